This design comes from an exercise in tuning for small area, a short achievable clock period and few clock cycles on the open sky130 flow, not from production work.
Only simulation tests tie the RTL to the original design; equivalence was not proved.
Order is by start time. A run may have started before the one above it ended, and the first run may already hold edits.
Not every run is shown, and edits may drop behaviour that the tests do not exercise.
Power figures rest on the tool's default switching activity, not on a simulated workload.

==> flow/config.mk <==
export PLATFORM = sky130hd
export DESIGN_NAME = rc4_encrypt
export DESIGN_NICKNAME = rc4_encrypt
export VERILOG_FILES = /design/flow/design.v
export SDC_FILE = /design/flow/constraint.sdc
export NUM_CORES = 4
export LEC_CHECK = 0
export CAP_MARGIN = 20
export CORE_MARGIN = 2
export CORE_UTILIZATION = 40
export PLACE_DENSITY = 0.6
export SETUP_SLACK_MARGIN = 0.4
export SLEW_MARGIN = 20
==> flow/design.v <==
module rc4_encrypt #(
    parameter int unsigned KEY_BYTES = 3
) (
    input  logic                   clk,
    input  logic                   clr,
    input  logic                   start,
    input  logic [8*KEY_BYTES-1:0] secret_key,
    output logic                   busy,
    input  logic                   pt_valid,
    input  logic [7:0]             pt_data,
    input  logic                   pt_last,
    output logic                   pt_ready,
    output logic                   ct_valid,
    output logic [7:0]             ct_data,
    output logic                   ct_last,
    input  logic                   ct_ready,
    output logic                   done
);
    localparam int unsigned KW = 8 * KEY_BYTES;
    localparam int unsigned FD = 4;           
    logic          r_busy;
    logic          r_ksa;                     
    logic          r_str;                     
    logic          r_sw;                      
    logic [7:0]    r_r;                       
    logic [7:0]    r_dk;                      
    logic [7:0]    r_lag;                     
    logic [KW-1:0] r_key;
    logic [2:0]    r_cnt;                     
    logic          r_done;
    logic [2047:0] r_p;
    logic          r_kv;
    logic [7:0]    r_sj;
    logic [7:0]    r_sar;                     
    logic [7:0]    r_f [FD];
    logic [2:0]    r_fc;
    logic          r_pr;
    logic          r_ov, r_ol, r_sv, r_sl;
    logic [7:0]    r_od, r_sd;
    logic [7:0] w_sa, w_sum, w_addr, w_sj;
    logic [7:0] w_kbn;
    assign w_sa   = r_p[7:0];
    assign w_sum  = r_dk + w_sa;
    assign w_addr = r_sw ? w_sum : 8'd0;
    assign w_sj   = r_p[w_addr*8 +: 8];
    assign w_kbn  = (KEY_BYTES > 1) ? r_key[KW-9 -: 8] : r_key[KW-1 -: 8];
    logic [7:0] w_tp, w_k, w_head, w_ct;
    assign w_tp   = r_sar + r_sj;
    assign w_k    = r_p[w_tp*8 +: 8];
    assign w_head = (r_fc != 3'd0) ? r_f[0] : w_k;
    assign w_ct   = pt_data ^ w_head;
    logic w_accept, w_x, w_pop, w_ox, w_endks, w_lastx;
    assign w_accept = start & ~r_busy;
    assign w_x      = pt_valid & r_pr;
    assign w_pop    = w_x;
    assign w_ox     = r_ov & ct_ready;
    assign w_endks  = r_ksa & (r_r == 8'd255);
    assign w_lastx  = w_ox & r_ol;
    logic       n_ksa, n_str, n_sv, n_ov;
    logic [7:0] n_lag;
    logic [2:0] n_cnt;
    always_comb begin
        n_ksa = (r_ksa & ~w_endks) | (~r_busy & w_accept);
        n_str = (r_str & ~(w_x & pt_last)) | w_endks;
        if (w_endks)        n_lag = 8'd255;
        else if (r_sw)      n_lag = r_lag;
        else                n_lag = r_lag + 8'd1;
        if (w_endks | ~r_busy) n_cnt = 3'd0;
        else                   n_cnt = r_cnt + {2'b0, r_sw & r_str} - {2'b0, w_pop};
        if (~r_ov | ct_ready) begin
            n_ov = r_sv | w_x;
            n_sv = 1'b0;
        end else begin
            n_ov = 1'b1;
            n_sv = r_sv | w_x;
        end
    end
    always_ff @(posedge clk) begin
        if (clr) begin
            r_busy <= 1'b0;
            r_ksa  <= 1'b0;
            r_str  <= 1'b0;
            r_sw   <= 1'b0;
            r_pr   <= 1'b0;
            r_ov   <= 1'b0;
            r_sv   <= 1'b0;
            r_done <= 1'b0;
            r_kv   <= 1'b0;
            r_cnt  <= 3'd0;
            r_fc   <= 3'd0;
        end else begin
            r_busy <= (r_busy & ~w_lastx) | w_accept;
            r_done <= r_busy & w_lastx;
            r_ksa  <= n_ksa;
            r_str  <= n_str;
            r_lag  <= n_lag;
            r_cnt  <= n_cnt;
            r_sw   <= n_ksa | (n_str & (n_lag == 8'd0) & (n_cnt < 3'(FD)));
            r_pr   <= n_str & (n_cnt != 3'd0) & ~n_sv;
            r_ov   <= n_ov;
            r_sv   <= n_sv;
            r_kv   <= r_sw & r_str;
            if (w_endks | ~r_busy) r_fc <= 3'd0;
            else                   r_fc <= r_fc + {2'b0, r_kv} - {2'b0, w_pop};
        end
    end
    always_ff @(posedge clk) begin
        if (~r_busy) begin
            r_r   <= 8'd0;
            r_key <= secret_key;
            r_dk  <= secret_key[KW-1 -: 8];
        end else begin
            r_r <= r_r + 8'd1;
            if (r_ksa) begin
                r_key <= {r_key[KW-9:0], r_key[KW-1 -: 8]};
                r_dk  <= w_endks ? 8'd0 : w_sum + w_kbn - 8'd1;
            end else begin
                r_dk  <= (r_sw ? w_sum : r_dk) - 8'd1;
            end
        end
        r_sj  <= w_sj;
        r_sar <= w_sa - r_r - 8'd1;
        for (int n = 0; n < FD; n++) begin
            if (w_pop) begin
                if (n + 1 < FD && 3'(n + 1) < r_fc) r_f[n] <= r_f[n+1];
                else                               r_f[n] <= w_k;
            end else begin
                if (3'(n) >= r_fc) r_f[n] <= w_k;
            end
        end
        if (~r_ov | ct_ready) begin
            r_od <= r_sv ? r_sd : w_ct;
            r_ol <= r_sv ? r_sl : pt_last;
        end else if (w_x) begin
            r_sd <= w_ct;
            r_sl <= pt_last;
        end
    end
    always_ff @(posedge clk) begin
        for (int p = 0; p < 256; p++) begin
            if (~r_busy)
                r_p[p*8 +: 8] <= 8'(p);
            else if (p == 255)
                r_p[p*8 +: 8] <= w_sj;
            else if (w_addr == 8'(p + 1))
                r_p[p*8 +: 8] <= w_sa;
            else
                r_p[p*8 +: 8] <= r_p[(p+1)*8 +: 8];
        end
    end
    assign busy     = r_busy;
    assign pt_ready = r_pr;
    assign ct_valid = r_ov;
    assign ct_data  = r_od;
    assign ct_last  = r_ol;
    assign done     = r_done;
endmodule
==> flow/constraint.sdc <==
create_clock -name core_clock -period 13.5 [get_ports {clk}]
set_input_delay 2.7000 -clock core_clock [delete_from_list [all_inputs] [get_ports {clk}]]
set_output_delay 2.7000 -clock core_clock [all_outputs]
set_load 0.01 [all_outputs]
==> flow/run.sh <==
#!/bin/bash
# synth_recipe.tcl (not shown) runs the flow's synth.tcl, then flattens the netlist and writes it again
# the make line also repeats each setting of config.mk as NAME=value (left out here)
make -C /OpenROAD-flow-scripts/flow DESIGN_CONFIG=/design/flow/config.mk WORK_HOME=/design/flow/orfs CLKGATE_MAP_FILE= SYNTH_SCRIPT=/design/flow/synth_recipe.tcl finish
==> flow_summary.ini, run 1 <==
[sta]
final_max_slew_viol_count = 0
relSlewSlack_pct = 8.54
worst_slew_pin_slew_ps = 1360
setup-violations-final = 0
tns_ps = 0
period_minus_slack_ps = 6620
max_freq_mhz = 151
fin_crit_sh_pct = 49.0
finalClockSkew_ps = 96.2
hold_viol = 0
rsz0062_at_grt = false
holdWs_ps = 431

[route]
drt_drc_violations_left = 0
wire_per_inst_um = 31.9
routed_via_density = 6.85
drt-initial-drc-count = 22000
finalWirelength_mm = 544
top_layer = met5
num_vias = 117000
met1_length_mm = 199
drtPass1Iterations = 11
ant_nets = 0
route.met3.wl_mm = 82.4
dr_wl_met2_mm = 220

[setup_path]
startpoint_type = flop
cp_cell_sequence = ha_4 > fa_4 > buf_4 > buf_4 > mux4_2 > mux4_2 > nand2_1 > nand2_1 > a2111oi_2 > nor4_4 > or4b_1 > nand4_1
cp_top_family = buffers and inverters
worst_path_max_delay_cell = fa_4
r2r_cells = 12
critPathMaxStageDelay_ps = 1160
rrSetupSlack_ps = 6880
path_class = flop to flop
startpoint = r_sj[0]
crit_arrival_ps = 7430
rr_startpoint = r_sj[0]
worstReg2RegEnd = r_od[2]
cp_max_fo = 56
cp_num_buf_inv = 2
cp_num_cells = 12
required_ps = 14310
critPathCaptureType = flop

[job]
max_cap_violations = 0

[yosys]
async_reset_ff_share_pct = 0
yosys.area.top_type = dfxtp_1
synth_fp_nets = 13900
synthesis.instances = 13800
ys_warn_count = 2
synthTopCellsByCount = nand2_1, dfxtp_1, a21oi_1
ys_seq_area_share_pct = 39.2
ys_seq_elements = 2177
synthMostInstantiatedCell = nand2_1
synthFlopType = dfxtp_1
avgSynthCellArea_um2 = 8.21
ys_types = 89
synth-edff-count = 82
yosys.area.top_type_share_pct = 37.0
synth_area_um2 = 113000
synthTopCellsByArea = dfxtp_1, nand2_1, mux4_2, a21oi_1, nand3_1

[cts]
cts_resized = 0
cts-root-buf = clkbuf_16
clk_path_buf_depth = 4
cts_tree = built
clock-sinks = 2177
hold_buffers = 0
clock_latency_ps = 990
h-tree-depth = 4
clk_pin_slew_worst_paths_ps = 60
post_cts_buffers = 0
numCtsBuffers = 238

[layout]
drive_gt1_share_pct = 13.0
synthToLayoutAreaGrowth_pct = 9.86
finalNetCount = 13200

[place]
gp_congestion = 1.03
portBuffers = 50
hpwl_mm = 336

[grt]
grt_overflow = 0
track_usage_pct = 36.3
grt_pass1_vias = 105000
antenna_found_initial = 41
grt_first_pass_wirelength_mm = 776
grt_max_degree = 196

[floorplanning]
start_util_pct = 40.2
die_w_um = 536
die_y_um = 536
core_area_um2 = 282000
die_area_um2 = 287000
pin_count = 51
num_rows = 195

[power]
vdd_ir_drop_max_v = 0.000201
p_per_area_nw_per_um2 = 192
leakagePower_nw = 42.7

[min_path]
hold_path.class = flop to flop
worstHoldEndpoint = r_p[1256]
min-delay-start = r_p[1264]
holdPathStages = 2

[status]
status = timing/DRC/antenna clean
==> flip-flops by register name, summed over array words and instances, names as in the netlist <==
name,count
r_sj,8
r_cnt,3
r_lag,8
r_f,32
r_ov,1
r_dk,8
r_fc,3
r_kv,1
r_done,1
r_ksa,1
r_sw,1
r_sv,1
r_str,1
r_od,8
r_sl,1
r_p,2048
r_ol,1
r_busy,1
r_key,24
r_sar,8
r_r,8
r_sd,8
r_pr,1
==> worst max-delay path by stage <==
stage               to  slack (ps)
2_1_floorplan     r_sw        8980
3_3_place_gp   r_sd[5]        7140
3_5_place_dp   r_od[2]        7330
4_1_cts        r_od[2]        7270
5_1_grt        r_od[2]        6960
6_report       r_od[2]        6880
==> cell type report <==
type	count	area (um^2)
inverter	60	243
clock inverter	85	1100
fill	27800	158000
timing repair buffer	300	2720
clock buffer	344	6970
sequential	2177	44400
antenna	44	110
tap	3743	4680
multi-input combinational	10300	64200
==> worst register-to-register path: cells and delay by family, from the launching register on <==
family / cells / cell delay [ps]
compound gates: 1 / 1080
simple gates: 5 / 1100
mux: 2 / 980
buf+inv: 2 / 1630
fa+ha+maj: 2 / 1330
flops: 1 / 320
==> routing by layer <==
metal | vias up | track usage (%)
met3 | 2335 | 13.6
met5 | - | 0.866
met2 | 10000 | 50.7
met4 | 45 | 23.7
li1 | 48200 | -
met1 | 56200 | 46.5
==> kinds of logic (layout without fill, tap and decap cells) <==
family | count (synthesis) | after routing | synth area share, %
mux | 975 | 975 | 15.0
xor+xnor | 58 | 58 | 0.475
buf+inv | 1315 | 789 | 4.75
flops | 2177 | 2177 | 39.2
compound gates | 3716 | 3716 | 19.6
fa+ha+maj | 49 | 49 | 0.581
other cells | 0 | 44 | 0
simple gates | 5503 | 5503 | 20.4
==> power by group <==
group / switching, mW / internal [mW] / leakage, nW
Clock: 2.95 / 4.02 / 3.98
Sequential: 0.243 / 6.87 / 17.9
Combinational: 6.62 / 3.16 / 20.8
Total: 9.82 / 14.1 / 42.7
==> layout by cell type (no fill, tap or decap), types with 125 or more instances in the layout <==
| cell | instances |
|---|---|
| a21oi_1 | 1385 |
| a22oi_1 | 272 |
| buf_4 | 222 |
| clkbuf_16 | 240 |
| dfxtp_1 | 2085 |
| mux2_2 | 261 |
| mux2i_1 | 159 |
| mux4_2 | 555 |
| nand2_1 | 3683 |
| nand3_1 | 1123 |
| nor2_1 | 306 |
| nor2_2 | 125 |
| o21ai_0 | 933 |
| o22ai_1 | 493 |
==> through the flow <==
step	cell area (um^2)	util, %	instances	setup slack (ps)	power [mW]
4_1_cts	124000	44.1	17000	7270	23.2
6_report	124000	44.1	17100	6880	23.9
3_5_place_dp	116000	41.2	16600	7330	16.3
2_1_floorplan	113000	-	13800	8980	12.9
5_1_grt	124000	44.1	17000	6960	24.1
3_3_place_gp	116000	41.2	16600	7140	16.3
Testbench counts, summed over its fixed seeds: cycles 31,668.
==> run 2: changes to the inputs <==
==> flow/flow/run.sh (new file) <==
#!/bin/bash
# Standard ORFS layout, with repair_timing aiming for setup slack well beyond
# the clock's (the SDC is unchanged; only the repair target moves).
set -euo pipefail
bash standard.sh SETUP_SLACK_MARGIN=${MARGIN:-9} finish > make_finish.log 2>&1
==> flow/standard.sh (new file) <==
#!/bin/bash
# synth_recipe.tcl (not shown) runs the flow's synth.tcl, then flattens the netlist and writes it again
# the make line also repeats each setting of config.mk as NAME=value (left out here)
make -C /OpenROAD-flow-scripts/flow DESIGN_CONFIG=/design/flow/config.mk WORK_HOME=/design/flow/orfs CLKGATE_MAP_FILE= SYNTH_SCRIPT=/design/flow/synth_recipe.tcl "${@:-finish}"
--- a/flow/config.mk
+++ b/flow/config.mk
@@ -9,5 +9,4 @@
 export CORE_MARGIN = 2
 export CORE_UTILIZATION = 40
 export PLACE_DENSITY = 0.6
-export SETUP_SLACK_MARGIN = 0.4
 export SLEW_MARGIN = 20
removed: flow/run.sh
==> flow_summary.ini, run 2 <==
[sta]
period_minus_slack_ps = 4870
setup-violations-final = 0
holdWs_ps = 445
max_freq_mhz = 205
finalClockSkew_ps = 75.2
worst_slew_pin_slew_ps = 1280
hold_viol = 0
tns_ps = 0
final_max_slew_viol_count = 0
rsz0062_at_grt = true
relSlewSlack_pct = 14.1
fin_crit_sh_pct = 36.1

[route]
routed_via_density = 6.98
drt_drc_violations_left = 0
drtPass1Iterations = 14
finalWirelength_mm = 582
num_vias = 121000
wire_per_inst_um = 33.6
drt-initial-drc-count = 24400
ant_nets = 0

[yosys]
ys_seq_area_share_pct = 39.2
yosys.area.top_type = dfxtp_1
synth-edff-count = 82
synthesis.instances = 13800
synth_fp_nets = 13900
synthFlopType = dfxtp_1
ys_seq_elements = 2177
ys_types = 89
synth_area_um2 = 113000
synthTopCellsByCount = nand2_1, dfxtp_1, a21oi_1
yosys.area.top_type_share_pct = 37.0
ys_warn_count = 2
synthTopCellsByArea = dfxtp_1, nand2_1, mux4_2, a21oi_1, nand3_1
async_reset_ff_share_pct = 0
synthMostInstantiatedCell = nand2_1
avgSynthCellArea_um2 = 8.21

[cts]
cts-root-buf = clkbuf_16
cts_tree = built
hold_buffers = 0
clk_pin_slew_worst_paths_ps = 60
clock_latency_ps = 980
clock-sinks = 2177
h-tree-depth = 4
numCtsBuffers = 238
clk_path_buf_depth = 4

[setup_path]
crit_arrival_ps = 5780
critPathCaptureType = flop
startpoint_type = flop
worst_path_max_delay_cell = buf_6
required_ps = 14400
path_class = flop to flop
cp_cell_sequence = ha_4 > nand2_4 > buf_6 > buf_6 > o22ai_1 > a21oi_1 > mux2i_2 > o22ai_1 > o21ai_1 > a31oi_1 > a221oi_2 > nand3_1
cp_max_fo = 44
critPathMaxStageDelay_ps = 580
r2r_cells = 12

[place]
portBuffers = 50
postPlaceCellArea_um2 = 116000
gp_congestion = 1.02
dp.cells = 16600
hpwl_mm = 336

[layout]
drive_gt1_share_pct = 16.5
fin_area_um2 = 131000
finalNetCount = 13400
top_regs = r_p (2048), r_f (32), r_key (24)
multiInputGateArea_um2 = 66100
largest_reg_flops = 2048
layout_common_cells = nand2_1, dfxtp_1, a21oi_1
largest-register = r_p
final_common_cell = nand2_1
final_cells = 17300
seq_area_um2 = 44400
synthToLayoutAreaGrowth_pct = 15.2
fillers = 27100

[job]
max_cap_violations = 0

[power]
p_per_area_nw_per_um2 = 202
vdd_ir_drop_max_v = 0.000180
leakagePower_nw = 45.2
p_total_mw = 26.4

[grt]
grt_pass1_vias = 108000
track_usage_pct = 38.2
grt_max_degree = 189
antenna_found_initial = 42
grt_first_pass_wirelength_mm = 808
grt_overflow = 0

[status]
status = timing/DRC/antenna clean

[floorplanning]
die_y_um = 536
num_rows = 195
core_area_um2 = 282000
die_w_um = 536
pin_count = 51
start_util_pct = 40.2
die_area_um2 = 287000

[min_path]
holdPathStages = 2
hold_path.class = flop to flop
run 2: cell counts after synthesis:
No cell type changed its count.
run 2: layer usage:
layer	global-route usage, %	up-vias	routed length (um)
met1	47.3	57600	202000
met3	16.2	2995	96400
met2	52.3	11400	229000
met4	28.2	40	54000
met5	0.366	-	607
li1	-	48900	-
run 2: area by class of cell:
cell class              instances  share of cell area [%]
clock buffers                 348                    5.30
multi-input cells           10300                    50.7
inverters                      60                   0.206
clock inverters                78                   0.664
repair buffers                562                    5.45
diodes                         33                  0.0633
flip-flops and latches       2177                    34.0
well taps                    3743                    3.59
repair inverters                3                  0.0259
run 2: where the power goes:
| part | switching (mW) | internal (mW) | total, mW |
|---|---|---|---|
| clock network | 2.95 | 3.83 | 6.78 |
| registers | 0.216 | 6.87 | 7.09 |
| logic | 8.04 | 4.44 | 12.5 |
| total | 11.2 | 15.1 | 26.4 |
run 2: logic make-up (layout without fill, tap and decap cells):
group	Yosys count	after routing	share of synthesized area, %
AND/OR/NAND/NOR	5503	5514	20.4
AO/OA/AOI/OAI	3716	3716	19.6
flip-flops	2177	2177	39.2
buffers and inverters	1315	1051	4.75
multiplexers	975	975	15.0
XOR/XNOR	58	58	0.475
adder cells (fa/ha/maj)	49	49	0.581
other	0	33	0
run 2: worst max-delay path, delay by kind of cell (launching register included):
family	cells	cell delay (ps)
mux	1	230
compound gates	6	2030
buf+inv	2	1140
flops	1	420
fa+ha+maj	1	280
simple gates	2	600
run 2: per-stage QoR:
stage	setup WS (ps)	utilization, %
after floorplan	9000	-
after global placement	6910	41.2
after detailed placement	7000	41.2
after CTS	8780	45.5
after global routing	8790	46.3
final	8630	46.3
run 2: path summary, 6_finish.rpt:
check	end	slack, ps	start
hold / removal	r_p[530]	450	r_p[538]
hold reg to reg	r_p[530]	450	r_p[538]
setup reg to reg	r_p[2040]	8630	r_p[0]
setup / recovery	r_p[2040]	8630	r_p[0]
run 2: repair_timing:
item	CTS	global route
pin swaps	73	69
gates resized for setup	489	200
gates cloned	49	18
setup buffers	99	90
setup endpoints to repair	2037	1493
==> run 3: changes to the inputs <==
==> flow/design.v (replaced) <==
module rc4_encrypt #(
    parameter int unsigned KEY_BYTES = 3
) (
    input  logic                   clk,
    input  logic                   clr,
    input  logic                   start,
    input  logic [8*KEY_BYTES-1:0] secret_key,
    output logic                   busy,
    input  logic                   pt_valid,
    input  logic [7:0]             pt_data,
    input  logic                   pt_last,
    output logic                   pt_ready,
    output logic                   ct_valid,
    output logic [7:0]             ct_data,
    output logic                   ct_last,
    input  logic                   ct_ready,
    output logic                   done
);
    localparam int unsigned KW = 8 * KEY_BYTES;
    localparam int unsigned FD = 4;           
    logic          r_busy;                    
    logic          r_init;                    
    logic          r_ksa;                     
    logic          r_str;                     
    logic          r_sw;                      
    logic [7:0]    r_r;                       
    logic [7:0]    r_pend;                    
    logic [7:0]    r_addr;                    
    logic [7:0]    r_lag;                     
    logic [KW-1:0] r_key;
    logic          r_done;
    logic [2047:0] r_p;
    logic          r_b1v, r_b2v;
    logic [7:0]    r_sj;
    logic [7:0]    r_sar;                     
    logic [7:0]    r_t2;                      
    logic [7:0]    r_f [FD];
    logic [2:0]    r_fc;
    logic          r_pr;
    logic          r_ov, r_ol, r_sv, r_sl;
    logic [7:0]    r_od, r_sd;
    logic [7:0] w_sa, w_p1, w_p2, w_sj, w_kbn;
    assign w_sa  = r_p[7:0];
    assign w_p1  = ~r_p[15:8];
    assign w_p2  = r_p[23:16];
    assign w_kbn = (KEY_BYTES > 1) ? r_key[KW-9 -: 8] : r_key[KW-1 -: 8];
    logic       w_endks;
    logic [7:0] w_pend_ks, w_pend_st, w_pend_end, w_pend;
    assign w_endks    = r_ksa & (r_r == 8'd255);
    assign w_pend_ks  = (r_pend == 8'd1) ? (w_sa + w_kbn) : (r_pend + w_p1 + w_kbn - 8'd1);
    assign w_pend_st  = (r_pend == 8'd1) ? w_sa : (r_pend + w_p1 - 8'd1);
    assign w_pend_end = ((r_pend == 8'd2) ? w_sa : w_p2) - 8'd1;
    always_comb begin
        if (r_ksa)      w_pend = w_endks ? w_pend_end : w_pend_ks;
        else if (r_sw)  w_pend = w_pend_st;
        else            w_pend = r_pend;
    end
    logic [7:0] w_tp, w_am1, w_t2;
    assign w_tp  = r_sar + r_sj;
    assign w_am1 = r_addr - 8'd1;
    assign w_t2  = (w_tp == 8'd255) ? w_am1 : (w_tp == w_am1) ? 8'd255 : w_tp;
    logic [7:0] w_k, w_head, w_ct;
    assign w_k    = r_p[r_t2*8 +: 8] ^ {8{r_t2[0]}};
    assign w_head = (r_fc != 3'd0) ? r_f[0] : w_k;
    assign w_ct   = pt_data ^ w_head;
    logic w_accept, w_pop, w_lastx;
    assign w_accept = start & ~r_busy;
    assign w_pop    = pt_valid & r_pr;
    assign w_lastx  = r_ov & ct_ready & r_ol;
    logic       n_ksa, n_str, n_sv, n_ov, n_sw;
    logic [7:0] n_lag;
    logic [2:0] n_fc, n_occ;
    always_comb begin
        n_ksa = (r_ksa & ~w_endks) | w_accept;
        n_str = (r_str & ~(w_pop & pt_last)) | w_endks;
        if (w_endks)       n_lag = 8'd255;
        else if (r_sw)     n_lag = r_lag;
        else               n_lag = r_lag + 8'd1;
        n_fc  = r_fc + {2'b0, r_b2v} - {2'b0, w_pop};
        n_occ = r_fc + {2'b0, r_b2v} + {2'b0, r_b1v} + {2'b0, r_sw & r_str};
        n_sw  = n_ksa | (n_str & (n_lag == 8'd0) & (n_occ < 3'(FD)));
        if (~r_ov | ct_ready) begin
            n_ov = r_sv | w_pop;
            n_sv = 1'b0;
        end else begin
            n_ov = 1'b1;
            n_sv = r_sv | w_pop;
        end
    end
    always_ff @(posedge clk) begin
        if (clr) begin
            r_busy <= 1'b0;
            r_init <= 1'b1;
            r_ksa  <= 1'b0;
            r_str  <= 1'b0;
            r_sw   <= 1'b0;
            r_pr   <= 1'b0;
            r_ov   <= 1'b0;
            r_sv   <= 1'b0;
            r_done <= 1'b0;
            r_b1v  <= 1'b0;
            r_b2v  <= 1'b0;
            r_fc   <= 3'd0;
        end else begin
            r_busy <= (r_busy & ~w_lastx) | w_accept;
            r_init <= ~((r_busy & ~w_lastx) | w_accept);
            r_done <= r_busy & w_lastx;
            r_ksa  <= n_ksa;
            r_str  <= n_str;
            r_sw   <= n_sw;
            r_pr   <= n_str & ((n_fc != 3'd0) | r_b1v) & ~n_sv;
            r_ov   <= n_ov;
            r_sv   <= n_sv;
            r_b1v  <= r_sw & r_str;
            r_b2v  <= r_b1v;
            r_fc   <= r_init ? 3'd0 : n_fc;
        end
    end
    always_ff @(posedge clk) begin
        r_lag <= n_lag;
        if (r_init) begin
            r_r    <= 8'd0;
            r_key  <= secret_key;
            r_pend <= secret_key[KW-1 -: 8];
            r_addr <= secret_key[KW-1 -: 8];
        end else begin
            r_r    <= r_r + 8'd1;
            if (r_ksa) r_key <= {r_key[KW-9:0], r_key[KW-1 -: 8]};
            r_pend <= w_pend;
            r_addr <= n_sw ? w_pend : 8'd0;
        end
        r_sj  <= w_sj;
        r_sar <= w_sa - r_r - 8'd2;
        r_t2  <= w_t2;
        for (int n = 0; n < FD; n++) begin
            if (w_pop) begin
                if (n + 1 < FD && 3'(n + 1) < r_fc) r_f[n] <= r_f[n+1];
                else                               r_f[n] <= w_k;
            end else begin
                if (3'(n) >= r_fc) r_f[n] <= w_k;
            end
        end
        if (~r_ov | ct_ready) begin
            r_od <= r_sv ? r_sd : w_ct;
            r_ol <= r_sv ? r_sl : pt_last;
        end else if (w_pop) begin
            r_sd <= w_ct;
            r_sl <= pt_last;
        end
    end
    logic [255:0] w_eq, w_a, w_n;
    logic [7:0]   w_bus [2][2];
    always_comb begin
        for (int p = 0; p < 256; p++) w_eq[p] = (r_addr == 8'(p));
        w_sj = 8'd0;
        for (int p = 0; p < 256; p++) w_sj = w_sj | ({8{w_eq[p]}} & (r_p[p*8 +: 8] ^ {8{p[0]}}));
        for (int p = 0; p < 255; p++) begin
            w_a[p] = r_init | w_eq[p+1];
            w_n[p] = ~r_init & ~w_eq[p+1];
        end
        w_a[255] = 1'b0;
        w_n[255] = ~r_init;
        for (int k1 = 0; k1 < 2; k1++)
            for (int k2 = 0; k2 < 2; k2++)
                w_bus[k1][k2] = r_init ? {8{k2[0]}} : (w_sa ^ {8{k1[0]}});
    end
    logic [2047:0] w_pd;
    for (genvar p = 0; p < 255; p++) begin : g_ent
        for (genvar b = 0; b < 8; b++) begin : g_bit
            rc4_sbox_bit u_bit (
                .x(w_bus[p % 2 ? 0 : 1][(((p >> b) ^ p) % 2) ? 0 : 1][b]), .a(w_a[p]),
                .up(r_p[(p+1)*8 + b]), .n(w_n[p]), .d(w_pd[p*8 + b])
            );
        end
    end
    assign w_pd[255*8 +: 8] = ~(w_sj | {8{r_init}});
    always_ff @(posedge clk) begin
        r_p <= w_pd;
    end
    assign busy     = r_busy;
    assign pt_ready = r_pr;
    assign ct_valid = r_ov;
    assign ct_data  = r_od;
    assign ct_last  = r_ol;
    assign done     = r_done;
endmodule
module rc4_sbox_bit (
    input  logic x,
    input  logic a,
    input  logic up,
    input  logic n,
    output logic d
);
    assign d = ~((x & a) | (up & n));
endmodule
==> flow/flow/run.sh (replaced) <==
#!/bin/bash
# Standard ORFS layout with three changes to how it is made (constraints unchanged):
#  - the S-box bit cells, which synthesis keeps as their own small module, are
#    mapped by ABC to a22oi_2; they drive only a flip-flop input, so they are
#    set to a22oi_1 before placement (the resizer may still upsize any of them);
#  - repair_timing aims for a larger setup slack than the clock needs;
#  - ports are buffered with buf_4 instead of the default delay-style buffer.
set -euo pipefail
EXTRA=(SETUP_SLACK_MARGIN=${MARGIN:-9} "BUFFER_PORTS_ARGS=-buffer_cell sky130_fd_sc_hd__buf_4")
bash standard.sh "${EXTRA[@]}" do-yosys-canonicalize do-yosys > make_synth.log 2>&1
NET=$(ls orfs/results/*/rc4_encrypt/base/1_2_yosys.v)
sed -i 's/sky130_fd_sc_hd__a22oi_2 /sky130_fd_sc_hd__a22oi_1 /' "$NET"
bash standard.sh "${EXTRA[@]}" ${FINAL_TARGET:-finish} > make_finish.log 2>&1
--- a/flow/config.mk
+++ b/flow/config.mk
@@ -10,3 +10,5 @@
 export CORE_UTILIZATION = 40
 export PLACE_DENSITY = 0.6
 export SLEW_MARGIN = 20
+export SYNTH_HIERARCHICAL = 1
+export SYNTH_MINIMUM_KEEP_SIZE = 0
==> flow_summary.ini, run 3 <==
[grt]
track_usage_pct = 82.7
grt_pass1_vias = 125000
grt_max_degree = 101
grt_overflow = 1445
grt_first_pass_wirelength_mm = 1420

[place]
gp_congestion = 1.44
hpwl_mm = 723
portBuffers = 50

[floorplanning]
die_w_um = 502
start_util_pct = 40.3
num_rows = 182
die_y_um = 502
pin_count = 51

[yosys]
synth_fp_nets = 9536
synth_area_um2 = 99300
avgSynthCellArea_um2 = 10.5
synthesis.instances = 9432
ys_warn_count = 11

[cts]
numCtsBuffers = 231
clk_path_buf_depth = 3
h-tree-depth = 4
cts-root-buf = clkbuf_16

[status]
toolErrorMsg = [ERROR GRT-0116] Global routing finished with congestion. Check the congestion regions in the DRC Viewer.
status = aborted with a tool error
stop_stage = global routing
==> run 3: stage by stage <==
step	worst slack (ps)	power [mW]	instance area [um^2]	instances
2_1_floorplan	8580	13.7	99300	9432
3_3_place_gp	6900	18.6	105000	12600
3_5_place_dp	6920	18.7	105000	12700
4_1_cts	8800	26.0	115000	13100
==> run 3: power groups by stage <==
stage	clock network (mW)	logic (mW)	registers (mW)
after CTS	6.81	9.72	9.51
after detailed placement	0	8.96	9.70
after global placement	0	8.87	9.72
after floorplan	0	5.56	8.11
==> run 3: worst max-delay path by stage <==
stage                    from        end  slack (ps)
CTS                 r_addr[1]  r_p[2043]        8800
detailed placement    r_t2[0]    r_sd[7]        6920
global placement      r_t2[0]    r_sd[0]        6900
floorplan              r_init  r_p[1025]        8580
==> run 3: routing by layer <==
layer	GRT usage, %	GRT overflow
met1	85.0	66
met2	91.7	802
met3	75.4	75
met4	76.0	487
met5	51.2	15
==> run 3: what timing repair did <==
item	4_1_cts
resized for setup	232
hold buffers	0
setup buffers	42
pin swaps	25
gates cloned	13
endpoints found under the setup margin	100
Testbench counts for the RTL of run 3, summed over its fixed seeds: cycles 31,748.
==> run 4: changes to the inputs <==
--- a/flow/design.v
+++ b/flow/design.v
@@ -41,8 +41,9 @@
     logic [7:0]    r_od, r_sd;
     logic [7:0] w_sa, w_p1, w_p2, w_sj, w_kbn;
     assign w_sa  = r_p[7:0];
-    assign w_p1  = ~r_p[15:8];
+    assign w_p1  = r_p[15:8];
     assign w_p2  = r_p[23:16];
+    assign w_sj  = r_p[r_addr*8 +: 8];
     assign w_kbn = (KEY_BYTES > 1) ? r_key[KW-9 -: 8] : r_key[KW-1 -: 8];
     logic       w_endks;
     logic [7:0] w_pend_ks, w_pend_st, w_pend_end, w_pend;
@@ -60,7 +61,7 @@
     assign w_am1 = r_addr - 8'd1;
     assign w_t2  = (w_tp == 8'd255) ? w_am1 : (w_tp == w_am1) ? 8'd255 : w_tp;
     logic [7:0] w_k, w_head, w_ct;
-    assign w_k    = r_p[r_t2*8 +: 8] ^ {8{r_t2[0]}};
+    assign w_k    = r_p[r_t2*8 +: 8];
     assign w_head = (r_fc != 3'd0) ? r_f[0] : w_k;
     assign w_ct   = pt_data ^ w_head;
     logic w_accept, w_pop, w_lastx;
@@ -148,34 +149,17 @@
             r_sl <= pt_last;
         end
     end
-    logic [255:0] w_eq, w_a, w_n;
-    logic [7:0]   w_bus [2][2];
-    always_comb begin
-        for (int p = 0; p < 256; p++) w_eq[p] = (r_addr == 8'(p));
-        w_sj = 8'd0;
-        for (int p = 0; p < 256; p++) w_sj = w_sj | ({8{w_eq[p]}} & (r_p[p*8 +: 8] ^ {8{p[0]}}));
-        for (int p = 0; p < 255; p++) begin
-            w_a[p] = r_init | w_eq[p+1];
-            w_n[p] = ~r_init & ~w_eq[p+1];
+    always_ff @(posedge clk) begin
+        for (int p = 0; p < 256; p++) begin
+            if (r_init)
+                r_p[p*8 +: 8] <= 8'(p);
+            else if (p == 255)
+                r_p[p*8 +: 8] <= w_sj;
+            else if (r_addr == 8'(p + 1))
+                r_p[p*8 +: 8] <= w_sa;
+            else
+                r_p[p*8 +: 8] <= r_p[(p+1)*8 +: 8];
         end
-        w_a[255] = 1'b0;
-        w_n[255] = ~r_init;
-        for (int k1 = 0; k1 < 2; k1++)
-            for (int k2 = 0; k2 < 2; k2++)
-                w_bus[k1][k2] = r_init ? {8{k2[0]}} : (w_sa ^ {8{k1[0]}});
-    end
-    logic [2047:0] w_pd;
-    for (genvar p = 0; p < 255; p++) begin : g_ent
-        for (genvar b = 0; b < 8; b++) begin : g_bit
-            rc4_sbox_bit u_bit (
-                .x(w_bus[p % 2 ? 0 : 1][(((p >> b) ^ p) % 2) ? 0 : 1][b]), .a(w_a[p]),
-                .up(r_p[(p+1)*8 + b]), .n(w_n[p]), .d(w_pd[p*8 + b])
-            );
-        end
-    end
-    assign w_pd[255*8 +: 8] = ~(w_sj | {8{r_init}});
-    always_ff @(posedge clk) begin
-        r_p <= w_pd;
     end
     assign busy     = r_busy;
     assign pt_ready = r_pr;
@@ -184,12 +168,3 @@
     assign ct_last  = r_ol;
     assign done     = r_done;
 endmodule
-module rc4_sbox_bit (
-    input  logic x,
-    input  logic a,
-    input  logic up,
-    input  logic n,
-    output logic d
-);
-    assign d = ~((x & a) | (up & n));
-endmodule
==> flow/flow/run.sh (replaced) <==
#!/bin/bash
# Standard ORFS layout with two changes to how it is made (constraints unchanged):
#  - repair_timing aims for a larger setup slack than the clock needs;
#  - ports are buffered with buf_4 instead of the default delay-style buffer.
set -euo pipefail
EXTRA=(SETUP_SLACK_MARGIN=${MARGIN:-9} "BUFFER_PORTS_ARGS=-buffer_cell sky130_fd_sc_hd__buf_4")
bash standard.sh "${EXTRA[@]}" ${FINAL_TARGET:-finish} > make_finish.log 2>&1
--- a/flow/config.mk
+++ b/flow/config.mk
@@ -10,5 +10,3 @@
 export CORE_UTILIZATION = 40
 export PLACE_DENSITY = 0.6
 export SLEW_MARGIN = 20
-export SYNTH_HIERARCHICAL = 1
-export SYNTH_MINIMUM_KEEP_SIZE = 0
==> flow_summary.ini, run 4 <==
[layout]
fin_area_um2 = 124000
largest_reg_flops = 2048
finalNetCount = 11100
synthToLayoutAreaGrowth_pct = 10.2
final_cells = 15000
top_regs = r_p (2048), r_f (32), r_key (24)
largest-register = r_p
final_core_util_pct = 44.3
final_common_cell = nand2_1
drive_gt1_share_pct = 17.6
layout_common_cells = nand2_1, dfxtp_1, mux4_2

[setup_path]
rr_startpoint = r_t2[3]
rrSetupSlack_ps = 8720
cp_max_fo = 28
critPathCaptureType = flop
required_ps = 14180
startpoint_type = flop
worstReg2RegEnd = r_od[4]
path_class = flop to flop
r2r_cells = 11
crit_arrival_ps = 5460

[route]
wire_per_inst_um = 32.1
finalWirelength_mm = 481
drt_drc_violations_left = 0
routed_via_density = 6.66
ant_nets = 0
num_vias = 99700
drt-initial-drc-count = 16100
drtPass1Iterations = 9

[cts]
clk_path_buf_depth = 3
numCtsBuffers = 231
clock-sinks = 2192
h-tree-depth = 4
hold_buffers = 0
clock_latency_ps = 960
cts-root-buf = clkbuf_16
clk_pin_slew_worst_paths_ps = 60
cts_tree = built

[power]
vdd_ir_drop_max_v = 0.000171
leakagePower_nw = 42.9
p_total_mw = 21.1
p_per_area_nw_per_um2 = 171

[grt]
grt_pass1_vias = 93900
antenna_found_initial = 28
track_usage_pct = 32.6
grt_max_degree = 195
grt_overflow = 0
grt_first_pass_wirelength_mm = 684

[yosys]
synth-edff-count = 74
yosys.area_share.adder_pct = 0.735
ys_types = 86
synthTopCellsByCount = nand2_1, dfxtp_1, mux4_2
synth_area_um2 = 112000
ys_warn_count = 2
synth-compound-area-share_pct = 12.3
synth_comb_area_leader = multiplexers
synth_simple_gate_area_share_pct = 14.9
yosys.area.top_type_share_pct = 37.8
ys_seq_area_share_pct = 39.7
synthesis.instances = 11600
synthMostInstantiatedCell = nand2_1
ys_seq_elements = 2192
yosys.area.top_type = dfxtp_1
avgSynthCellArea_um2 = 9.71
synthTopCellsByArea = dfxtp_1, mux4_2, nand2_1, mux2i_1, a21oi_1
synthMuxAreaShare_pct = 27.1
synthXorXnorAreaFrac_pct = 0.656
synth_fp_nets = 11700
synthFlopType = dfxtp_1
async_reset_ff_share_pct = 0

[place]
portBuffers = 50
dp.cells = 14500
hpwl_mm = 311
gp_congestion = 1.01
place_ws_ps = 6880
postPlaceCellArea_um2 = 115000

[floorplanning]
die_area_um2 = 285000
start_util_pct = 40.2
core_area_um2 = 279000
die_y_um = 534
num_rows = 194
pin_count = 51
die_w_um = 534

[min_path]
hold_path.class = flop to flop
holdPathStages = 2
worstHoldEndpoint = r_p[1194]
min-delay-start = r_p[1202]

[sta]
finalClockSkew_ps = 92.0
relSlewSlack_pct = 16.5
setup-violations-final = 0
period_minus_slack_ps = 4780
max_freq_mhz = 209
final_max_slew_viol_count = 0
fin_crit_sh_pct = 35.4
tns_ps = 0
worst_slew_pin_slew_ps = 1250
hold_viol = 0
layout_setup_ws_ps = 8720
rsz0062_at_grt = false
holdWs_ps = 418

[status]
status = timing/DRC/antenna clean

[job]
max_cap_violations = 0
[run 4: layout make-up]
type	count	area (um^2)
Fill cell	26200	156000
Multi-Input combinational cell	8217	63000
Sequential cell	2192	44700
Clock buffer	355	6950
Tap cell	3724	4660
Timing Repair Buffer	307	3190
Clock inverter	77	980
Inverter	69	282
Antenna cell	19	47.5
[run 4: cells by family (layout without fill, tap and decap cells)]
| group | Yosys count | after routing |
|---|---|---|
| AND/OR/NAND/NOR | 4171 | 4171 |
| AO/OA/AOI/OAI | 2246 | 2246 |
| flip-flops | 2192 | 2192 |
| multiplexers | 1656 | 1656 |
| buffers and inverters | 1153 | 808 |
| XOR/XNOR | 81 | 81 |
| adder cells (fa/ha/maj) | 63 | 63 |
| other | 0 | 19 |
[run 4: repair_timing]
item | 4_1_cts | 5_1_grt
resized for setup | 76 | 32
setup buffers | 7 | 27
pin swaps | 1 | 4
gates cloned | 8 | 2
endpoints found under the hold margin | 0 | 0
endpoints found under the setup margin | 467 | 141
[run 4: power by group]
group          internal, mW  leakage (nW)  switching [mW]
combinational          2.60          20.9            4.57
sequential             6.91          18.1           0.376
clock                  3.77          3.90            2.91
[run 4: worst max path at each step]
stage / start / end / slack (ps) / cells past startpoint
3_5_place_dp: r_t2[0] / r_f[1][6] / 6880 / 11
5_1_grt: r_t2[0] / r_f[2][3] / 8990 / 11
6_report: r_t2[3] / r_od[4] / 8720 / 11
2_1_floorplan: pt_valid / r_f[1][0] / 9140 / 5
4_1_cts: r_t2[0] / r_f[1][6] / 8920 / 11
3_3_place_gp: r_t2[0] / r_sd[6] / 6940 / 12
[run 4: critical path, stage by stage (launching register included)]
cell and delay (ps):
dfxtp_4 670, buf_16 320, nor2b_4 450, buf_4 410, buf_8 390, a22o_1 240
nor4_1 50, o311ai_1 580, o2111ai_2 440, o31ai_1 490, xor2_1 150, mux2_2 280
[run 4: routing by layer]
layer  global-route usage (%)  wire length, um
met1                     41.2           173000
met2                     47.5           205000
met3                     10.8            66200
met4                     21.8            36900
met5                        0              116
Testbench counts for the RTL of run 4, summed over its fixed seeds: cycles 31,748.
==> run 5: changes to the inputs <==
--- a/flow/design.v
+++ b/flow/design.v
@@ -41,9 +41,8 @@
     logic [7:0]    r_od, r_sd;
     logic [7:0] w_sa, w_p1, w_p2, w_sj, w_kbn;
     assign w_sa  = r_p[7:0];
-    assign w_p1  = r_p[15:8];
+    assign w_p1  = ~r_p[15:8];
     assign w_p2  = r_p[23:16];
-    assign w_sj  = r_p[r_addr*8 +: 8];
     assign w_kbn = (KEY_BYTES > 1) ? r_key[KW-9 -: 8] : r_key[KW-1 -: 8];
     logic       w_endks;
     logic [7:0] w_pend_ks, w_pend_st, w_pend_end, w_pend;
@@ -61,7 +60,7 @@
     assign w_am1 = r_addr - 8'd1;
     assign w_t2  = (w_tp == 8'd255) ? w_am1 : (w_tp == w_am1) ? 8'd255 : w_tp;
     logic [7:0] w_k, w_head, w_ct;
-    assign w_k    = r_p[r_t2*8 +: 8];
+    assign w_k    = r_p[r_t2*8 +: 8] ^ {8{r_t2[0]}};
     assign w_head = (r_fc != 3'd0) ? r_f[0] : w_k;
     assign w_ct   = pt_data ^ w_head;
     logic w_accept, w_pop, w_lastx;
@@ -149,17 +148,33 @@
             r_sl <= pt_last;
         end
     end
+    logic [255:0] w_eq, w_a, w_n;
+    logic [7:0]   w_bus [2][2];
+    assign w_sj = r_p[r_addr*8 +: 8] ^ {8{r_addr[0]}};
+    always_comb begin
+        for (int p = 0; p < 256; p++) w_eq[p] = (r_addr == 8'(p));
+        for (int p = 0; p < 255; p++) begin
+            w_a[p] = r_init | w_eq[p+1];
+            w_n[p] = ~r_init & ~w_eq[p+1];
+        end
+        w_a[255] = 1'b0;
+        w_n[255] = ~r_init;
+        for (int k1 = 0; k1 < 2; k1++)
+            for (int k2 = 0; k2 < 2; k2++)
+                w_bus[k1][k2] = r_init ? {8{k2[0]}} : (w_sa ^ {8{k1[0]}});
+    end
+    logic [2047:0] w_pd;
+    for (genvar p = 0; p < 255; p++) begin : g_ent
+        for (genvar b = 0; b < 8; b++) begin : g_bit
+            rc4_sbox_bit u_bit (
+                .x(w_bus[p % 2 ? 0 : 1][(((p >> b) ^ p) % 2) ? 0 : 1][b]), .a(w_a[p]),
+                .up(r_p[(p+1)*8 + b]), .n(w_n[p]), .d(w_pd[p*8 + b])
+            );
+        end
+    end
+    assign w_pd[255*8 +: 8] = ~(w_sj | {8{r_init}});
     always_ff @(posedge clk) begin
-        for (int p = 0; p < 256; p++) begin
-            if (r_init)
-                r_p[p*8 +: 8] <= 8'(p);
-            else if (p == 255)
-                r_p[p*8 +: 8] <= w_sj;
-            else if (r_addr == 8'(p + 1))
-                r_p[p*8 +: 8] <= w_sa;
-            else
-                r_p[p*8 +: 8] <= r_p[(p+1)*8 +: 8];
-        end
+        r_p <= w_pd;
     end
     assign busy     = r_busy;
     assign pt_ready = r_pr;
@@ -168,3 +183,12 @@
     assign ct_last  = r_ol;
     assign done     = r_done;
 endmodule
+module rc4_sbox_bit (
+    input  logic x,
+    input  logic a,
+    input  logic up,
+    input  logic n,
+    output logic d
+);
+    assign d = ~((x & a) | (up & n));
+endmodule
==> flow/flow/run.sh (replaced) <==
#!/bin/bash
# Standard ORFS layout with three changes to how it is made (constraints unchanged):
#  - the S-box bit cells, which synthesis keeps as their own small module, are
#    mapped by ABC to a22oi_2; they drive only a flip-flop input, so they are
#    set to a22oi_1 before placement (the resizer may still upsize any of them);
#  - repair_timing aims for a larger setup slack than the clock needs;
#  - ports are buffered with buf_4 instead of the default delay-style buffer.
set -euo pipefail
EXTRA=(SETUP_SLACK_MARGIN=${MARGIN:-9} "BUFFER_PORTS_ARGS=-buffer_cell sky130_fd_sc_hd__buf_4")
bash standard.sh "${EXTRA[@]}" do-yosys-canonicalize do-yosys > make_synth.log 2>&1
NET=$(ls orfs/results/*/rc4_encrypt/base/1_2_yosys.v)
sed -i 's/sky130_fd_sc_hd__a22oi_2 /sky130_fd_sc_hd__a22oi_1 /' "$NET"
bash standard.sh "${EXTRA[@]}" ${FINAL_TARGET:-finish} > make_finish.log 2>&1
--- a/flow/config.mk
+++ b/flow/config.mk
@@ -8,5 +8,10 @@
 export CAP_MARGIN = 20
 export CORE_MARGIN = 2
 export CORE_UTILIZATION = 40
+export CTS_BUF_LIST = sky130_fd_sc_hd__clkbuf_16
+export CTS_CLUSTER_DIAMETER = 60
+export CTS_CLUSTER_SIZE = 24
 export PLACE_DENSITY = 0.6
 export SLEW_MARGIN = 20
+export SYNTH_HIERARCHICAL = 1
+export SYNTH_MINIMUM_KEEP_SIZE = 0
==> flow_summary.ini, run 5 <==
[setup_path]
cp_max_fo = 34
r2r_cells = 11
required_ps = 14110
cp_cell_sequence = buf_8 > and2_1 > buf_4 > nand2_2 > o211ai_1 > nor4_2 > or3_1 > nor3_2 > xnor2_2 > mux2i_1 > xnor2_1
startpoint_type = flop
critPathCaptureType = flop
critPathMaxStageDelay_ps = 720
worst_path_max_delay_cell = o211ai_1
path_class = flop to flop
startpoint = r_t2[2]
crit_arrival_ps = 5320
rr_startpoint = r_t2[2]

[route]
ant_nets = 0
num_vias = 82500
drtPass1Iterations = 9
route.met3.wl_mm = 57.8
finalWirelength_mm = 424
routed_via_density = 7.27
met1_length_mm = 153
wire_per_inst_um = 37.4
drt_drc_violations_left = 0
dr_wl_met2_mm = 181
top_layer = met5
drt-initial-drc-count = 12500

[layout]
final_common_cell = a22oi_1
largest_reg_flops = 2048
top_regs = r_p (2048), r_f (32), r_key (24)
finalNetCount = 7962
seq_area_um2 = 44700
synthToLayoutAreaGrowth_pct = 11.0
layout_common_cells = a22oi_1, dfxtp_1, mux4_2
fin_area_um2 = 112000
multiInputGateArea_um2 = 53100
drive_gt1_share_pct = 23.0
largest-register = r_p
final_cells = 11400
fillers = 22900

[sta]
rsz0062_at_grt = true
holdWs_ps = 431
max_freq_mhz = 212
finalClockSkew_ps = 51.6
period_minus_slack_ps = 4710
tns_ps = 0
hold_viol = 0
setup-violations-final = 0
fin_crit_sh_pct = 34.9
worst_slew_pin_slew_ps = 1360
relSlewSlack_pct = 9.44
final_max_slew_viol_count = 0

[min_path]
min-delay-start = r_p[1744]
hold_path.class = flop to flop
holdPathStages = 1

[floorplanning]
die_w_um = 506
die_y_um = 506
core_area_um2 = 251000
start_util_pct = 40.2
die_area_um2 = 256000
num_rows = 184
pin_count = 51

[grt]
antenna_found_initial = 26
grt_max_degree = 91
grt_overflow = 0
track_usage_pct = 32.1
grt_first_pass_wirelength_mm = 601
grt_pass1_vias = 80800

[place]
postPlaceCellArea_um2 = 105000
dp.cells = 11000
portBuffers = 50
gp_congestion = 0.983
hpwl_mm = 279

[cts]
numCtsBuffers = 159
h-tree-depth = 4
clk_pin_slew_worst_paths_ps = 80
cts_tree = built
cts-root-buf = clkbuf_16
clock-sinks = 2192
clock_latency_ps = 900
clk_path_buf_depth = 3

[yosys]
synthesis.instances = 7892
ys_warn_count = 11
synth_area_um2 = 101000
avgSynthCellArea_um2 = 12.8
synth_fp_nets = 7993

[power]
p_per_area_nw_per_um2 = 216
vdd_ir_drop_max_v = 0.000135
p_total_mw = 24.2
leakagePower_nw = 42.4

[job]
max_cap_violations = 0

[status]
status = timing/DRC/antenna clean
==> run 5: routing by layer <==
metal / track usage [%] / vias to the layer above
met5: 0 / -
met4: 21.1 / 16
met3: 11.1 / 1392
met2: 46.2 / 6262
met1: 40.7 / 42300
li1: - / 32600
==> run 5: critical path, delay by kind of cell, from the launching register on <==
| family | cells | cell delay, ps |
|---|---|---|
| muxes | 1 | 150 |
| and+or+nand+nor | 5 | 1730 |
| buffers and inverters | 2 | 810 |
| AOI/OAI and AO/OA | 1 | 720 |
| xor gates and xnor gates | 2 | 400 |
| DFF | 1 | 590 |
==> run 5: worst paths after layout <==
kind               end  slack [ps]
max            r_sd[4]        8790
min          r_p[1736]         430
max reg2reg    r_sd[4]        8790
min reg2reg  r_p[1736]         430
==> run 5: stage by stage <==
| step | util, % | setup WS [ps] |
|---|---|---|
| 2_1_floorplan | - | 8630 |
| 3_3_place_gp | 41.7 | 6810 |
| 3_5_place_dp | 41.8 | 7130 |
| 4_1_cts | 44.4 | 9010 |
| 5_1_grt | 44.6 | 9000 |
| 6_report | 44.6 | 8790 |
==> run 5: timing repair <==
item,4_1_cts,5_1_grt
gates resized for setup,102,39
setup endpoints to repair,1800,35
hold buffers,0,0
endpoints found under the hold margin,0,0
pin swaps,3,5
gates cloned,10,2
setup buffers,15,12
==> run 5: layout make-up <==
class	instances	area share, %
Tap cell	3348	3.74
Timing Repair Buffer	273	2.65
Clock buffer	165	3.69
Antenna cell	12	0.0268
Sequential cell	2192	39.9
Multi-Input combinational cell	4893	47.4
Inverter	342	1.16
Clock inverter	133	1.41
==> run 5: report_power, final <==
| part | leakage [nW] | total [mW] | internal [mW] | switching (mW) |
|---|---|---|---|---|
| combinational | 21.2 | 10.4 | 4.34 | 6.10 |
| clock | 2.77 | 5.37 | 2.55 | 2.83 |
| sequential | 18.5 | 8.39 | 7.54 | 0.852 |
| total | 42.4 | 24.2 | 14.4 | 9.78 |
Testbench counts for the RTL of run 5, summed over its fixed seeds: cycles 31,748.
==> run 6: changes to the inputs <==
--- a/flow/design.v
+++ b/flow/design.v
@@ -190,5 +190,5 @@
     input  logic n,
     output logic d
 );
-    assign d = ~((x & a) | (up & n));
+    assign d = ~((x | n) & (up | a));
 endmodule
==> flow/flow/run.sh (replaced) <==
#!/bin/bash
# Standard ORFS layout with two changes to how it is made (constraints unchanged):
#  - repair_timing aims for a larger setup slack than the clock needs;
#  - ports are buffered with buf_4 instead of the default delay-style buffer.
set -euo pipefail
EXTRA=(SETUP_SLACK_MARGIN=${MARGIN:-9} "BUFFER_PORTS_ARGS=-buffer_cell sky130_fd_sc_hd__buf_4")
bash standard.sh "${EXTRA[@]}" ${FINAL_TARGET:-finish} > make_finish.log 2>&1
==> flow_summary.ini, run 6 <==
[route]
routed_via_density = 7.50
ant_nets = 0
wire_per_inst_um = 38.3
drt_drc_violations_left = 0
met1_length_mm = 153
finalWirelength_mm = 428
drt-initial-drc-count = 13800
num_vias = 83700
route.met3.wl_mm = 61.9
drtPass1Iterations = 6
dr_wl_met2_mm = 181
top_layer = met5

[floorplanning]
start_util_pct = 40.3
die_area_um2 = 250000
num_rows = 181
pin_count = 51
core_area_um2 = 244000
die_y_um = 500
die_w_um = 500

[power]
switching_share_pct = 40.4
p_sw_mw = 9.64
p_per_area_nw_per_um2 = 219
vdd_ir_drop_max_v = 0.000139
p_total_mw = 23.8
p_seq_share_pct = 34.9
comb_power_share_pct = 42.7
clkPwrFrac_pct = 22.4
leakagePower_nw = 40.2
internal_power_mw = 14.2

[layout]
final_cells = 11200
top_regs = r_p (2048), r_f (32), r_key (24)
drive_gt1_share_pct = 22.5
fillers = 22100
largest_reg_flops = 2048
finalNetCount = 7923
layout_common_cells = dfxtp_1, o22ai_1, mux4_2
synthToLayoutAreaGrowth_pct = 10.8
final_common_cell = dfxtp_1
fin_area_um2 = 109000
largest-register = r_p
final_core_util_pct = 44.7

[setup_path]
startpoint = r_t2[2]
startpoint_type = flop
path_class = flop to flop
critPathCaptureType = flop
r2r_cells = 11
crit_arrival_ps = 5360
required_ps = 14130
rr_startpoint = r_t2[2]
cp_max_fo = 40

[grt]
grt_first_pass_wirelength_mm = 600
grt_pass1_vias = 79900
antenna_found_initial = 23
grt_max_degree = 150
grt_overflow = 0
track_usage_pct = 33.0

[place]
place_ws_ps = 7140
portBuffers = 50
dp.cells = 10800
gp_congestion = 1.01
postPlaceCellArea_um2 = 102000
hpwl_mm = 279

[yosys]
ys_types = 80
synthesis.instances = 7892
synth_area_um2 = 98300
ys_seq_area_share_pct = 45.4
ys_seq_elements = 2192
yosys.area.top_type_share_pct = 43.1
synthTopCellsByArea = dfxtp_1, mux4_2, o22ai_1, edfxtp_1, mux2i_1
yosys.area.top_type = dfxtp_1
synthMostInstantiatedCell = dfxtp_1
synth-edff-count = 74
avgSynthCellArea_um2 = 12.5
async_reset_ff_share_pct = 0
synth_fp_nets = 7993
ys_warn_count = 11
synthTopCellsByCount = dfxtp_1, o22ai_1, mux4_2
synthFlopType = dfxtp_1

[cts]
clk_path_buf_depth = 3
clock_latency_ps = 900
cts-root-buf = clkbuf_16
clock-sinks = 2192
h-tree-depth = 4
clk_pin_slew_worst_paths_ps = 100
cts_tree = built
numCtsBuffers = 152

[min_path]
holdPathStages = 1
hold_path.class = flop to flop
min-delay-start = r_p[305]

[sta]
fin_crit_sh_pct = 35.0
worst_slew_pin_slew_ps = 1380
holdWs_ps = 420
setup-violations-final = 0
tns_ps = 0
finalClockSkew_ps = 57.4
period_minus_slack_ps = 4730
max_freq_mhz = 211
hold_viol = 0
relSlewSlack_pct = 8.33
layout_setup_ws_ps = 8770
final_max_slew_viol_count = 0
rsz0062_at_grt = true

[status]
status = timing/DRC/antenna clean

[job]
max_cap_violations = 0
[run 6: per-layer routing]
metal | vias to the layer above | track usage [%]
met3 | 1542 | 11.2
met5 | - | 0
met4 | 24 | 20.2
met2 | 7162 | 47.9
met1 | 42300 | 42.2
li1 | 32700 | -
[run 6: final timing paths]
kind | endpoint | slack [ps]
worst max-delay path | r_sd[3] | 8770
worst min-delay path | r_p[297] | 420
worst max register to register | r_sd[3] | 8770
worst min register to register | r_p[297] | 420
[run 6: power by group through the flow]
| stage | registers, mW | logic (mW) | clock network, mW |
|---|---|---|---|
| 2_1_floorplan | 8.02 | 6.25 | 0 |
| 3_3_place_gp | 8.40 | 9.17 | 0 |
| 3_5_place_dp | 8.45 | 9.23 | 0 |
| 4_1_cts | 8.27 | 9.64 | 5.34 |
| 5_1_grt | 8.38 | 10.3 | 5.58 |
| 6_report | 8.32 | 10.2 | 5.34 |
[run 6: timing repair]
item / 4_1_cts / 5_1_grt
gates resized for setup: 91 / 40
setup endpoints to repair: 1959 / 89
gates cloned: 8 / 3
hold buffers: 0 / 0
setup buffers: 10 / 5
pin swaps: 4 / 1
[run 6: critical path: stages (launching register included)]
cell      delay, ps
dfxtp_2         460
buf_6           520
and2_2          450
buf_4           390
a221oi_1        150
o21ai_0         200
o21ai_0         430
nor4_4          860
nor4b_4         240
xnor2_2         400
mux2i_1         160
xnor2_1         150
[run 6: modules after synthesis, one instance, submodules excluded]
module        cells  flops+latches
rc4_sbox_bit      1              0
rc4_encrypt    5852           2192
[run 6: layout make-up]
class                   count  area (um^2)  area share [%]
inverters                 342         1310            1.20
well taps                3202         4010            3.68
multi-input cells        4893        50600            46.5
diodes                     13         32.5          0.0299
repair buffers            241         2690            2.47
clock inverters           123         1620            1.49
clock buffers             159         3980            3.65
flip-flops and latches   2192        44700            41.0
[run 6: kinds of logic after synthesis]
kind of cell	Yosys count	share of synthesized area, %
adders and majority gates	63	0.840
DFF	2192	45.4
and+or+nand+nor	496	2.68
muxes	1341	27.3
buffers and inverters	807	3.73
xor gates and xnor gates	97	0.909
AOI/OAI and AO/OA	2896	19.1
Testbench counts for the RTL of run 6, summed over its fixed seeds: cycles 31,748.
==> run 7: changes to the inputs <==
--- a/flow/design.v
+++ b/flow/design.v
@@ -60,7 +60,13 @@
     assign w_am1 = r_addr - 8'd1;
     assign w_t2  = (w_tp == 8'd255) ? w_am1 : (w_tp == w_am1) ? 8'd255 : w_tp;
     logic [7:0] w_k, w_head, w_ct;
-    assign w_k    = r_p[r_t2*8 +: 8] ^ {8{r_t2[0]}};
+    logic [255:0] w_eqk;
+    logic [7:0]   w_kraw;
+    always_comb begin
+        for (int p = 0; p < 256; p++) w_eqk[p] = (r_t2 == 8'(p));
+    end
+    rc4_sbox_read u_rdk (.q(r_p), .e(w_eqk), .y(w_kraw));
+    assign w_k    = w_kraw ^ {8{r_t2[0]}};
     assign w_head = (r_fc != 3'd0) ? r_f[0] : w_k;
     assign w_ct   = pt_data ^ w_head;
     logic w_accept, w_pop, w_lastx;
@@ -150,7 +156,9 @@
     end
     logic [255:0] w_eq, w_a, w_n;
     logic [7:0]   w_bus [2][2];
-    assign w_sj = r_p[r_addr*8 +: 8] ^ {8{r_addr[0]}};
+    logic [7:0]   w_sjraw;
+    rc4_sbox_read u_rdj (.q(r_p), .e(w_eq), .y(w_sjraw));
+    assign w_sj = w_sjraw ^ {8{r_addr[0]}};
     always_comb begin
         for (int p = 0; p < 256; p++) w_eq[p] = (r_addr == 8'(p));
         for (int p = 0; p < 255; p++) begin
@@ -192,3 +200,27 @@
 );
     assign d = ~((x | n) & (up | a));
 endmodule
+module rc4_sbox_read (
+    input  logic [2047:0] q,
+    input  logic [255:0]  e,
+    output logic [7:0]    y
+);
+    for (genvar b = 0; b < 8; b++) begin : g_bit
+        logic [31:0] w_g;
+        for (genvar g = 0; g < 32; g++) begin : g_grp
+            logic [7:0] w_q;
+            for (genvar k = 0; k < 8; k++) begin : g_ent
+                assign w_q[k] = q[(8*g + k)*8 + b];
+            end
+            rc4_sbox_read8 u_leaf (.q(w_q), .e(e[8*g +: 8]), .y(w_g[g]));
+        end
+        assign y[b] = |w_g;
+    end
+endmodule
+module rc4_sbox_read8 (
+    input  logic [7:0] q,
+    input  logic [7:0] e,
+    output logic       y
+);
+    assign y = |(q & e);
+endmodule
==> flow_summary.ini, run 7 <==
[grt]
grt_overflow = 0
grt_max_degree = 157
track_usage_pct = 41.7
grt_pass1_vias = 87800
antenna_found_initial = 36
grt_first_pass_wirelength_mm = 672

[job]
max_cap_violations = 0

[layout]
drive_gt1_share_pct = 10.4
largest-register = r_p
finalNetCount = 9426
largest_reg_flops = 2048
top_regs = r_p (2048), r_f (32), r_key (24)
final_common_cell = dfxtp_1
layout_common_cells = dfxtp_1, a22oi_1, o22ai_1
fillers = 20600
synthToLayoutAreaGrowth_pct = 15.5
final_cells = 12300

[yosys]
yosys.area.top_type = dfxtp_1
synthFlopType = dfxtp_1
ys_warn_count = 11
synthTopCellsByArea = dfxtp_1, a22oi_1, o22ai_1, nand4_1, nor2_1
ys_seq_area_share_pct = 51.2
synth_fp_nets = 9085
async_reset_ff_share_pct = 0
synthesis.instances = 8985
avgSynthCellArea_um2 = 9.71
synthMostInstantiatedCell = dfxtp_1
yosys.area.top_type_share_pct = 48.6
synth_area_um2 = 87200
synth-edff-count = 74
ys_seq_elements = 2192
synthTopCellsByCount = dfxtp_1, a22oi_1, o22ai_1
ys_types = 72

[route]
wire_per_inst_um = 39.5
routed_via_density = 7.64
drtPass1Iterations = 10
drt_drc_violations_left = 0
num_vias = 94200
drt-initial-drc-count = 18200
ant_nets = 0
finalWirelength_mm = 487

[sta]
rsz0062_at_grt = true
max_freq_mhz = 214
worst_slew_pin_slew_ps = 1260
finalClockSkew_ps = 46.1
final_max_slew_viol_count = 0
setup-violations-final = 0
tns_ps = 0
relSlewSlack_pct = 15.8
hold_viol = 0
period_minus_slack_ps = 4680
fin_crit_sh_pct = 34.7

[cts]
numCtsBuffers = 164
clock-sinks = 2192
h-tree-depth = 4
clock_latency_ps = 910
clk_path_buf_depth = 3
cts-root-buf = clkbuf_16
clk_pin_slew_worst_paths_ps = 100
cts_tree = built
hold_buffers = 0

[setup_path]
path_class = flop to flop
cp_cell_sequence = inv_1 > ha_1 > nand3_2 > buf_6 > buf_8 > nor2_1 > a22oi_1 > nand4_1 > nor4_4 > nand4_1 > or2_1 > xor2_1 > nor2_1
startpoint_type = flop
crit_arrival_ps = 5420
critPathMaxStageDelay_ps = 790
cp_max_fo = 18
worst_path_max_delay_cell = nor4_4
critPathCaptureType = flop
cp_num_buf_inv = 3
required_ps = 14240
cp_top_family = simple AND/OR/NAND/NOR gates

[min_path]
hold_path.class = flop to flop

[power]
leakagePower_nw = 35.6
vdd_ir_drop_max_v = 0.000140
p_per_area_nw_per_um2 = 183

[floorplanning]
pin_count = 51
die_area_um2 = 222000
start_util_pct = 40.2
core_area_um2 = 217000
die_y_um = 471
num_rows = 171
die_w_um = 471

[place]
dp.cells = 12000
portBuffers = 50
hpwl_mm = 336
gp_congestion = 1.07

[status]
status = timing/DRC/antenna clean
==> run 7: cell types whose count changed in the layout (fill, tap and decap cells not counted), sizes merged, moves of 129 or more <==
cell / before / now
mux4: 1062 / 0
nand4: 27 / 553
a22oi: 212 / 2051
nor2: 101 / 609
o21ai: 69 / 303
mux2i: 212 / 6
buf: 230 / 359
a21o: 266 / 9
==> run 7: stage by stage <==
stage / power, mW / utilization [%] / instance area [um^2] / worst slack, ps / hold slack, ps
after floorplan: 10.3 / - / 87200 / 8750 / 418
after global placement: 12.3 / 42.7 / 92600 / 6810 / 427
after detailed placement: 12.4 / 42.8 / 92900 / 7310 / 439
after CTS: 18.0 / 46.2 / 100000 / 8990 / 427
after global routing: 18.9 / 46.4 / 101000 / 8950 / 447
final: 18.4 / 46.5 / 101000 / 8820 / 433
==> run 7: worst paths after layout <==
| check | startpoint | to | slack, ps | cells past startpoint |
|---|---|---|---|---|
| worst min register to register | r_p[503] | r_p[495] | 430 | 1 |
| worst max-delay path | r_addr[1] | r_p[2043] | 8820 | 13 |
| worst max register to register | r_addr[1] | r_p[2043] | 8820 | 13 |
| worst min-delay path | r_p[503] | r_p[495] | 430 | 1 |
==> run 7: layer usage <==
layer  vias up  GRT usage (%)  wire length (um)
li1      38100              -                 -
met3      1998           13.2             66700
met2      8073           60.8            202000
met4        32           23.0             33000
met5         -              0               218
met1     45900           54.3            186000
==> run 7: logic make-up (layout without fill, tap and decap cells) <==
kind of cell    count (synthesis)  in the layout  share of synthesized area [%]
xor+xnor                       91             91                          0.914
simple gates                 1535           1537                           9.10
mux                            32             32                          0.404
compound gates               4536           4536                           35.2
flops                        2192           2192                           51.2
other cells                     0             10                              0
fa+ha+maj                      62             62                          0.932
buf+inv                       537           1015                           2.33
==> run 7: repair_timing <==
item,4_1_cts,5_1_grt
cloned,1,2
endpoints found under the setup margin,64,29
pin swaps,25,29
resized for setup,200,105
setup buffers,32,24
==> run 7: power breakdown <==
part           leakage, nW  internal, mW  switching (mW)
sequential            18.5          7.50            1.02
combinational         14.2          1.48            2.97
clock                 2.91          2.63            2.84
==> run 7: worst reg2reg max path: cells and delay by family (launching register included) <==
family	cells	cell delay [ps]
compound gates	1	330
xor+xnor	1	190
fa+ha+maj	1	310
buf+inv	3	910
flops	1	510
simple gates	7	2310
==> run 7: per-module statistics from Yosys (local to each module, per instance) <==
module          area (um^2)  flops+latches
rc4_sbox_bit           6.26              0
rc4_encrypt           54700           2192
rc4_sbox_read           601              0
rc4_sbox_read8         36.3              0
==> run 7: final cells by class <==
| type | count | area (um^2) | share of cell area (%) |
|---|---|---|---|
| Antenna cell | 10 | 25.0 | 0.0248 |
| Clock buffer | 171 | 4280 | 4.25 |
| Clock inverter | 134 | 1620 | 1.60 |
| Inverter | 347 | 1340 | 1.33 |
| Multi-Input combinational cell | 6258 | 42100 | 41.7 |
| Sequential cell | 2192 | 44700 | 44.3 |
| Tap cell | 2854 | 3570 | 3.54 |
| Timing Repair Buffer | 363 | 3220 | 3.20 |
Testbench counts for the RTL of run 7, summed over its fixed seeds: cycles 31,748.
==> run 8: changes to the inputs <==
--- a/flow/design.v
+++ b/flow/design.v
@@ -157,7 +157,7 @@
     logic [255:0] w_eq, w_a, w_n;
     logic [7:0]   w_bus [2][2];
     logic [7:0]   w_sjraw;
-    rc4_sbox_read u_rdj (.q(r_p), .e(w_eq), .y(w_sjraw));
+    rc4_sbox_read u_rdj (.q(r_p), .e({w_a[254:0], w_eq[0]}), .y(w_sjraw));
     assign w_sj = w_sjraw ^ {8{r_addr[0]}};
     always_comb begin
         for (int p = 0; p < 256; p++) w_eq[p] = (r_addr == 8'(p));
@@ -206,21 +206,21 @@
     output logic [7:0]    y
 );
     for (genvar b = 0; b < 8; b++) begin : g_bit
-        logic [31:0] w_g;
-        for (genvar g = 0; g < 32; g++) begin : g_grp
-            logic [7:0] w_q;
-            for (genvar k = 0; k < 8; k++) begin : g_ent
-                assign w_q[k] = q[(8*g + k)*8 + b];
-            end
-            rc4_sbox_read8 u_leaf (.q(w_q), .e(e[8*g +: 8]), .y(w_g[g]));
-        end
-        assign y[b] = |w_g;
-    end
-endmodule
-module rc4_sbox_read8 (
-    input  logic [7:0] q,
-    input  logic [7:0] e,
-    output logic       y
-);
-    assign y = |(q & e);
-endmodule
+        logic [85:0] w_gn;
+        for (genvar g = 0; g < 85; g++) begin : g_grp
+            rc4_sbox_read3 u_leaf (
+                .q({q[(3*g + 2)*8 + b], q[(3*g + 1)*8 + b], q[(3*g)*8 + b]}),
+                .e(e[3*g +: 3]), .yn(w_gn[g])
+            );
+        end
+        assign w_gn[85] = ~(q[255*8 + b] & e[255]);
+        assign y[b] = ~&w_gn;
+    end
+endmodule
+module rc4_sbox_read3 (
+    input  logic [2:0] q,
+    input  logic [2:0] e,
+    output logic       yn
+);
+    assign yn = ~|(q & e);
+endmodule
==> flow_summary.ini, run 8 <==
[sta]
finalClockSkew_ps = 57.8
hold_viol = 0
holdWs_ps = 429
rsz0062_at_grt = true
relSlewSlack_pct = 9.77
tns_ps = 0
max_freq_mhz = 186
final_max_slew_viol_count = 0
period_minus_slack_ps = 5380
fin_crit_sh_pct = 39.9
worst_slew_pin_slew_ps = 1350
setup-violations-final = 0

[min_path]
hold_path.class = flop to flop

[grt]
grt_pass1_vias = 79800
grt_first_pass_wirelength_mm = 627
antenna_found_initial = 33
grt_overflow = 0
grt_max_degree = 120
track_usage_pct = 41.0

[yosys]
ys_warn_count = 11
synthMostInstantiatedCell = dfxtp_1
synthTopCellsByCount = dfxtp_1, o22ai_1, a222oi_1
ys_types = 75
ys_seq_elements = 2192
synth-compound-area-share_pct = 35.4
synthesis.instances = 7748
synthXorXnorAreaFrac_pct = 1.06
async_reset_ff_share_pct = 0
synthTopCellsByArea = dfxtp_1, a222oi_1, o22ai_1, edfxtp_1, nand4_1
ys_seq_area_share_pct = 53.3
yosys.area_share.adder_pct = 0.972
synth_simple_gate_area_share_pct = 6.62
synth_fp_nets = 7848
synthMuxAreaShare_pct = 0.469
yosys.area.top_type_share_pct = 50.7
synth-edff-count = 74
yosys.area.top_type = dfxtp_1
synth_area_um2 = 83700
synthFlopType = dfxtp_1
synth_comb_area_leader = compound AO/OA/AOI/OAI gates
avgSynthCellArea_um2 = 10.8

[power]
p_per_area_nw_per_um2 = 192
p_total_mw = 18.8
p_sw_mw = 6.96
vdd_ir_drop_max_v = 0.000169
clkPwrFrac_pct = 28.2
switching_share_pct = 37.0
internal_power_mw = 11.8
p_seq_share_pct = 44.2
leakagePower_nw = 36.5
comb_power_share_pct = 27.6

[cts]
cts_tree = built
h-tree-depth = 4
clk_pin_slew_worst_paths_ps = 100
clock_latency_ps = 880
clock-sinks = 2192
clk_path_buf_depth = 3
numCtsBuffers = 161
cts-root-buf = clkbuf_16

[setup_path]
rrSetupSlack_ps = 8120
startpoint_type = flop
required_ps = 14080
startpoint = r_t2[1]
path_class = flop to flop
r2r_cells = 15
critPathCaptureType = flop
crit_arrival_ps = 5960
rr_startpoint = r_t2[1]
cp_max_fo = 5
worstReg2RegEnd = r_od[0]
cp-endpoint = r_od[0]

[floorplanning]
num_rows = 167
die_w_um = 461
start_util_pct = 40.3
die_y_um = 461
pin_count = 51
die_area_um2 = 213000
core_area_um2 = 207000

[layout]
synthToLayoutAreaGrowth_pct = 17.0
finalNetCount = 8277
largest-register = r_p
largest_reg_flops = 2048
final_common_cell = dfxtp_1
top_regs = r_p (2048), r_f (32), r_key (24)
layout_common_cells = dfxtp_1, o22ai_1, a222oi_1
drive_gt1_share_pct = 12.7

[route]
ant_nets = 0
wire_per_inst_um = 41.4
drtPass1Iterations = 17
drt_drc_violations_left = 0
num_vias = 89500
finalWirelength_mm = 461
drt-initial-drc-count = 26200
routed_via_density = 8.05

[place]
hpwl_mm = 308
portBuffers = 50
gp_congestion = 1.05

[job]
max_cap_violations = 0

[status]
status = timing/DRC/antenna clean
-- run 8: cell types whose count changed after synthesis, moves of 32 or more --
cell      delta
o21ai_0    -262
a21o_1     +258
nor4_1      -63
nand4_1    -225
nor2_1     -256
a222oi_1  +1360
a22oi_1   -2044
clkbuf_1    -40
or4_1       +32
-- run 8: final cells by class --
class                   count  area [um^2]
diodes                     14         35.0
clock buffers             165         4130
clock inverters           136         1510
fillers                 19100       110000
inverters                 340         1310
multi-input cells        5078        39000
flip-flops and latches   2192        44700
well taps                2788         3490
repair buffers            404         3810
-- run 8: timing repair --
action                     CTS  global route
hold buffers                 0             0
cloned                       1             3
gates resized for setup    342           120
setup endpoints to repair   64            48
setup buffers              111            62
pin swaps                  167            80
-- run 8: layer usage --
layer | GRT usage, % | up-vias | wire length, um
met3 | 13.1 | 1664 | 70100
met4 | 23.7 | 18 | 33100
li1 | - | 35600 | -
met2 | 57.3 | 8484 | 184000
met1 | 55.0 | 43800 | 173000
met5 | 0 | - | 195
-- run 8: cells by family after synthesis --
kind of cell / after synthesis
compound gates: 3859
xor+xnor: 98
fa+ha+maj: 62
buf+inv: 480
flops: 2192
mux: 36
simple gates: 1021
-- run 8: how the worst min path moves through the flow --
stage,from,endpoint,slack [ps],cells past startpoint
finish,r_p[63],r_p[55],430,1
global route,r_p[1935],r_p[1927],450,1
CTS,r_p[1935],r_p[1927],420,1
detailed placement,r_p[442],r_p[434],440,1
global placement,r_p[1670],r_p[1662],420,1
floorplan,r_p[2040],r_p[2032],420,1
-- run 8: power by group through the flow --
stage	Combinational [mW]	Sequential [mW]	Clock [mW]
detailed placement	4.10	8.38	0
CTS	4.73	8.25	5.32
floorplan	2.31	8.07	0
global route	5.25	8.36	5.57
finish	5.18	8.30	5.31
global placement	4.06	8.37	0
-- run 8: worst max-delay path: stages (launching register included) --
cell and delay (ps):
dfxtp_4 390, nor2b_4 150, nand2_2 110, buf_12 110, nor2_4 40, a222oi_1 1080
nand4_1 570, or4_4 710, nor4_4 570, nand4_1 420, xnor2_4 260, buf_12 150
nand2_4 50, o21ai_2 50, xnor2_1 140, mux2_2 260
-- run 8: through the flow --
step,util (%),instance area [um^2],std cells,worst slack [ps]
floorplan,-,83700,7748,8590
global placement,42.7,88600,10600,5880
detailed placement,42.8,88800,10600,6370
CTS,46.7,96900,11000,8490
global route,47.2,97900,11100,8270
finish,47.2,97900,11100,8120
-- run 8: Yosys stat by module, one instance, submodules excluded --
module / flops+latches / cells inside / times used
rc4_encrypt: 2192 / 3884 / 1
rc4_sbox_read: 0 / 232 / 2
rc4_sbox_read3: 0 / 1 / 1360
rc4_sbox_bit: 0 / 1 / 2040
Testbench counts for the RTL of run 8, summed over its fixed seeds: cycles 31,748.
==> run 9: changes to the inputs <==
--- a/flow/design.v
+++ b/flow/design.v
@@ -155,15 +155,20 @@
         end
     end
     logic [255:0] w_eq, w_a, w_n;
+    logic [15:0]  w_hi, w_lo;
     logic [7:0]   w_bus [2][2];
     logic [7:0]   w_sjraw;
     rc4_sbox_read u_rdj (.q(r_p), .e({w_a[254:0], w_eq[0]}), .y(w_sjraw));
     assign w_sj = w_sjraw ^ {8{r_addr[0]}};
     always_comb begin
         for (int p = 0; p < 256; p++) w_eq[p] = (r_addr == 8'(p));
+        for (int h = 0; h < 16; h++) begin
+            w_hi[h] = (r_addr[7:4] == 4'(h)) | r_init;
+            w_lo[h] = (r_addr[3:0] == 4'(h)) | r_init;
+        end
         for (int p = 0; p < 255; p++) begin
-            w_a[p] = r_init | w_eq[p+1];
-            w_n[p] = ~r_init & ~w_eq[p+1];
+            w_a[p] = w_hi[(p+1) >> 4] & w_lo[(p+1) & 15];
+            w_n[p] = ~(w_hi[(p+1) >> 4] & w_lo[(p+1) & 15]);
         end
         w_a[255] = 1'b0;
         w_n[255] = ~r_init;
@@ -206,21 +211,21 @@
     output logic [7:0]    y
 );
     for (genvar b = 0; b < 8; b++) begin : g_bit
-        logic [85:0] w_gn;
-        for (genvar g = 0; g < 85; g++) begin : g_grp
-            rc4_sbox_read3 u_leaf (
-                .q({q[(3*g + 2)*8 + b], q[(3*g + 1)*8 + b], q[(3*g)*8 + b]}),
-                .e(e[3*g +: 3]), .yn(w_gn[g])
-            );
-        end
-        assign w_gn[85] = ~(q[255*8 + b] & e[255]);
-        assign y[b] = ~&w_gn;
-    end
-endmodule
-module rc4_sbox_read3 (
-    input  logic [2:0] q,
-    input  logic [2:0] e,
-    output logic       yn
-);
-    assign yn = ~|(q & e);
-endmodule
+        logic [31:0] w_g;
+        for (genvar g = 0; g < 32; g++) begin : g_grp
+            logic [7:0] w_q;
+            for (genvar k = 0; k < 8; k++) begin : g_ent
+                assign w_q[k] = q[(8*g + k)*8 + b];
+            end
+            rc4_sbox_read8 u_leaf (.q(w_q), .e(e[8*g +: 8]), .y(w_g[g]));
+        end
+        assign y[b] = |w_g;
+    end
+endmodule
+module rc4_sbox_read8 (
+    input  logic [7:0] q,
+    input  logic [7:0] e,
+    output logic       y
+);
+    assign y = |(q & e);
+endmodule
==> flow_summary.ini, run 9 <==
[power]
p_seq_share_pct = 44.4
leakagePower_nw = 36.9
clkPwrFrac_pct = 25.2
switching_share_pct = 40.0
internal_power_mw = 13.0
p_per_area_nw_per_um2 = 212
p_sw_mw = 8.70
p_total_mw = 21.7
comb_power_share_pct = 30.4
vdd_ir_drop_max_v = 0.000169

[cts]
numCtsBuffers = 165
clock-sinks = 2192
cts-root-buf = clkbuf_16
h-tree-depth = 4
clock_latency_ps = 890
clk_path_buf_depth = 3
clk_pin_slew_worst_paths_ps = 100
cts_tree = built
hold_buffers = 0

[layout]
synthToLayoutAreaGrowth_pct = 19.4
finalNetCount = 9361
largest-register = r_p
top_regs = r_p (2048), r_f (32), r_key (24)
final_core_util_pct = 48.1
drive_gt1_share_pct = 16.1
layout_common_cells = dfxtp_1, a22oi_1, o22ai_1
final_common_cell = dfxtp_1
fillers = 19900
largest_reg_flops = 2048

[floorplanning]
die_y_um = 467
core_area_um2 = 213000
die_area_um2 = 218000
start_util_pct = 40.3
die_w_um = 467
num_rows = 169
pin_count = 51

[route]
routed_via_density = 7.57
wire_per_inst_um = 37.3
drt-initial-drc-count = 18400
finalWirelength_mm = 456
drtPass1Iterations = 7
drt_drc_violations_left = 0
ant_nets = 0
num_vias = 92600

[yosys]
synthTopCellsByArea = dfxtp_1, a22oi_1, o22ai_1, nand4_1, edfxtp_1
synthMostInstantiatedCell = dfxtp_1
yosys.area.top_type = dfxtp_1
synthesis.instances = 8663
yosys.area.top_type_share_pct = 49.4
synthMuxAreaShare_pct = 0.388
yosys.area_share.adder_pct = 0.948
synth_simple_gate_area_share_pct = 9.47
avgSynthCellArea_um2 = 9.90
synth_area_um2 = 85800
synthFlopType = dfxtp_1
synth_fp_nets = 8763
synthXorXnorAreaFrac_pct = 0.977
async_reset_ff_share_pct = 0
synthTopCellsByCount = dfxtp_1, a22oi_1, o22ai_1
ys_seq_area_share_pct = 52.0
ys_types = 72
synth-edff-count = 74
synth-compound-area-share_pct = 34.2
ys_warn_count = 11
synth_comb_area_leader = compound AO/OA/AOI/OAI gates
ys_seq_elements = 2192

[setup_path]
crit_arrival_ps = 5370
startpoint_type = flop
cp_cell_sequence = nor2b_1 > nand2_1 > nand2_4 > buf_4 > nand2_1 > inv_1 > a22oi_1 > nand4_1 > nor4_1 > buf_4 > nand4_1 > or2_1 > xor2_1 > nor2_1
critPathMaxStageDelay_ps = 720
r2r_cells = 14
worst_path_max_delay_cell = inv_1
rrSetupSlack_ps = 8870
cp_max_fo = 16
required_ps = 14250
worstReg2RegEnd = r_p[2040]
path_class = flop to flop
critPathCaptureType = flop
rr_startpoint = r_addr[2]

[min_path]
worstHoldEndpoint = r_p[859]
min-delay-start = r_p[867]
hold_path.class = flop to flop
holdPathStages = 1

[place]
hpwl_mm = 300
place_ws_ps = 7160
gp_congestion = 1.05
portBuffers = 50

[sta]
hold_viol = 0
worst_slew_pin_slew_ps = 1290
layout_setup_ws_ps = 8870
holdWs_ps = 422
rsz0062_at_grt = true
final_max_slew_viol_count = 0
relSlewSlack_pct = 14.0
tns_ps = 0
period_minus_slack_ps = 4630
finalClockSkew_ps = 47.6
setup-violations-final = 0
fin_crit_sh_pct = 34.3
max_freq_mhz = 216

[grt]
global_route.usage.met2_pct = 55.7
grt_first_pass_wirelength_mm = 633
top_usage_layer = met2
grt_max_degree = 67
grt_overflow = 0
met1_usage_pct = 52.5
antenna_found_initial = 27
gr-usage-met3_pct = 14.0
grt_pass1_vias = 84800
track_usage_pct = 39.6

[job]
max_cap_violations = 0

[status]
status = timing/DRC/antenna clean
## run 9: changes by cell type after synthesis, moves of 17 or more
cell,change
nor4_1,+64
a222oi_1,-1360
or4_1,-30
a22oi_1,+2041
clkbuf_1,-37
a21o_1,-258
and4_1,-17
nand2_1,+295
nand4_1,+226
## run 9: how the worst max path moves through the flow
stage | cells past startpoint | slack, ps | end | from
2_1_floorplan | 5 | 8750 | r_p[1025] | r_init
3_3_place_gp | 13 | 6890 | r_od[3] | r_t2[0]
3_5_place_dp | 14 | 7160 | r_od[7] | r_t2[0]
4_1_cts | 13 | 8940 | r_p[2040] | r_addr[0]
5_1_grt | 14 | 8920 | r_od[4] | r_t2[5]
6_report | 14 | 8870 | r_p[2040] | r_addr[2]
## run 9: cells by family after synthesis
logic type,count (synthesis)
multiplexers,30
AND/OR/NAND/NOR,1567
adder cells (fa/ha/maj),62
flip-flops,2192
buffers and inverters,447
XOR/XNOR,91
AO/OA/AOI/OAI,4274
## run 9: critical path: cells and delay by family (launching register included)
family,cells,cell delay [ps]
AND/OR/NAND/NOR,9,2070
buffers and inverters,3,1480
flip-flops,1,540
XOR/XNOR,1,200
AO/OA/AOI/OAI,1,180
## run 9: repair_timing
item / CTS / global route
pin swaps: 25 / 39
endpoints found under the hold margin: 0 / 0
gates cloned: 0 / 3
resized for setup: 396 / 315
setup buffers: 120 / 230
setup endpoints to repair: 64 / 33
## run 9: modules after synthesis, one instance, submodules excluded
module | cell area, um^2 | flip-flops and latches | times used
rc4_sbox_read | 601 | 0 | 2
rc4_encrypt | 53200 | 2192 | 1
rc4_sbox_read8 | 36.3 | 0 | 512
rc4_sbox_bit | 6.26 | 0 | 2040
## run 9: power by group through the flow
stage | logic [mW] | registers (mW) | clock network (mW)
final | 6.61 | 9.63 | 5.47
after global routing | 6.80 | 9.74 | 5.73
after CTS | 5.92 | 9.53 | 5.48
after detailed placement | 5.53 | 9.65 | 0
after global placement | 5.45 | 9.66 | 0
after floorplan | 3.38 | 9.07 | 0
## run 9: through the flow
stage | area [um^2] | std cells
final | 102000 | 12200
after floorplan | 85800 | 8663
after global routing | 102000 | 12200
after detailed placement | 90700 | 11600
after global placement | 90500 | 11600
after CTS | 99300 | 12000
## run 9: layout make-up
cell class | instances | area [um^2] | area share, %
sequential | 2192 | 44700 | 43.6
clock inverter | 135 | 1570 | 1.53
tap | 2821 | 3530 | 3.45
clock buffer | 173 | 4330 | 4.23
timing repair buffer | 532 | 4490 | 4.39
antenna | 6 | 15.0 | 0.0147
inverter | 343 | 1640 | 1.60
multi-input combinational | 6025 | 42200 | 41.2
timing repair inverter | 2 | 10.0 | 0.00977
## run 9: routing by layer
metal | vias up | wire length, um
li1 | 37500 | -
met1 | 45100 | 172000
met2 | 8213 | 184000
met3 | 1788 | 69500
met4 | 26 | 30500
met5 | - | 207
Testbench counts for the RTL of run 9, summed over its fixed seeds: cycles 31,748.
==> run 10: changes to the inputs <==
--- a/flow/design.v
+++ b/flow/design.v
@@ -211,20 +211,42 @@
     output logic [7:0]    y
 );
     for (genvar b = 0; b < 8; b++) begin : g_bit
-        logic [31:0] w_g;
-        for (genvar g = 0; g < 32; g++) begin : g_grp
-            logic [7:0] w_q;
-            for (genvar k = 0; k < 8; k++) begin : g_ent
-                assign w_q[k] = q[(8*g + k)*8 + b];
+        logic [21:0] w_g;
+        for (genvar g = 0; g < 21; g++) begin : g_grp
+            logic [11:0] w_q;
+            for (genvar k = 0; k < 12; k++) begin : g_ent
+                assign w_q[k] = q[(12*g + k)*8 + b];
             end
-            rc4_sbox_read8 u_leaf (.q(w_q), .e(e[8*g +: 8]), .y(w_g[g]));
-        end
+            rc4_sbox_read12 u_leaf (.q(w_q), .e(e[12*g +: 12]), .y(w_g[g]));
+        end
+        rc4_sbox_read4 u_last (
+            .q({q[255*8 + b], q[254*8 + b], q[253*8 + b], q[252*8 + b]}),
+            .e(e[252 +: 4]), .y(w_g[21])
+        );
         assign y[b] = |w_g;
     end
 endmodule
-module rc4_sbox_read8 (
-    input  logic [7:0] q,
-    input  logic [7:0] e,
+module rc4_sbox_read12 (
+    input  logic [11:0] q,
+    input  logic [11:0] e,
+    output logic        y
+);
+    logic [3:0] w_n;
+    for (genvar k = 0; k < 4; k++) begin : g_t
+        rc4_sbox_read3 u_t (.q(q[3*k +: 3]), .e(e[3*k +: 3]), .yn(w_n[k]));
+    end
+    assign y = ~&w_n;
+endmodule
+module rc4_sbox_read3 (
+    input  logic [2:0] q,
+    input  logic [2:0] e,
+    output logic       yn
+);
+    assign yn = ~|(q & e);
+endmodule
+module rc4_sbox_read4 (
+    input  logic [3:0] q,
+    input  logic [3:0] e,
     output logic       y
 );
     assign y = |(q & e);
==> flow_summary.ini, run 10 <==
[grt]
grt_max_degree = 54
grt_overflow = 0
grt_first_pass_wirelength_mm = 601
track_usage_pct = 39.2
grt_pass1_vias = 80200
antenna_found_initial = 16

[status]
status = timing/DRC/antenna clean

[setup_path]
cp_max_fo = 16
critPathCaptureType = flop
cp_cell_sequence = nor2b_1 > nand2_1 > nand2_4 > buf_6 > nand2_2 > inv_1 > a222oi_1 > nand4_1 > nor4_4 > nand4_1 > or4_1 > xor2_1 > nor2_1
worst_path_max_delay_cell = a222oi_1
path_class = flop to flop
crit_arrival_ps = 5520
critPathMostFrequentCell = nand4_1
startpoint_type = flop
critPathMaxStageDelay_ps = 620
required_ps = 14250

[route]
drt_drc_violations_left = 0
drt-initial-drc-count = 24000
wire_per_inst_um = 39.0
ant_nets = 0
finalWirelength_mm = 440
num_vias = 88800
routed_via_density = 7.87
drtPass1Iterations = 22

[place]
postPlaceCellArea_um2 = 87300
dp.cells = 10500
place_ws_ps = 7090
gp_congestion = 1.03
hpwl_mm = 290
portBuffers = 50

[cts]
cts-root-buf = clkbuf_16
numCtsBuffers = 161
clock-sinks = 2192
clk_pin_slew_worst_paths_ps = 90
h-tree-depth = 4
clk_path_buf_depth = 3
clock_latency_ps = 880
cts_tree = built
hold_buffers = 0

[sta]
rsz0062_at_grt = true
relSlewSlack_pct = 20.1
tns_ps = 0
final_max_slew_viol_count = 0
setup-violations-final = 0
holdWs_ps = 428
fin_crit_sh_pct = 35.3
finalClockSkew_ps = 37.0
layout_setup_ws_ps = 8730
hold_viol = 0
period_minus_slack_ps = 4770
worst_slew_pin_slew_ps = 1200
max_freq_mhz = 210

[layout]
layout_common_cells = dfxtp_1, o22ai_1, a222oi_1
fin_area_um2 = 99600
largest_reg_flops = 2048
largest-register = r_p
finalNetCount = 8548
final_cells = 11300
fillers = 18600
final_core_util_pct = 48.6
top_regs = r_p (2048), r_f (32), r_key (24)
drive_gt1_share_pct = 17.1
final_common_cell = dfxtp_1
synthToLayoutAreaGrowth_pct = 20.5

[job]
max_cap_violations = 0

[yosys]
synth_area_um2 = 82600
synthMostInstantiatedCell = dfxtp_1
synthesis.instances = 7767
ys_seq_area_share_pct = 54.0
synthFlopType = dfxtp_1
async_reset_ff_share_pct = 0
yosys.area.top_type_share_pct = 51.3
avgSynthCellArea_um2 = 10.6
ys_types = 71
ys_warn_count = 11
ys_seq_elements = 2192
synthTopCellsByArea = dfxtp_1, a222oi_1, o22ai_1, nand4_1, edfxtp_1
yosys.area.top_type = dfxtp_1
synthTopCellsByCount = dfxtp_1, o22ai_1, a222oi_1
synth_fp_nets = 7867
synth-edff-count = 74

[floorplanning]
pin_count = 51
num_rows = 166
die_y_um = 458
start_util_pct = 40.3
die_area_um2 = 210000
die_w_um = 458
core_area_um2 = 205000

[power]
comb_power_share_pct = 32.2
vdd_ir_drop_max_v = 0.000177
leakagePower_nw = 36.3
switching_share_pct = 39.4
internal_power_mw = 13.4
p_total_mw = 22.1
p_seq_share_pct = 43.3
clkPwrFrac_pct = 24.4
p_per_area_nw_per_um2 = 222
p_sw_mw = 8.70

[min_path]
hold_path.class = flop to flop
## run 10: cell types whose count changed in the layout (fill, tap and decap cells not counted), moves of 57 or more
cell,delta
a222oi_1,+1344
a22oi_1,-2016
nand2_1,+57
nand4_1,-192
nor2_1,+74
nor2_2,-72
## run 10: power groups by stage
stage | Combinational [mW] | Clock [mW] | Sequential (mW)
after detailed placement | 5.53 | 0 | 9.59
after global routing | 7.27 | 5.65 | 9.67
after global placement | 5.45 | 0 | 9.59
after CTS | 6.38 | 5.41 | 9.47
after floorplan | 3.30 | 0 | 9.06
final | 7.12 | 5.39 | 9.56
## run 10: what timing repair did
| action | CTS | global route |
|---|---|---|
| gates cloned | 2 | 3 |
| resized for setup | 447 | 229 |
| pin swaps | 169 | 168 |
| setup buffers | 210 | 227 |
| endpoints found under the setup margin | 64 | 28 |
## run 10: worst paths after layout
| check | to | slack, ps | cells past startpoint | startpoint |
|---|---|---|---|---|
| max | r_p[2040] | 8730 | 13 | r_addr[2] |
| min | r_p[838] | 430 | 1 | r_p[846] |
| max reg2reg | r_p[2040] | 8730 | 13 | r_addr[2] |
| min reg2reg | r_p[838] | 430 | 1 | r_p[846] |
## run 10: cell families after synthesis
family	share of synthesized area, %
and+or+nand+nor	8.02
muxes	0.403
buffers and inverters	2.06
xor gates and xnor gates	1.01
AOI/OAI and AO/OA	33.5
DFF	54.0
adders and majority gates	0.985
## run 10: modules after synthesis (local to each module, per instance)
module           cell area (um^2)  times used  flops+latches
rc4_sbox_read                 370           2              0
rc4_sbox_read12              6.26         336              0
rc4_sbox_read3               10.0        1344              0
rc4_sbox_read4               18.8          16              0
rc4_encrypt                 53200           1           2192
rc4_sbox_bit                 6.26        2040              0
## run 10: worst max-delay path, delay by kind of cell (launching register included)
family | cells | cell delay, ps
XOR/XNOR | 1 | 230
AO/OA/AOI/OAI | 1 | 620
AND/OR/NAND/NOR | 9 | 2660
buffers and inverters | 2 | 630
flip-flops | 1 | 480
## run 10: layer usage
layer,vias to the layer above,track usage [%],routed length (um)
met5,-,0.0689,215
met4,20,28.3,37300
met3,1749,12.3,62200
met2,7915,56.1,180000
met1,43200,49.8,161000
li1,35900,-,-
## run 10: final cells by class
cell class                      count  area, um^2  area share, %
Tap cell                         2688        3360           3.38
Clock buffer                      166        4150           4.17
Timing Repair inverter              1        5.00        0.00503
Antenna cell                       12        30.0         0.0302
Multi-Input combinational cell   5128       38400           38.6
Sequential cell                  2192       44700           44.9
Inverter                          343        1690           1.70
Timing Repair Buffer              621        5670           5.69
Clock inverter                    133        1580           1.59
Testbench counts for the RTL of run 10, summed over its fixed seeds: cycles 31,748.
==> run 11: changes to the inputs <==
==> flow/design.v: back to that of run 7 <==
==> flow/flow/run.sh (replaced) <==
#!/bin/bash
# Standard ORFS layout with two changes to how it is made (constraints unchanged):
#  - repair_timing aims for a larger setup slack than the clock needs;
#  - ports are buffered with buf_4 instead of the default delay-style buffer.
set -euo pipefail
EXTRA=(SETUP_SLACK_MARGIN=${MARGIN:-9.5} "BUFFER_PORTS_ARGS=-buffer_cell sky130_fd_sc_hd__buf_4")
bash standard.sh "${EXTRA[@]}" ${FINAL_TARGET:-finish} > make_finish.log 2>&1
==> flow_summary.ini, run 11 <==
[cts]
cts_tree = built
h-tree-depth = 4
clk_path_buf_depth = 3
clock_latency_ps = 880
cts-root-buf = clkbuf_16
numCtsBuffers = 167
clk_pin_slew_worst_paths_ps = 100
clock-sinks = 2192

[route]
drtPass1Iterations = 13
wire_per_inst_um = 41.0
num_vias = 97000
routed_via_density = 7.72
ant_nets = 0
finalWirelength_mm = 516
drt-initial-drc-count = 19300
drt_drc_violations_left = 0

[floorplanning]
core_area_um2 = 217000
pin_count = 51
die_area_um2 = 222000
die_y_um = 471
num_rows = 171
die_w_um = 471
start_util_pct = 40.2

[yosys]
synthXorXnorAreaFrac_pct = 0.914
async_reset_ff_share_pct = 0
synthTopCellsByCount = dfxtp_1, a22oi_1, o22ai_1
synth_comb_area_leader = compound AO/OA/AOI/OAI gates
ys_warn_count = 11
ys_types = 72
yosys.area.top_type = dfxtp_1
synth-compound-area-share_pct = 35.2
synth_area_um2 = 87200
synth_simple_gate_area_share_pct = 9.10
yosys.area_share.adder_pct = 0.932
synth-edff-count = 74
synthTopCellsByArea = dfxtp_1, a22oi_1, o22ai_1, nand4_1, nor2_1
yosys.area.top_type_share_pct = 48.6
synthMuxAreaShare_pct = 0.404
ys_seq_elements = 2192
synthesis.instances = 8985
synthMostInstantiatedCell = dfxtp_1
synthFlopType = dfxtp_1
avgSynthCellArea_um2 = 9.71
synth_fp_nets = 9085
ys_seq_area_share_pct = 51.2

[place]
place_ws_ps = 7590
portBuffers = 50
hpwl_mm = 338
gp_congestion = 1.08

[setup_path]
cp_max_fo = 8
startpoint_type = flop
crit_arrival_ps = 4930
critPathCaptureType = flop
required_ps = 14100
path_class = flop to flop

[layout]
synthToLayoutAreaGrowth_pct = 20.8
finalNetCount = 9626
final_common_cell = dfxtp_1
fillers = 20200
drive_gt1_share_pct = 14.4
top_regs = r_p (2048), r_f (32), r_key (24)
largest-register = r_p
final_core_util_pct = 48.6
layout_common_cells = dfxtp_1, o22ai_1, a22oi_1
largest_reg_flops = 2048

[sta]
max_freq_mhz = 231
period_minus_slack_ps = 4330
worst_slew_pin_slew_ps = 1270
relSlewSlack_pct = 15.1
layout_setup_ws_ps = 9170
setup-violations-final = 0
final_max_slew_viol_count = 0
finalClockSkew_ps = 46.9
fin_crit_sh_pct = 32.0
rsz0062_at_grt = true
tns_ps = 0
hold_viol = 0

[grt]
grt_pass1_vias = 89000
grt_first_pass_wirelength_mm = 691
top_usage_layer = met2
antenna_found_initial = 39
grt_overflow = 0
grt_max_degree = 133
gr-usage-met3_pct = 15.4
track_usage_pct = 43.1
met1_usage_pct = 54.3
global_route.usage.met2_pct = 61.9

[power]
comb_power_share_pct = 27.9
clkPwrFrac_pct = 28.7
p_per_area_nw_per_um2 = 186
switching_share_pct = 37.8
p_sw_mw = 7.42
vdd_ir_drop_max_v = 0.000182
leakagePower_nw = 37.4
p_seq_share_pct = 43.5
internal_power_mw = 12.2

[job]
max_cap_violations = 0

[min_path]
hold_path.class = flop to flop

[status]
status = timing/DRC/antenna clean
-- run 11: path summary, 6_finish.rpt --
kind / start / endpoint / slack [ps] / depth (start not counted)
setup reg to reg: r_t2[0] / r_od[1] / 9170 / 14
hold / removal: r_p[287] / r_p[279] / 440 / 1
setup / recovery: r_t2[0] / r_od[1] / 9170 / 14
hold reg to reg: r_p[287] / r_p[279] / 440 / 1
-- run 11: cells by family after synthesis --
logic type	Yosys count
AO/OA/AOI/OAI	4536
flip-flops	2192
AND/OR/NAND/NOR	1535
adder cells (fa/ha/maj)	62
multiplexers	32
XOR/XNOR	91
buffers and inverters	537
-- run 11: layout make-up --
cell class / instances / area [um^2] / area share (%)
multi-input cells: 6260 / 43500 / 41.3
repair buffers: 558 / 6040 / 5.73
clock buffers: 171 / 4280 / 4.06
inverters: 347 / 1340 / 1.28
diodes: 41 / 103 / 0.0974
well taps: 2854 / 3570 / 3.39
clock inverters: 142 / 1820 / 1.72
flip-flops and latches: 2192 / 44700 / 42.4
-- run 11: repair_timing --
item	in CTS	in global routing
cloned	12	13
resized for setup	508	201
endpoints found under the hold margin	0	0
hold buffers	0	0
pin swaps	130	114
setup buffers	138	71
endpoints found under the setup margin	80	51
-- run 11: per-stage QoR --
| stage | hold slack, ps | cells | power, mW | cell area [um^2] |
|---|---|---|---|---|
| 6_report | 442 | 12600 | 19.6 | 105000 |
| 5_1_grt | 457 | 12500 | 20.0 | 105000 |
| 4_1_cts | 444 | 12400 | 18.9 | 103000 |
| 3_5_place_dp | 440 | 12000 | 12.4 | 93000 |
| 3_3_place_gp | 428 | 12000 | 12.3 | 92800 |
| 2_1_floorplan | 418 | 8985 | 10.3 | 87300 |
-- run 11: per-layer routing --
metal / vias up / share of wire [%]
met3: 2370 / 15
li1: 38600 / -
met5: - / 0.082
met1: 47100 / 37
met4: 26 / 8.4
met2: 8959 / 41
-- run 11: power by group through the flow --
| stage | combinational [mW] | sequential, mW | clock [mW] |
|---|---|---|---|
| after floorplan | 2.17 | 8.11 | 0 |
| final | 5.47 | 8.54 | 5.63 |
| after detailed placement | 3.82 | 8.57 | 0 |
| after global routing | 5.54 | 8.57 | 5.87 |
| after CTS | 4.82 | 8.45 | 5.64 |
| after global placement | 3.75 | 8.60 | 0 |
-- run 11: worst max-delay path: stages, from the launching register on --
cell and delay, ps:
dfxtp_4 390, buf_4 160, nand3_4 130, bufbuf_16 350, nor2_1 160, a22oi_1 300, nand4_1 370, nor4_2 390
nand4_1 450, or2_4 460, xnor2_4 280, nand2_1 120, o21ai_2 120, xnor2_1 100, mux2_2 260
-- run 11: per-module statistics from Yosys (local to each module, per instance) --
module | flip-flops and latches | times used
rc4_encrypt | 2192 | 1
rc4_sbox_read | 0 | 2
rc4_sbox_read8 | 0 | 512
rc4_sbox_bit | 0 | 2040
Testbench counts for the RTL of run 11, summed over its fixed seeds: cycles 31,748.
==> run 12: changes to the inputs <==
==> flow/design.v: back to that of run 10 <==
==> flow_summary.ini, run 12 <==
[power]
internal_power_mw = 14.1
p_sw_mw = 9.14
p_seq_share_pct = 41.2
comb_power_share_pct = 35.7
clkPwrFrac_pct = 23.1
p_per_area_nw_per_um2 = 213
leakagePower_nw = 40.3
vdd_ir_drop_max_v = 0.000170
switching_share_pct = 39.3

[place]
gp_congestion = 1.05
postPlaceCellArea_um2 = 87200
hpwl_mm = 287
portBuffers = 50

[yosys]
synthesis.instances = 7767
yosys.area.top_type_share_pct = 51.3
synthMostInstantiatedCell = dfxtp_1
async_reset_ff_share_pct = 0
synthFlopType = dfxtp_1
ys_seq_area_share_pct = 54.0
ys_seq_elements = 2192
synth_area_um2 = 82600
synth_fp_nets = 7867
synthTopCellsByCount = dfxtp_1, o22ai_1, a222oi_1
synthTopCellsByArea = dfxtp_1, a222oi_1, o22ai_1, nand4_1, edfxtp_1
avgSynthCellArea_um2 = 10.6
yosys.area.top_type = dfxtp_1
ys_warn_count = 11
synth-edff-count = 74
ys_types = 71

[setup_path]
path_class = flop to flop
required_ps = 14100
cp_max_fo = 8
startpoint_type = flop
crit_arrival_ps = 5410
critPathCaptureType = flop

[route]
drt-initial-drc-count = 24200
num_vias = 93000
drtPass1Iterations = 20
drt_drc_violations_left = 0
ant_nets = 0
routed_via_density = 7.71
finalWirelength_mm = 458
wire_per_inst_um = 37.9

[sta]
max_freq_mhz = 208
setup-violations-final = 0
period_minus_slack_ps = 4810
fin_crit_sh_pct = 35.6
relSlewSlack_pct = 17.5
final_max_slew_viol_count = 0
rsz0062_at_grt = true
tns_ps = 0
worst_slew_pin_slew_ps = 1240
hold_viol = 0
finalClockSkew_ps = 58.2

[floorplanning]
die_w_um = 458
die_area_um2 = 210000
start_util_pct = 40.3
core_area_um2 = 205000
die_y_um = 458
pin_count = 51
num_rows = 166

[min_path]
hold_path.class = flop to flop

[layout]
largest-register = r_p
drive_gt1_share_pct = 27.0
synthToLayoutAreaGrowth_pct = 32.2
largest_reg_flops = 2048
layout_common_cells = dfxtp_1, o22ai_1, a222oi_1
finalNetCount = 9324
fin_area_um2 = 109000
top_regs = r_p (2048), r_f (32), r_key (24)
final_common_cell = dfxtp_1

[cts]
hold_buffers = 0
clk_path_buf_depth = 3
clk_pin_slew_worst_paths_ps = 90
h-tree-depth = 4
cts-root-buf = clkbuf_16
cts_tree = built
clock-sinks = 2192
numCtsBuffers = 162
clock_latency_ps = 900

[grt]
track_usage_pct = 40.7
grt_first_pass_wirelength_mm = 627
grt_max_degree = 53
antenna_found_initial = 20
grt_pass1_vias = 84800
grt_overflow = 0

[job]
max_cap_violations = 0

[status]
status = timing/DRC/antenna clean
==> run 12: cell count changes after synthesis, sizes merged, moves of 7 or more <==
cell	delta
a22oi	-2019
a222oi	+1344
nand2	+302
nor2	-255
o21ai	-254
nand4	-191
clkbuf	-77
nor4	-64
or4	+34
or2	-16
buf	-9
nand3	-9
xnor2	-7
==> run 12: logic make-up after synthesis <==
| logic type | after synthesis | synth area share [%] |
|---|---|---|
| and+or+nand+nor | 1343 | 8.02 |
| buffers and inverters | 447 | 2.06 |
| adders and majority gates | 62 | 0.985 |
| muxes | 30 | 0.403 |
| DFF | 2192 | 54.0 |
| AOI/OAI and AO/OA | 3602 | 33.5 |
| xor gates and xnor gates | 91 | 1.01 |
==> run 12: modules after synthesis (local to each module, per instance) <==
module / area [um^2] / copies in the design / flip-flops and latches / cells
rc4_encrypt: 53200 / 1 / 2192 / 3887
rc4_sbox_read: 370 / 2 / 0 / 56
rc4_sbox_read4: 18.8 / 16 / 0 / 3
rc4_sbox_read3: 10.0 / 1344 / 0 / 1
rc4_sbox_bit: 6.26 / 2040 / 0 / 1
rc4_sbox_read12: 6.26 / 336 / 0 / 1
==> run 12: cell type report <==
type / instances / area (um^2)
flip-flops and latches: 2192 / 44700
well taps: 2688 / 3360
clock inverters: 137 / 1540
fillers: 17800 / 95800
repair inverters: 22 / 131
diodes: 9 / 22.5
inverters: 343 / 2110
repair buffers: 1368 / 12600
clock buffers: 166 / 4150
multi-input cells: 5135 / 40600
==> run 12: worst max-delay path: stages, from the launching register on <==
cell      delay (ps)
dfxtp_4          390
nor2b_4          170
nand2_4           90
buf_12           130
buf_12           150
nor2_4            80
a222oi_1         550
nand4_1          590
nor4_4           690
nand4_1          230
or4_4            580
xnor2_4          180
buf_12           150
nand2_4           70
o21ai_4           60
xnor2_2          130
mux2_2           260
==> run 12: worst paths after layout <==
check	end	slack, ps	cells after the start	startpoint
worst max-delay path	r_od[0]	8690	16	r_t2[0]
worst min-delay path	r_p[1799]	420	1	r_p[1807]
worst max register to register	r_od[0]	8690	16	r_t2[0]
worst min register to register	r_p[1799]	420	1	r_p[1807]
==> run 12: per-stage QoR <==
stage | setup WS [ps] | hold WS [ps] | total power, mW | instances | util (%)
6_report | 8690 | 423 | 23.2 | 12100 | 53.2
5_1_grt | 8840 | 437 | 23.8 | 12100 | 53.2
4_1_cts | 8900 | 427 | 22.1 | 11700 | 51.1
3_5_place_dp | 6130 | 437 | 15.2 | 10500 | 42.6
3_3_place_gp | 6240 | 427 | 15.1 | 10500 | 42.4
2_1_floorplan | 8750 | 423 | 12.4 | 7767 | -
==> run 12: metal layers <==
| layer | part of all wire, % | track usage [%] | vias up | wire (um) |
|---|---|---|---|---|
| li1 | - | - | 37500 | - |
| met1 | 36 | 51.0 | 45200 | 164000 |
| met2 | 41 | 59.1 | 8348 | 187000 |
| met3 | 14 | 11.2 | 2048 | 61800 |
| met4 | 9.7 | 31.5 | 12 | 44500 |
| met5 | 0.020 | 0 | - | 92 |
==> run 12: power by group through the flow <==
stage	combinational [mW]	clock [mW]	sequential, mW
6_report	8.30	5.37	9.57
5_1_grt	8.46	5.63	9.68
4_1_cts	7.30	5.38	9.46
3_5_place_dp	5.58	0	9.58
3_3_place_gp	5.49	0	9.60
2_1_floorplan	3.30	0	9.06
==> run 12: timing repair <==
item,CTS,global route
setup endpoints to repair,83,101
cloned,26,11
pin swaps,328,238
setup buffers,823,364
resized for setup,1062,260
Testbench counts for the RTL of run 12, summed over its fixed seeds: cycles 31,748.

## separate check: timing with driven ports
No port has a modelled driver above. Below, the same layouts with a new extraction and two added sets of constraints.
Step 1, drivers: a clkbuf_16 drives clk and a buf_2 each remaining input, both assumed.
Step 2 adds t to the input delays and takes it off the output delays; t is the mean of the earliest and latest rising clock arrival at the registers after step 1. Input paths then give back, and output paths get back, about the clock's delay inside the block.
Slacks: ideal ports / drivers / drivers and shift; pairs: ideal ports / drivers.
run	t (ns)	slack for setup (ns)	pins driven straight from the clock port
run 1	1.040	6.878 / 6.878 / 6.878	1
run 2	1.056	8.627 / 8.627 / 8.263	1
run 4	1.019	8.716 / 8.716 / 8.236	1
run 5	0.970	8.786 / 8.786 / 8.625	1
run 6	0.976	8.768 / 8.768 / 8.768	1
run 7	0.969	8.816 / 8.816 / 8.289	1
run 8	0.941	8.119 / 8.119 / 8.119	1
run 9	0.965	8.873 / 8.873 / 8.772	1
run 10	0.958	8.730 / 8.730 / 8.730	1
run 11	0.960	9.174 / 9.174 / 8.793	1
run 12	0.959	8.688 / 8.688 / 8.688	1
After both steps setup and hold are still met in every run listed. The setup slack of run 7, which loses most, moves by 0.000 ns with the drivers and by -0.527 ns with both steps.
